What follows belongs to an exercise in optimizing a design on an open flow for small area; a production flow would make more cautious choices. Only simulation tests tie the RTL to the original design; equivalence was not proved. Order is by start time. A run may have started before the one above it ended, and the first run may already hold edits. Not every run is shown, and edits may drop behaviour that the tests do not exercise. Power is estimated from default activity; no workload was simulated.

<file path="flow/run.sh">
#!/bin/bash
# synth_recipe.tcl (not shown) runs the flow's synth.tcl, then flattens the netlist and writes it again
# the make line also repeats each setting of config.mk as NAME=value (left out here)
make -C /OpenROAD-flow-scripts/flow DESIGN_CONFIG=/design/flow/config.mk WORK_HOME=/design/flow/orfs CLKGATE_MAP_FILE= SYNTH_SCRIPT=/design/flow/synth_recipe.tcl finish
</file>
<file path="flow/config.mk">
export PLATFORM = sky130hd
export DESIGN_NAME = exec_mem_unit
export DESIGN_NICKNAME = exec_mem_unit
export VERILOG_FILES = /design/flow/design.v
export SDC_FILE = /design/flow/constraint.sdc
export NUM_CORES = 8
export LEC_CHECK = 0
export CAP_MARGIN = 20
export CORE_MARGIN = 2
export CORE_UTILIZATION = 45
export SLEW_MARGIN = 20
</file>
<file path="flow/constraint.sdc">
create_clock -name core_clock -period 55.0 [get_ports {clk}]
set_input_delay 11.0000 -clock core_clock [delete_from_list [all_inputs] [get_ports {clk}]]
set_output_delay 11.0000 -clock core_clock [all_outputs]
set_load 0.01 [all_outputs]
</file>
<file path="flow/design.v">
package cpu_pkg;
  localparam int DATA_W = 16;
  localparam logic [3:0] ALU_ADD   = 4'b0000;
  localparam logic [3:0] ALU_SUB   = 4'b0001;
  localparam logic [3:0] ALU_AND   = 4'b0010;
  localparam logic [3:0] ALU_OR    = 4'b0011;
  localparam logic [3:0] ALU_MUL   = 4'b0100;
  localparam logic [3:0] ALU_DIV   = 4'b0101;
  localparam logic [3:0] ALU_SLL   = 4'b0110;
  localparam logic [3:0] ALU_SRL   = 4'b0111;
  localparam logic [3:0] ALU_ROL   = 4'b1000;
  localparam logic [3:0] ALU_ROR   = 4'b1001;
  localparam logic [3:0] ALU_PASSB = 4'b1010;
endpackage
import cpu_pkg::*;
module exec_mem_unit
#(
  parameter int DATA_W_P = 16,
  parameter int MEM_AW   = 8
) (
  input  logic              clk,
  input  logic              rst,
  input  logic [15:0]       pc_in,
  output logic [15:0]       pc_plus2,
  input  logic [15:0]       alu_a,
  input  logic [15:0]       alu_b,
  input  logic [3:0]        alu_op,
  output logic [15:0]       alu_res,
  output logic [15:0]       alu_res_hi,
  output logic              alu_ovf,
  input  logic              mem_we,
  input  logic [15:0]       mem_addr,
  input  logic [15:0]       mem_wdata,
  output logic [15:0]       mem_rdata
);
  logic unused_param;
  assign unused_param = (DATA_W_P == DATA_W);
  assign pc_plus2 = pc_in + 16'd2;
  logic [15:0] sum, diff;
  logic [31:0] prod, rot_l, rot_r;
  logic [15:0] quot, rem;
  logic [3:0]  sh;
  assign sum   = alu_a + alu_b;
  assign diff  = alu_a - alu_b;
  assign prod  = $signed({{16{alu_a[15]}}, alu_a}) * $signed({{16{alu_b[15]}}, alu_b});
  assign sh    = alu_b[3:0];
  assign rot_l = {alu_a, alu_a} << sh;
  assign rot_r = {alu_a, alu_a} >> sh;
  always_comb begin
    quot = '0;
    rem  = '0;
    if (alu_b != 16'h0000 && !(alu_a == 16'h8000 && alu_b == 16'hFFFF)) begin
      quot = $signed(alu_a) / $signed(alu_b);
      rem  = $signed(alu_a) % $signed(alu_b);
    end
  end
  always_comb begin
    alu_res    = '0;
    alu_res_hi = '0;
    alu_ovf    = 1'b0;
    case (alu_op)
      ALU_ADD: begin
        alu_res = sum;
        alu_ovf = (alu_a[15] == alu_b[15]) && (sum[15] != alu_a[15]);
      end
      ALU_SUB: begin
        alu_res = diff;
        alu_ovf = (alu_a[15] != alu_b[15]) && (diff[15] != alu_a[15]);
      end
      ALU_AND: alu_res = alu_a & alu_b;
      ALU_OR:  alu_res = alu_a | alu_b;
      ALU_MUL: begin
        alu_res    = prod[15:0];
        alu_res_hi = prod[31:16];
      end
      ALU_DIV: begin
        if (alu_b == 16'h0000) begin
          alu_res_hi = alu_a;
          alu_ovf    = 1'b1;
        end else if (alu_a == 16'h8000 && alu_b == 16'hFFFF) begin
          alu_res = 16'h8000;
          alu_ovf = 1'b1;
        end else begin
          alu_res    = quot;
          alu_res_hi = rem;
        end
      end
      ALU_SLL:   alu_res = alu_a << sh;
      ALU_SRL:   alu_res = alu_a >> sh;
      ALU_ROL:   alu_res = rot_l[31:16];
      ALU_ROR:   alu_res = rot_r[15:0];
      ALU_PASSB: alu_res = alu_b;
      default:   ;
    endcase
  end
  logic unused_addr;
  assign unused_addr = ^{mem_addr[15:MEM_AW+1], mem_addr[0]};
  dmem_array #(.MEM_AW(MEM_AW)) u_dmem (
    .clk   (clk),
    .rst   (rst),
    .we    (mem_we),
    .index (mem_addr[MEM_AW:1]),
    .wdata (mem_wdata),
    .rdata (mem_rdata)
  );
endmodule
import cpu_pkg::*;
module dmem_array
#(
  parameter int MEM_AW = 8
) (
  input  logic              clk,
  input  logic              rst,
  input  logic              we,
  input  logic [MEM_AW-1:0] index,
  input  logic [DATA_W-1:0] wdata,
  output logic [DATA_W-1:0] rdata
);
  localparam int DEPTH = 2 ** MEM_AW;
  logic [DATA_W-1:0] mem [DEPTH];
  always_ff @(posedge clk) begin
    if (rst) begin
      for (int i = 0; i < DEPTH; i++) mem[i] <= '0;
    end else if (we) begin
      mem[index] <= wdata;
    end
  end
  assign rdata = mem[index];
endmodule
</file>
==> run_results.csv, run 1 <==
group,metric,value,unit
run_status,status,"finished clean",
critical_path,worstPathRequired,44000,ps
drt,drt_pre_antenna_iters,6,
synth,synth_common_cells,"and2_1, edfxtp_1, mux4_2",
clock_tree,cts.clk_slew.worst_paths,60,ps
drt,via_per_inst,5.824,
clock_tree,cts_root_buffer,"clkbuf_16",
final_layout,instances_no_fill,20920,
floorplan,io_pins,152,
synth,yosysMostFrequentCell,"and2_1",
synth,yosysTopAreaCell,"edfxtp_1",
sta,worst_pin_slew,1213,ps
final_layout,nets,15010,
sta,slew_viol_final,0,
critical_path,crit_family,"compound AO/OA/AOI/OAI gates",
sta,fmax,18.74,MHz
critical_path,cp.arrival,42360,ps
final_layout,reg.largest.list,"u_dmem.mem x4096",
synth,syn_inst,14460,
place,dp.cells,20110,
critical_path,critPathSlowestCell,"or4b_2",
critical_path,cp_max_fo,14,
grt,grt_pass1_vias,120700,
synth,yosysTopAreaCellShare,0.5878,
clock_tree,cts_tree,"done",
floorplan,dieWidth,685.9,um
final_layout,area_delta_synth_final,10.94,%
grt,track_usage,0.2620,
clock_tree,cts.htree.levels,5,
place,gp_congestion,0.9196,
sta,relSlewSlack,0.1916,
sta,min_period,53360,ps
final_layout,largest_register_ff_count,4096,
final_layout,utilization,0.5011,
run,cap_violations,0,
synth,ys_types,112,
critical_path,critPathCaptureType,"primary output",
pwr,total_leakage_power,0.08204,uW
sta,post-route-period-util,0.9702,
synth,ys_seq_elements,4096,
critical_path,path_buf_inv,22,
place,hpwl,390800,um
floorplan,die-area,0.4705,mm^2
drt,num_vias,121800,
grt,grt_pass1_wl,891700,um
critical_path,cp-start-kind,"input pin",
grt,antenna_found_initial,54,
pwr,power_density,38.34,mW/mm^2
sta,timing.final.hold_violations,0,
synth,ys.flop_type,"edfxtp_1",
synth,avgSynthCellArea,14.47,um^2
final_layout,regMostFlops,"u_dmem.mem",
final_layout,drive_gt1_frac,0.1977,
clock_tree,cts_sinks,4096,
sta,fin_ws,1637,ps
floorplan,die_h,685.9,um
sta,fin_setup_tns,0,ps
drt,wl,624600,um
clock_tree,clockBufferDepth,4,
drt,drtIter0Drc,14740,
floorplan,initial_utilization,0.4517,
floorplan,core,0.4633,mm^2
min_path,hold_class,"input pin to flip-flop",
place,port_buffers,141,
synth,ys_warn_count,2,
clock_tree,postCtsHoldBufs,0,
grt,grt_start_max_net_pins,145,
drt,wl_per_cell,29.85,um
synth,synth_edf_count,4096,
floorplan,fp-row-count,250,
grt,overflow,0,
synth,ys_top_cells_by_area,"edfxtp_1, mux4_2, and2_1",
drt,drc,0,
drt,drt.antenna.violating_nets,0,
pwr,peakVddDrop,0.0001018,V
synth,syn-cell-area,0.2093,mm^2
clock_tree,cts-buffers-inserted,434,
synth,synthArstFlopShare,0,
place,pre_cts_ws,-134.4,ps
critical_path,cp_slowest_stage_delay,740,ps
critical_path,crit_type,"input pin to primary output",
sta,setup_viol,0,
synth,yosysSeqAreaShare,0.5878,
-- metrics by stage --
step	cell area [um^2]	hold slack (ps)	total power (uW)
2_1_floorplan	209300	11420	5141
3_3_place_gp	218300	11580	6040
3_5_place_dp	218300	11590	6043
4_1_cts	231800	10520	8860
5_1_grt	232100	10550	9208
6_report	232200	10550	8900
-- cells in the final DEF, fill, tap and decap left out, drive strengths merged, types with 23 or more instances in the layout --
cell and instances:
xnor2 115, clkinv 208, a22oi 29, fa 265, a211oi 23, nand4 38, o31ai 23, xor2 56
or3 31, bufinv 27, or2 272, and2 4112, a21o 54, a21oi 207, nor2b 44, a31oi 26
inv 363, ha 273, o211ai 33, nand3 98, clkbuf 536, o21a 51, buf 601, mux2i 37
and3 23, edfxtp 4096, mux4 1310, nand2b 35, clkdlybuf4s50 110, o21ai 181, nand2 408, nor2 613
nor3 66
-- layer usage --
| metal | wire length (um) | global-route usage | vias to the layer above |
|---|---|---|---|
| li1 | - | - | 52610 |
| met1 | 255900 | 0.3702 | 63230 |
| met2 | 296800 | 0.4193 | 5032 |
| met3 | 50050 | 0.04087 | 945 |
| met4 | 21560 | 0.08256 | 22 |
| met5 | 158 | 0 | - |
-- logic make-up (layout without fill, tap and decap cells) --
| logic type | after synthesis | after routing | share of synthesized area |
|---|---|---|---|
| AO/OA/AOI/OAI | 907 | 907 | 0.03015 |
| buffers and inverters | 1592 | 1857 | 0.02882 |
| flip-flops | 4096 | 4096 | 0.5878 |
| AND/OR/NAND/NOR | 5788 | 5788 | 0.1605 |
| adder cells (fa/ha/maj) | 538 | 538 | 0.04167 |
| other | 0 | 20 | 0 |
| multiplexers | 1369 | 1369 | 0.1439 |
| XOR/XNOR | 171 | 171 | 0.007157 |
-- area by class of cell --
cell class,instances,area (um^2)
well taps,6174,7725
clock inverters,241,1992
diodes,20,50.05
multi-input cells,8773,80640
fillers,38540,231100
repair buffers,713,5938
inverters,367,1381
flip-flops and latches,4096,123000
clock buffers,536,11430
-- report_power, final --
group / switching, uW / internal, uW
Clock: 1240 / 1590
Sequential: 39.8 / 3580
Combinational: 1540 / 903
-- repair_timing --
action,CTS,global route
pin swaps,0,6
setup buffers,0,10
setup endpoints to repair,12,32
resized for setup,2,61
-- path summary, 6_finish.rpt --
path	start	to	slack (ps)	cells after the start
hold / removal	mem_wdata[5]	u_dmem.mem[57][5]	10550	2
setup / recovery	alu_a[10]	alu_res_hi[15]	1640	142
==> inputs of run 2 (changes only) <==
--- a/flow/design.v
+++ b/flow/design.v
@@ -105,6 +105,18 @@
   );
 endmodule
 import cpu_pkg::*;
+module dm_aoi222 (input logic a0, b0, a1, b1, a2, b2, output logic y);
+  assign y = ~((a0 & b0) | (a1 & b1) | (a2 & b2));
+endmodule
+module dm_nand4 (input logic a, b, c, d, output logic y);
+  assign y = ~(a & b & c & d);
+endmodule
+module dm_nor4 (input logic a, b, c, d, output logic y);
+  assign y = ~(a | b | c | d);
+endmodule
+module dm_nor2 (input logic a, b, output logic y);
+  assign y = ~(a | b);
+endmodule
 module dmem_array
 #(
   parameter int MEM_AW = 8
@@ -118,12 +130,48 @@
 );
   localparam int DEPTH = 2 ** MEM_AW;
   logic [DATA_W-1:0] mem [DEPTH];
+  logic [DATA_W-1:0] wd;
+  assign wd = wdata & {DATA_W{~rst}};
   always_ff @(posedge clk) begin
     if (rst) begin
-      for (int i = 0; i < DEPTH; i++) mem[i] <= '0;
+      for (int i = 0; i < DEPTH; i++) mem[i] <= wd;
     end else if (we) begin
-      mem[index] <= wdata;
+      mem[index] <= wd;
     end
   end
-  assign rdata = mem[index];
+  logic [15:0] lo_n, hi_n;
+  always_comb begin
+    for (int k = 0; k < 16; k++) begin
+      lo_n[k] = ~(index[3:0] == k);
+      hi_n[k] = ~(index[7:4] == k);
+    end
+  end
+  logic [DEPTH-1:0] sel;
+  for (genvar w = 0; w < DEPTH; w++) begin : g_dec
+    dm_nor2 u_sel (.a(hi_n[w / 16]), .b(lo_n[w % 16]), .y(sel[w]));
+  end
+  for (genvar c = 0; c < DATA_W; c++) begin : g_rd
+    logic [85:0] t;       
+    logic [21:0] u;       
+    logic [5:0]  v;       
+    for (genvar g = 0; g < 85; g++) begin : g_a
+      dm_aoi222 u_a (.a0(sel[3*g]),   .b0(mem[3*g][c]),
+                     .a1(sel[3*g+1]), .b1(mem[3*g+1][c]),
+                     .a2(sel[3*g+2]), .b2(mem[3*g+2][c]), .y(t[g]));
+    end
+    assign t[85] = ~(sel[255] & mem[255][c]);
+    for (genvar g = 0; g < 22; g++) begin : g_b
+      if (4*g+3 < 86)
+        dm_nand4 u_b (.a(t[4*g]), .b(t[4*g+1]), .c(t[4*g+2]), .d(t[4*g+3]), .y(u[g]));
+      else
+        assign u[g] = ~(t[4*g] & t[4*g+1]);
+    end
+    for (genvar g = 0; g < 6; g++) begin : g_c
+      if (4*g+3 < 22)
+        dm_nor4 u_c (.a(u[4*g]), .b(u[4*g+1]), .c(u[4*g+2]), .d(u[4*g+3]), .y(v[g]));
+      else
+        assign v[g] = ~(u[4*g] | u[4*g+1]);
+    end
+    assign rdata[c] = ~(&v);
+  end
 endmodule
--- a/flow/config.mk
+++ b/flow/config.mk
@@ -9,3 +9,4 @@
 export CORE_MARGIN = 2
 export CORE_UTILIZATION = 45
 export SLEW_MARGIN = 20
+export SYNTH_HIERARCHICAL = 1
==> run_results.csv, run 2 <==
group,metric,value,unit
run_status,status,"finished clean",
synth,synth_compound_area_frac,0.1276,
sta,fmax,18.70,MHz
sta,worst_pin_slew,1399,ps
final_layout,area_delta_synth_final,15.51,%
synth,ys.flop_type,"edfxtp_1",
clock_tree,postCtsHoldBufs,0,
synth,synthArstFlopShare,0,
pwr,seqPwrFrac,0.447,
grt,grt_pass1_wl,706100,um
clock_tree,cts.clk_slew.worst_paths,60,ps
min_path,hold_class,"input pin to flip-flop",
critical_path,worstPathRequired,44000,ps
grt,grt_start_max_net_pins,199,
place,post_dp_cell_area,0.1800,mm^2
sta,min_period,53490,ps
final_layout,largest_register_ff_count,4096,
place,hpwl,315600,um
pwr,combPwrFrac,0.245,
place,gp_congestion,0.9592,
clock_tree,cts-buffers-inserted,381,
pwr,p_int,5918,uW
pwr,peakVddDrop,0.0001114,V
synth,ys_warn_count,8,
synth,synth-simple-area-share,0.05638,
synth,ys_types,101,
final_layout,reg.largest.list,"u_dmem.mem x4096",
floorplan,core,0.3694,mm^2
drt,num_vias,104600,
grt,antenna_found_initial,15,
critical_path,crit_family,"compound AO/OA/AOI/OAI gates",
clock_tree,cts_root_buffer,"clkbuf_16",
synth,syn_inst,9715,
place,pre_cts_ws,-779.9,ps
place,port_buffers,141,
grt,track_usage,0.2582,
final_layout,layout_commonest_cell,"edfxtp_1",
pwr,total_leakage_power,0.06519,uW
synth,synth_comb_area_leader,"compound AO/OA/AOI/OAI gates",
synth,synth_fa_ha_area_frac,0.05219,
pwr,swShare,0.3003,
synth,synth_mux_area_frac,0.003182,
critical_path,cp-start-kind,"input pin",
synth,synth_edf_count,4096,
pwr,power_density,43.82,mW/mm^2
critical_path,crit_type,"input pin to primary output",
critical_path,cp_slowest_stage_delay,640,ps
synth,ys_top_cells_by_area,"edfxtp_1, a222oi_1, fa_1",
drt,wl_per_cell,31.47,um
sta,setup_viol,0,
floorplan,fp-row-count,223,
grt,overflow,0,
synth,yosysTopAreaCell,"edfxtp_1",
drt,drc,0,
final_layout,drive_gt1_frac,0.1696,
final_layout,final_area,0.1930,mm^2
floorplan,initial_utilization,0.4523,
critical_path,cp_max_fo,15,
clock_tree,cts_tree,"done",
drt,drt_pre_antenna_iters,10,
final_layout,nets,11250,
pwr,netSwitchingPower,2540,uW
clock_tree,cts.htree.levels,5,
floorplan,die_h,613.4,um
final_layout,final_cell_mix,"edfxtp_1, a222oi_1, buf_4, nor2_1, clkbuf_16",
critical_path,critPathCaptureType,"primary output",
final_layout,regMostFlops,"u_dmem.mem",
synth,syn-cell-area,0.1671,mm^2
synth,synthXorXnorAreaFrac,0.009434,
critical_path,path_buf_inv,15,
synth,ys_seq_elements,4096,
sta,post-route-period-util,0.9725,
drt,wl,499800,um
floorplan,die-area,0.3762,mm^2
sta,relSlewSlack,0.06714,
sta,fin_setup_tns,0,ps
sta,slew_viol_final,0,
sta,hold-worst-slack,10870,ps
critical_path,cp.arrival,42490,ps
pwr,power_frac_clock,0.309,
synth,yosysTopAreaCellShare,0.7361,
synth,avgSynthCellArea,17.20,um^2
critical_path,cp_common_cell,"ha_1",
synth,yosysSeqAreaShare,0.7361,
sta,timing.final.hold_violations,0,
sta,fin_ws,1511,ps
clock_tree,cts_sinks,4096,
synth,yosysMostFrequentCell,"edfxtp_1",
synth,synth_common_cells,"edfxtp_1, a222oi_1, nor2_1",
clock_tree,clockBufferDepth,4,
grt,grt_pass1_vias,100300,
floorplan,dieWidth,613.4,um
drt,via_per_inst,6.587,
floorplan,io_pins,152,
run,cap_violations,0,
drt,drt.antenna.violating_nets,0,
drt,drtIter0Drc,17990,
critical_path,critPathSlowestCell,"clkdlybuf4s50_1",
## run 2: logic make-up (layout without fill, tap and decap cells)
logic type	after synthesis	after routing
flops	4096	4096
compound gates	2451	2451
simple gates	1777	1777
buf+inv	622	1835
fa+ha+maj	538	538
xor+xnor	180	180
mux	51	51
other cells	0	5
## run 2: repair_timing
item | in CTS | in global routing
pin swaps | 0 | 13
setup buffers | 0 | 11
setup endpoints to repair | 25 | 32
gates resized for setup | 12 | 78
endpoints found under the hold margin | 0 | 0
gates cloned | 0 | 0
## run 2: through the flow
| step | util | total power (uW) | instances |
|---|---|---|---|
| finish | 0.5225 | 8458 | 15880 |
| global placement | 0.4868 | 5827 | 15170 |
| detailed placement | 0.4872 | 5872 | 15180 |
| global route | 0.5225 | 8806 | 15880 |
| floorplan | - | 5061 | 9715 |
| CTS | 0.5207 | 8465 | 15860 |
## run 2: layer usage
metal,vias up,part of all wire,GRT usage
met4,16,0.043,0.1032
met3,912,0.11,0.04978
met5,-,0.00020,0
li1,43880,-,-
met2,6102,0.46,0.4028
met1,53710,0.39,0.3580
## run 2: area by class of cell
type	instances	area, um^2
fillers	29590	176400
diodes	5	12.51
repair buffers	788	6460
well taps	4950	6193
inverters	361	1365
clock buffers	453	10020
multi-input cells	4997	43650
clock inverters	233	2316
flip-flops and latches	4096	123000
## run 2: power groups by stage
stage          logic (uW)  clock network (uW)  registers (uW)
3_3_place_gp         2000                   0            3830
4_1_cts              2040                2640            3780
2_1_floorplan        1220                   0            3840
5_1_grt              2250                2760            3800
6_report             2070                2610            3780
3_5_place_dp         2030                   0            3840
## run 2: worst paths after layout
kind | from | end | slack [ps] | cells after the start
worst min-delay path | mem_wdata[9] | u_dmem.mem[69][9] | 10870 | 2
worst max-delay path | alu_b[7] | alu_res_hi[15] | 1510 | 143
## run 2: per-module statistics from Yosys, one instance, submodules excluded, excerpt
module | cell area (um^2) | times used | flops+latches
dm_nor4 | 12.51 | 80 | 0
dm_nor2 | 3.754 | 256 | 0
dm_aoi222 | 10.01 | 1360 | 0
exec_mem_unit | 22810 | 1 | 0
dm_nand4 | 6.256 | 336 | 0
--- run 3: outline of the changes from run 2 ---
flow/design.v: 177 -> 3164 lines; modules unchanged: 5
  g_inv: new, 3 lines
  g_nand2: new, 3 lines
  g_nor2: new, 3 lines
  g_nand2b: new, 3 lines
  g_nor2b: new, 3 lines
  g_xor2: new, 3 lines
  g_xnor2: new, 3 lines
  g_aoi21: new, 3 lines
  g_oai21: new, 3 lines
  g_a21boi: new, 3 lines
  g_o21bai: new, 3 lines
  g_mux2i: new, 3 lines
  g_nand3: new, 3 lines
  g_nor3: new, 3 lines
  g_xor3: new, 3 lines
  g_fa: new, 3 lines
  g_ha: new, 3 lines
  exec_mem_unit: edited, 91 -> 79 lines
  alu_mul: new, 1240 lines, not shown
  alu_div: new, 1708 lines, shown in part
==> module g_inv as of run 3 <==
module g_inv (input logic a, output logic y);
  assign y = ~a;
endmodule
==> module g_nand2 as of run 3 <==
module g_nand2 (input logic a, b, output logic y);
  assign y = ~(a & b);
endmodule
==> module g_nor2 as of run 3 <==
module g_nor2 (input logic a, b, output logic y);
  assign y = ~(a | b);
endmodule
==> module g_nand2b as of run 3 <==
module g_nand2b (input logic an, b, output logic y);
  assign y = ~(~an & b);
endmodule
==> module g_nor2b as of run 3 <==
module g_nor2b (input logic a, bn, output logic y);
  assign y = ~(a | ~bn);
endmodule
==> module g_xor2 as of run 3 <==
module g_xor2 (input logic a, b, output logic y);
  assign y = a ^ b;
endmodule
==> module g_xnor2 as of run 3 <==
module g_xnor2 (input logic a, b, output logic y);
  assign y = ~(a ^ b);
endmodule
==> module g_aoi21 as of run 3 <==
module g_aoi21 (input logic a1, a2, b1, output logic y);
  assign y = ~((a1 & a2) | b1);
endmodule
==> module g_oai21 as of run 3 <==
module g_oai21 (input logic a1, a2, b1, output logic y);
  assign y = ~((a1 | a2) & b1);
endmodule
==> module g_a21boi as of run 3 <==
module g_a21boi (input logic a1, a2, b1n, output logic y);
  assign y = ~((a1 & a2) | ~b1n);
endmodule
==> module g_o21bai as of run 3 <==
module g_o21bai (input logic a1, a2, b1n, output logic y);
  assign y = ~((a1 | a2) & ~b1n);
endmodule
==> module g_mux2i as of run 3 <==
module g_mux2i (input logic a0, a1, s, output logic y);
  assign y = ~(s ? a1 : a0);
endmodule
==> module g_nand3 as of run 3 <==
module g_nand3 (input logic a, b, c, output logic y);
  assign y = ~(a & b & c);
endmodule
==> module g_nor3 as of run 3 <==
module g_nor3 (input logic a, b, c, output logic y);
  assign y = ~(a | b | c);
endmodule
==> module g_xor3 as of run 3 <==
module g_xor3 (input logic a, b, c, output logic y);
  assign y = a ^ b ^ c;
endmodule
==> module g_fa as of run 3 <==
module g_fa (input logic a, b, ci, output logic s, co);
  assign {co, s} = a + b + ci;
endmodule
==> module g_ha as of run 3 <==
module g_ha (input logic a, b, output logic s, co);
  assign {co, s} = a + b;
endmodule
==> module exec_mem_unit as of run 3 <==
module exec_mem_unit
#(
  parameter int DATA_W_P = 16,
  parameter int MEM_AW   = 8
) (
  input  logic              clk,
  input  logic              rst,
  input  logic [15:0]       pc_in,
  output logic [15:0]       pc_plus2,
  input  logic [15:0]       alu_a,
  input  logic [15:0]       alu_b,
  input  logic [3:0]        alu_op,
  output logic [15:0]       alu_res,
  output logic [15:0]       alu_res_hi,
  output logic              alu_ovf,
  input  logic              mem_we,
  input  logic [15:0]       mem_addr,
  input  logic [15:0]       mem_wdata,
  output logic [15:0]       mem_rdata
);
  logic unused_param;
  assign unused_param = (DATA_W_P == DATA_W);
  assign pc_plus2 = pc_in + 16'd2;
  logic        sub;
  logic [15:0] bx, sum;
  assign sub = (alu_op == ALU_SUB);
  assign bx  = alu_b ^ {16{sub}};
  assign sum = alu_a + bx + {15'd0, sub};
  logic [31:0] prod;
  logic [15:0] quot, rem;
  logic [3:0]  sh;
  logic [31:0] rot_l, rot_r;
  assign sh    = alu_b[3:0];
  assign rot_l = {alu_a, alu_a} << sh;
  assign rot_r = {alu_a, alu_a} >> sh;
  alu_mul u_mul (.a(alu_a), .b(alu_b), .p(prod));
  alu_div u_div (.a(alu_a), .b(alu_b), .quo(quot), .rem(rem));
  logic b_zero, div_ovf;
  assign b_zero  = (alu_b == 16'h0000);
  assign div_ovf = (alu_a == 16'h8000) && (alu_b == 16'hFFFF);
  always_comb begin
    alu_res    = '0;
    alu_res_hi = '0;
    alu_ovf    = 1'b0;
    case (alu_op)
      ALU_ADD, ALU_SUB: begin
        alu_res = sum;
        alu_ovf = (alu_a[15] == bx[15]) && (sum[15] != alu_a[15]);
      end
      ALU_AND: alu_res = alu_a & alu_b;
      ALU_OR:  alu_res = alu_a | alu_b;
      ALU_MUL: begin
        alu_res    = prod[15:0];
        alu_res_hi = prod[31:16];
      end
      ALU_DIV: begin
        alu_res    = b_zero ? 16'h0000 : quot;
        alu_res_hi = b_zero ? alu_a : rem;
        alu_ovf    = b_zero | div_ovf;
      end
      ALU_SLL:   alu_res = alu_a << sh;
      ALU_SRL:   alu_res = alu_a >> sh;
      ALU_ROL:   alu_res = rot_l[31:16];
      ALU_ROR:   alu_res = rot_r[15:0];
      ALU_PASSB: alu_res = alu_b;
      default:   ;
    endcase
  end
  logic unused_addr;
  assign unused_addr = ^{mem_addr[15:MEM_AW+1], mem_addr[0]};
  dmem_array #(.MEM_AW(MEM_AW)) u_dmem (
    .clk   (clk),
    .rst   (rst),
    .we    (mem_we),
    .index (mem_addr[MEM_AW:1]),
    .wdata (mem_wdata),
    .rdata (mem_rdata)
  );
endmodule
==> module alu_div as of run 3, first 101 of 1708 lines <==
module alu_div (input logic [15:0] a, input logic [15:0] b, output logic [15:0] quo, output logic [15:0] rem);
  logic sa, sb;
  logic [15:0] A, An, B, Bn, Q, R;
  logic [15:1] bhi;
  assign sa = a[15];
  assign sb = b[15];
  assign A  = sa ? -a : a;
  assign B  = sb ? -b : b;
  assign An = ~A;
  assign Bn = ~B;
  for (genvar w = 1; w < 16; w++) begin : g_bhi
    assign bhi[w] = |B[15:w];
  end
  logic dv_n1;
  logic dv_n2;
  logic dv_n3;
  logic dv_n4;
  logic dv_n5;
  logic dv_n6;
  logic dv_n7;
  logic dv_n8;
  logic dv_n9;
  logic dv_n10;
  logic dv_n11;
  logic dv_n12;
  logic dv_n13;
  logic dv_n14;
  logic dv_n15;
  logic dv_n16;
  logic dv_n17;
  logic dv_n18;
  logic dv_n19;
  logic dv_i20;
  logic dv_n21;
  logic dv_n22;
  logic dv_n23;
  logic dv_n24;
  logic dv_n25;
  logic dv_n26;
  logic dv_n27;
  logic dv_n28;
  logic dv_n29;
  logic dv_n30;
  logic dv_n31;
  logic dv_n32;
  logic dv_n33;
  logic dv_n34;
  logic dv_n35;
  logic dv_n36;
  logic dv_n37;
  logic dv_n38;
  logic dv_n39;
  logic dv_i40;
  logic dv_n41;
  logic dv_n42;
  logic dv_n43;
  logic dv_n44;
  logic dv_n45;
  logic dv_n46;
  logic dv_n47;
  logic dv_n48;
  logic dv_n49;
  logic dv_n50;
  logic dv_n51;
  logic dv_n52;
  logic dv_n53;
  logic dv_n54;
  logic dv_n55;
  logic dv_n56;
  logic dv_n57;
  logic dv_n58;
  logic dv_n59;
  logic dv_n60;
  logic dv_n61;
  logic dv_n62;
  logic dv_n63;
  logic dv_i64;
  logic dv_n65;
  logic dv_n66;
  logic dv_n67;
  logic dv_n68;
  logic dv_n69;
  logic dv_n70;
  logic dv_n71;
  logic dv_n72;
  logic dv_n73;
  logic dv_n74;
  logic dv_n75;
  logic dv_n76;
  logic dv_n77;
  logic dv_n78;
  logic dv_n79;
  logic dv_n80;
  logic dv_n81;
  logic dv_n82;
  logic dv_n83;
  logic dv_n84;
  logic dv_n85;
  logic dv_n86;
  logic dv_n87;
  logic dv_n88;
--- a/flow/config.mk
+++ b/flow/config.mk
@@ -8,5 +8,7 @@
 export CAP_MARGIN = 20
 export CORE_MARGIN = 2
 export CORE_UTILIZATION = 45
+export CTS_CLUSTER_DIAMETER = 100
+export CTS_CLUSTER_SIZE = 30
 export SLEW_MARGIN = 20
 export SYNTH_HIERARCHICAL = 1
==> run_results.csv, run 3 <==
group,metric,value,unit
run,cap_violations,0,
clock_tree,cts-buffers-inserted,162,
synth,synth_mux_area_frac,0.01461,
critical_path,cp_common_cell,"o21ai_1",
synth,yosysMostFrequentCell,"edfxtp_1",
floorplan,io_pins,152,
floorplan,fp-row-count,220,
sta,post-route-period-util,0.9539,
clock_tree,cts.clk_slew.worst_paths,110,ps
final_layout,reg.largest.list,"u_dmem.mem x4096",
clock_tree,cts_tree,"done",
place,gp_congestion,0.9359,
grt,overflow,0,
final_layout,drive_gt1_frac,0.1494,
drt,drt_pre_antenna_iters,10,
drt,drtIter0Drc,16720,
critical_path,worstSetupEndpoint,"alu_res_hi[13]",
floorplan,die-area,0.3647,mm^2
final_layout,layout_commonest_cell,"edfxtp_1",
critical_path,cp_slowest_stage_delay,600,ps
floorplan,initial_utilization,0.4515,
pwr,power_density,34.98,mW/mm^2
synth,synthArstFlopShare,0,
synth,yosysTopAreaCellShare,0.7595,
synth,ys_top_cells_by_area,"edfxtp_1, a222oi_1, fa_1",
grt,track_usage,0.2497,
floorplan,dieWidth,603.9,um
synth,synth_fa_ha_area_frac,0.03086,
sta,min_period,52460,ps
critical_path,path_buf_inv,20,
synth,yosysTopAreaCell,"edfxtp_1",
critical_path,cp.depth,133,
sta,grt_setup_unrepaired,"false",
clock_tree,cts_root_buffer,"clkbuf_16",
grt,grt_start_max_net_pins,200,
critical_path,critPathSlowestCell,"clkdlybuf4s50_1",
sta,fmax,19.06,MHz
run_status,status,"finished clean",
drt,wl,471400,um
sta,slew_viol_final,0,
clock_tree,clockBufferDepth,4,
drt,drt.antenna.violating_nets,0,
place,hpwl,292900,um
synth,ys_seq_elements,4096,
place,port_buffers,141,
sta,worst_pin_slew,1249,ps
final_layout,area_delta_synth_final,10.56,%
synth,ys_warn_count,8,
final_layout,final_area,0.1791,mm^2
sta,setup_viol,0,
pwr,total_leakage_power,0.05808,uW
critical_path,worstPathRequired,44000,ps
critical_path,cp_max_fo,17,
grt,antenna_found_initial,13,
synth,synth_comb_area_leader,"compound AO/OA/AOI/OAI gates",
synth,synthXorXnorAreaFrac,0.01919,
sta,relSlewSlack,0.1601,
critical_path,critPathCaptureType,"primary output",
synth,ys.flop_type,"edfxtp_1",
sta,fin_setup_tns,0,ps
synth,synth_common_cells,"edfxtp_1, a222oi_1, nor2_1",
critical_path,cp.arrival,41460,ps
floorplan,die_h,603.9,um
synth,synth-simple-area-share,0.05087,
critical_path,crit_type,"input pin to primary output",
clock_tree,cts_sinks,4096,
min_path,hold_class,"input pin to flip-flop",
grt,grt_pass1_wl,660700,um
synth,yosysSeqAreaShare,0.7595,
synth,synth_compound_area_frac,0.1157,
critical_path,crit_start,"alu_b[3]",
clock_tree,cts.htree.levels,4,
pwr,total_power,6264,uW
drt,wl_per_cell,32.84,um
sta,timing.final.hold_violations,0,
drt,drc,0,
floorplan,core,0.3587,mm^2
drt,via_per_inst,6.709,
final_layout,regMostFlops,"u_dmem.mem",
synth,synth_edf_count,4096,
grt,grt_pass1_vias,90940,
synth,ys_types,93,
final_layout,largest_register_ff_count,4096,
pwr,peakVddDrop,0.00005090,V
synth,syn-cell-area,0.1620,mm^2
critical_path,cp-start-kind,"input pin",
place,post_dp_cell_area,0.1745,mm^2
drt,num_vias,96300,
critical_path,crit_family,"compound AO/OA/AOI/OAI gates",
synth,syn_inst,8842,
synth,avgSynthCellArea,18.32,um^2
final_layout,final_cell_mix,"edfxtp_1, a222oi_1, buf_4, nor2_1, nand4_1",
final_layout,nets,9912,
run 3: layout make-up:
| cell class | count | area (um^2) |
|---|---|---|
| antenna | 12 | 30.03 |
| clock buffer | 164 | 4104 |
| clock inverter | 6 | 52.55 |
| fill | 28940 | 179600 |
| inverter | 103 | 394.1 |
| multi-input combinational | 4428 | 39200 |
| sequential | 4096 | 123000 |
| tap | 4773 | 5972 |
| timing repair buffer | 771 | 6306 |
run 3: timing repair:
action	4_1_cts	5_1_grt
hold buffers	0	0
setup buffers	0	3
hold endpoints to repair	0	0
resized for setup	0	40
endpoints found under the setup margin	0	32
run 3: worst min path at each step:
stage	from	endpoint	slack [ps]	depth (start not counted)
2_1_floorplan	u_dmem.mem[255][0]	mem_rdata[0]	11450	1
3_3_place_gp	mem_wdata[13]	u_dmem.mem[10][13]	11860	2
3_5_place_dp	mem_wdata[13]	u_dmem.mem[10][13]	11880	2
4_1_cts	mem_wdata[7]	u_dmem.mem[115][7]	10920	2
5_1_grt	mem_wdata[7]	u_dmem.mem[114][7]	10950	2
6_report	mem_wdata[13]	u_dmem.mem[10][13]	10960	2
run 3: cell families (layout without fill, tap and decap cells):
family,count (synthesis),in the layout
flip-flops,4096,4096
AO/OA/AOI/OAI,2046,2046
AND/OR/NAND/NOR,1539,1539
XOR/XNOR,354,354
buffers and inverters,319,1044
adder cells (fa/ha/maj),264,264
multiplexers,223,223
other,1,14
run 3: per-layer routing:
metal	part of all wire	track usage	vias up
met5	0.000057	0	-
met4	0.037	0.08278	4
met3	0.092	0.03616	643
met2	0.48	0.4069	5119
met1	0.39	0.3462	50590
li1	-	-	39940
run 3: power breakdown:
part | internal (uW) | total [uW] | switching [uW]
logic | 383 | 1080 | 696
clock network | 542 | 1410 | 871
registers | 3710 | 3770 | 65.1
total | 4630 | 6260 | 1630
run 3: stage by stage:
stage	instances	hold slack, ps	util	setup WS, ps
final	14350	10960	0.4992	2536
after CTS	14340	10920	0.4981	43.26
after detailed placement	14170	11880	0.4866	163.8
after global routing	14340	10950	0.4991	167.4
after global placement	14160	11860	0.4864	430.3
after floorplan	8843	11450	-	4482
run 3: modules after synthesis, one instance, submodules excluded, a selection:
module     times used  cells  cell area, um^2
alu_mul             1     65            364.1
dm_aoi222        1360      1            10.01
dm_nor2           256      1            3.754
g_aoi21            94      1            8.758
g_fa              225      1            20.02
g_inv              37      1            3.754
g_mux2i           136      1            10.01
g_nand2b           11      1            6.256
g_nor2            332      1            3.754
g_oai21            91      1            5.005
==> run 4: too many edits to list; what changed since run 3 <==
flow/design.v: 3164 -> 2978 lines; modules unchanged: 21
  g_o22ai: new, 3 lines
  exec_mem_unit: edited, 79 -> 99 lines
  alu_mul: edited, 1240 -> 1026 lines, shown in part
  dm_nand2: new, 3 lines
  dm_nand3: new, 3 lines
  dm_and2: new, 3 lines
  dmem_array: edited, 58 -> 57 lines
  removed: dm_nor4
==> module g_o22ai as of run 4 <==
module g_o22ai (input logic a1, a2, b1, b2, output logic y);
  assign y = ~((a1 | a2) & (b1 | b2));
endmodule
==> module exec_mem_unit as of run 4 <==
module exec_mem_unit
#(
  parameter int DATA_W_P = 16,
  parameter int MEM_AW   = 8
) (
  input  logic              clk,
  input  logic              rst,
  input  logic [15:0]       pc_in,
  output logic [15:0]       pc_plus2,
  input  logic [15:0]       alu_a,
  input  logic [15:0]       alu_b,
  input  logic [3:0]        alu_op,
  output logic [15:0]       alu_res,
  output logic [15:0]       alu_res_hi,
  output logic              alu_ovf,
  input  logic              mem_we,
  input  logic [15:0]       mem_addr,
  input  logic [15:0]       mem_wdata,
  output logic [15:0]       mem_rdata
);
  logic unused_param;
  assign unused_param = (DATA_W_P == DATA_W);
  logic [15:2] pcc;
  assign pc_plus2[0] = pc_in[0];
  assign pc_plus2[1] = ~pc_in[1];
  assign pcc[2]      = pc_in[1];
  for (genvar k = 2; k < 15; k++) begin : g_pc
    g_ha u_ha (.a(pc_in[k]), .b(pcc[k]), .s(pc_plus2[k]), .co(pcc[k+1]));
  end
  assign pc_plus2[15] = pc_in[15] ^ pcc[15];
  logic        sub;
  logic [15:0] bx, sum;
  logic [16:0] cy;
  assign sub   = (alu_op == ALU_SUB);
  assign bx    = alu_b ^ {16{sub}};
  assign cy[0] = sub;
  for (genvar k = 0; k < 16; k++) begin : g_add
    g_fa u_fa (.a(alu_a[k]), .b(bx[k]), .ci(cy[k]), .s(sum[k]), .co(cy[k+1]));
  end
  logic [3:0]  sh, rl;
  logic        right;
  logic [15:0] s1, s2, s4, s8, shres;
  assign sh    = alu_b[3:0];
  assign right = (alu_op == ALU_SRL) || (alu_op == ALU_ROR);
  assign rl    = right ? (4'd0 - sh) : sh;
  assign s1    = rl[0] ? {alu_a[14:0], alu_a[15]} : alu_a;
  assign s2    = rl[1] ? {s1[13:0], s1[15:14]} : s1;
  assign s4    = rl[2] ? {s2[11:0], s2[15:12]} : s2;
  assign s8    = rl[3] ? {s4[7:0], s4[15:8]} : s4;
  always_comb begin
    case (alu_op)
      ALU_SLL: shres = s8 & (16'hFFFF << sh);
      ALU_SRL: shres = s8 & (16'hFFFF >> sh);
      default: shres = s8;
    endcase
  end
  logic [31:0] prod;
  logic [15:0] quot, rem;
  alu_mul u_mul (.a(alu_a), .b(alu_b), .p(prod));
  alu_div u_div (.a(alu_a), .b(alu_b), .quo(quot), .rem(rem));
  logic b_zero, div_ovf;
  assign b_zero  = (alu_b == 16'h0000);
  assign div_ovf = (alu_a == 16'h8000) && (alu_b == 16'hFFFF);
  always_comb begin
    alu_res    = '0;
    alu_res_hi = '0;
    alu_ovf    = 1'b0;
    case (alu_op)
      ALU_ADD, ALU_SUB: begin
        alu_res = sum;
        alu_ovf = (alu_a[15] == bx[15]) && (sum[15] != alu_a[15]);
      end
      ALU_AND: alu_res = alu_a & alu_b;
      ALU_OR:  alu_res = alu_a | alu_b;
      ALU_MUL: begin
        alu_res    = prod[15:0];
        alu_res_hi = prod[31:16];
      end
      ALU_DIV: begin
        alu_res    = b_zero ? 16'h0000 : quot;
        alu_res_hi = b_zero ? alu_a : rem;
        alu_ovf    = b_zero | div_ovf;
      end
      ALU_SLL, ALU_SRL, ALU_ROL, ALU_ROR: alu_res = shres;
      ALU_PASSB: alu_res = alu_b;
      default:   ;
    endcase
  end
  logic unused_addr;
  assign unused_addr = ^{mem_addr[15:MEM_AW+1], mem_addr[0]};
  dmem_array #(.MEM_AW(MEM_AW)) u_dmem (
    .clk   (clk),
    .rst   (rst),
    .we    (mem_we),
    .index (mem_addr[MEM_AW:1]),
    .wdata (mem_wdata),
    .rdata (mem_rdata)
  );
endmodule
==> module alu_mul as of run 4, first 112 of 1026 lines <==
module alu_mul (input logic [15:0] a, input logic [15:0] b, output logic [31:0] p);
  logic [15:0] an;
  assign an = ~a;
  logic bo_n0;
  logic bt_n0;
  logic bs0_0;
  logic bp0_0;
  logic bs0_1;
  logic bp0_1;
  logic bs0_2;
  logic bp0_2;
  logic bs0_3;
  logic bp0_3;
  logic bs0_4;
  logic bp0_4;
  logic bs0_5;
  logic bp0_5;
  logic bs0_6;
  logic bp0_6;
  logic bs0_7;
  logic bp0_7;
  logic bs0_8;
  logic bp0_8;
  logic bs0_9;
  logic bp0_9;
  logic bs0_10;
  logic bp0_10;
  logic bs0_11;
  logic bp0_11;
  logic bs0_12;
  logic bp0_12;
  logic bs0_13;
  logic bp0_13;
  logic bs0_14;
  logic bp0_14;
  logic bs0_15;
  logic bp0_15;
  logic bs0_16;
  logic bp0_16;
  logic bo_n1;
  logic bt_n1;
  logic bx1;
  logic bs1_0;
  logic bp1_0;
  logic bs1_1;
  logic bp1_1;
  logic bs1_2;
  logic bp1_2;
  logic bs1_3;
  logic bp1_3;
  logic bs1_4;
  logic bp1_4;
  logic bs1_5;
  logic bp1_5;
  logic bs1_6;
  logic bp1_6;
  logic bs1_7;
  logic bp1_7;
  logic bs1_8;
  logic bp1_8;
  logic bs1_9;
  logic bp1_9;
  logic bs1_10;
  logic bp1_10;
  logic bs1_11;
  logic bp1_11;
  logic bs1_12;
  logic bp1_12;
  logic bs1_13;
  logic bp1_13;
  logic bs1_14;
  logic bp1_14;
  logic bs1_15;
  logic bp1_15;
  logic bs1_16;
  logic bp1_16;
  logic bo_n2;
  logic bt_n2;
  logic bx2;
  logic bs2_0;
  logic bp2_0;
  logic bs2_1;
  logic bp2_1;
  logic bs2_2;
  logic bp2_2;
  logic bs2_3;
  logic bp2_3;
  logic bs2_4;
  logic bp2_4;
  logic bs2_5;
  logic bp2_5;
  logic bs2_6;
  logic bp2_6;
  logic bs2_7;
  logic bp2_7;
  logic bs2_8;
  logic bp2_8;
  logic bs2_9;
  logic bp2_9;
  logic bs2_10;
  logic bp2_10;
  logic bs2_11;
  logic bp2_11;
  logic bs2_12;
  logic bp2_12;
  logic bs2_13;
  logic bp2_13;
  logic bs2_14;
  logic bp2_14;
  logic bs2_15;
  logic bp2_15;
  logic bs2_16;
==> module dm_nand2 as of run 4 <==
module dm_nand2 (input logic a, b, output logic y);
  assign y = ~(a & b);
endmodule
==> module dm_nand3 as of run 4 <==
module dm_nand3 (input logic a, b, c, output logic y);
  assign y = ~(a & b & c);
endmodule
==> module dm_and2 as of run 4 <==
module dm_and2 (input logic a, b, output logic y);
  assign y = a & b;
endmodule
==> module dmem_array as of run 4 <==
module dmem_array
#(
  parameter int MEM_AW = 8
) (
  input  logic              clk,
  input  logic              rst,
  input  logic              we,
  input  logic [MEM_AW-1:0] index,
  input  logic [DATA_W-1:0] wdata,
  output logic [DATA_W-1:0] rdata
);
  localparam int DEPTH = 2 ** MEM_AW;
  logic [DATA_W-1:0] mem [DEPTH];
  logic [DATA_W-1:0] wd;
  assign wd = wdata & {DATA_W{~rst}};
  always_ff @(posedge clk) begin
    if (rst) begin
      for (int i = 0; i < DEPTH; i++) mem[i] <= wd;
    end else if (we) begin
      mem[index] <= wd;
    end
  end
  logic [15:0] lo, hi;
  always_comb begin
    for (int k = 0; k < 16; k++) begin
      lo[k] = (index[3:0] == k);
      hi[k] = (index[7:4] == k);
    end
  end
  logic [DEPTH-1:0] sel;
  for (genvar w = 0; w < DEPTH; w++) begin : g_dec
    dm_and2 u_sel (.a(hi[w / 16]), .b(lo[w % 16]), .y(sel[w]));
  end
  for (genvar c = 0; c < DATA_W; c++) begin : g_rd
    logic [85:0] t;       
    logic [21:0] u;       
    logic [10:0] v;       
    logic [2:0]  x;       
    for (genvar g = 0; g < 85; g++) begin : g_a
      dm_aoi222 u_a (.a0(sel[3*g]),   .b0(mem[3*g][c]),
                     .a1(sel[3*g+1]), .b1(mem[3*g+1][c]),
                     .a2(sel[3*g+2]), .b2(mem[3*g+2][c]), .y(t[g]));
    end
    dm_nand2 u_t85 (.a(sel[255]), .b(mem[255][c]), .y(t[85]));
    for (genvar g = 0; g < 21; g++) begin : g_b
      dm_nand4 u_b (.a(t[4*g]), .b(t[4*g+1]), .c(t[4*g+2]), .d(t[4*g+3]), .y(u[g]));
    end
    dm_nand2 u_b21 (.a(t[84]), .b(t[85]), .y(u[21]));
    for (genvar g = 0; g < 11; g++) begin : g_c
      dm_nor2 u_c (.a(u[2*g]), .b(u[2*g+1]), .y(v[g]));
    end
    dm_nand4 u_d0 (.a(v[0]), .b(v[1]), .c(v[2]), .d(v[3]), .y(x[0]));
    dm_nand4 u_d1 (.a(v[4]), .b(v[5]), .c(v[6]), .d(v[7]), .y(x[1]));
    dm_nand3 u_d2 (.a(v[8]), .b(v[9]), .c(v[10]), .y(x[2]));
    assign rdata[c] = |x;
  end
endmodule
==> run_results.csv, run 4 <==
group,metric,value,unit
final_layout,final_cell_mix,"edfxtp_1, a222oi_1, buf_4, nand4_1, xor2_1",
sta,slew_viol_final,0,
final_layout,nets,9599,
min_path,hold_depth,2,
synth,synth_common_cells,"edfxtp_1, a222oi_1, nand4_1",
critical_path,cp_max_fo,9,
pwr,peakVddDrop,0.00004887,V
synth,ys_seq_elements,4096,
min_path,hold_start,"rst",
drt,drc,0,
sta,worst_pin_slew,1193,ps
pwr,power_density,35.76,mW/mm^2
clock_tree,cts_sinks,4096,
grt,grt_pass1_wl,645300,um
grt,grt_pass1_vias,89740,
critical_path,crit_start,"alu_a[6]",
floorplan,die_h,601.0,um
floorplan,die-area,0.3612,mm^2
synth,ys.flop_type,"edfxtp_1",
final_layout,largest_register_ff_count,4096,
drt,drtIter0Drc,16840,
final_layout,instances_no_fill,14140,
synth,ys_types,74,
pwr,seqPwrFrac,0.598,
synth,syn_inst,8790,
sta,relSlewSlack,0.2047,
drt,via_per_inst,6.685,
floorplan,io_pins,152,
final_layout,final_area,0.1765,mm^2
pwr,netSwitchingPower,1652,uW
place,port_buffers,141,
critical_path,crit_family,"compound AO/OA/AOI/OAI gates",
final_layout,utilization,0.4967,
critical_path,critPathCaptureType,"primary output",
final_layout,n_fill_cell,28950,
critical_path,cp_common_cell,"o21ai_1",
pwr,swShare,0.2618,
critical_path,cp_slowest_stage_delay,740,ps
clock_tree,cts.htree.levels,4,
place,hpwl,286400,um
critical_path,path_buf_inv,18,
synth,yosysSeqAreaShare,0.7668,
drt,drt.antenna.violating_nets,0,
synth,synth_edf_count,4096,
clock_tree,cts-buffers-inserted,163,
final_layout,area_delta_synth_final,10.05,%
final_layout,regMostFlops,"u_dmem.mem",
grt,antenna_found_initial,36,
critical_path,cp-start-kind,"input pin",
drt,drt_pre_antenna_iters,10,
critical_path,critPathSlowestCell,"or4_1",
synth,avgSynthCellArea,18.25,um^2
synth,syn-cell-area,0.1604,mm^2
floorplan,initial_utilization,0.4513,
final_layout,drive_gt1_frac,0.1155,
pwr,total_leakage_power,0.05708,uW
floorplan,fp-row-count,219,
critical_path,cp.depth,131,
place,post_dp_cell_area,0.1719,mm^2
final_layout,reg.largest.list,"u_dmem.mem x4096",
run_status,status,"finished clean",
clock_tree,cts.clk_slew.worst_paths,110,ps
grt,track_usage,0.2452,
critical_path,cp.arrival,41540,ps
min_path,hold_class,"input pin to flip-flop",
synth,yosysTopAreaCell,"edfxtp_1",
pwr,combPwrFrac,0.177,
floorplan,dieWidth,601.0,um
floorplan,core,0.3554,mm^2
drt,wl_per_cell,32.56,um
drt,num_vias,94550,
synth,synthArstFlopShare,0,
clock_tree,cts_root_buffer,"clkbuf_16",
sta,min_period,52540,ps
critical_path,crit_type,"input pin to primary output",
run,cap_violations,0,
sta,fin_setup_tns,0,ps
drt,wl,460600,um
place,dp.cells,13910,
grt,grt_start_max_net_pins,200,
sta,grt_setup_unrepaired,"false",
synth,ys_top_cells_by_area,"edfxtp_1, a222oi_1, xor2_1",
synth,yosysMostFrequentCell,"edfxtp_1",
clock_tree,cts_tree,"done",
synth,ys_warn_count,8,
clock_tree,clockBufferDepth,4,
sta,setup_viol,0,
pwr,power_frac_clock,0.225,
place,gp_congestion,0.9114,
sta,fmax,19.03,MHz
synth,yosysTopAreaCellShare,0.7668,
sta,post-route-period-util,0.9553,
critical_path,worstPathRequired,44000,ps
sta,timing.final.hold_violations,0,
final_layout,layout_commonest_cell,"edfxtp_1",
pwr,p_int,4660,uW
grt,overflow,0,
## run 4: cell count changes after synthesis, sizes merged, moves of 28 or more
cell	change
nor2	-324
and2	+253
xor2	+132
o22ai	+126
fa	-90
nor4	-86
buf	-28
## run 4: cell type report
| type | count | area [um^2] | share of cell area |
|---|---|---|---|
| Sequential cell | 4096 | 123000 | 0.6968 |
| Multi-Input combinational cell | 4375 | 38020 | 0.2154 |
| Tap cell | 4751 | 5944 | 0.03368 |
| Timing Repair Buffer | 578 | 4770 | 0.02702 |
| Clock buffer | 166 | 4133 | 0.02341 |
| Inverter | 117 | 446.7 | 0.002530 |
| Antenna cell | 52 | 130.1 | 0.0007372 |
| Clock inverter | 9 | 82.58 | 0.0004678 |
## run 4: power by group through the flow
stage	clock (uW)	combinational (uW)	sequential [uW]
2_1_floorplan	0	787	3840
3_3_place_gp	0	1090	3830
3_5_place_dp	0	1110	3840
4_1_cts	1440	1110	3770
5_1_grt	1540	1200	3790
6_report	1420	1120	3770
## run 4: layer usage
metal,GRT usage,up-vias,share of wire
li1,-,39420,-
met1,0.3358,49140,0.38
met2,0.3978,5392,0.48
met3,0.04521,591,0.11
met4,0.07903,8,0.034
met5,0,-,0.00011
## run 4: cells by family after synthesis
family	synth area share
AO/OA/AOI/OAI	0.1179
other	0.00002338
AND/OR/NAND/NOR	0.04668
XOR/XNOR	0.02652
flip-flops	0.7668
multiplexers	0.01276
adder cells (fa/ha/maj)	0.02048
buffers and inverters	0.008853
## run 4: Yosys stat by module (local to each module, per instance), a selection
| module | area, um^2 | flops+latches | times used | cells inside |
|---|---|---|---|---|
| g_xor2 | 8.758 | 0 | 279 | 1 |
| g_aoi21 | 8.758 | 0 | 94 | 1 |
| dm_nand4 | 6.256 | 0 | 368 | 1 |
| g_nand2b | 6.256 | 0 | 12 | 1 |
| g_mux2i | 10.01 | 0 | 136 | 1 |
| dm_aoi222 | 10.01 | 0 | 1360 | 1 |
| exec_mem_unit | 2664 | 0 | 1 | 403 |
| alu_div | 1659 | 0 | 1 | 247 |
| g_ha | 12.51 | 0 | 36 | 1 |
| dm_nor2 | 3.754 | 0 | 176 | 1 |
| alu_mul | 307.8 | 0 | 1 | 50 |
## run 4: through the flow
step	hold WS [ps]	worst slack, ps	power (uW)
final	10580	2458	6312
after global routing	10570	90.51	6530
after CTS	10540	732.9	6328
after detailed placement	11520	826.6	4954
after global placement	11500	1454	4918
after floorplan	11600	4476	4628
## run 4: timing repair
item | 4_1_cts | 5_1_grt
setup endpoints to repair | 0 | 32
setup buffers | 0 | 0
hold buffers | 0 | 0
resized for setup | 0 | 36
## run 4: worst paths after layout
check / end / slack (ps)
worst max-delay path: alu_res_hi[13] / 2460
worst min-delay path: u_dmem.mem[73][7] / 10580
==> inputs of run 5 (changes only) <==
==> flow/flow/run.sh (new file) <==
#!/bin/bash
# Own layout flow: the standard synthesis, then the memory's write enables rebuilt
# so that each word's enable gate drives its sixteen flip-flops without buffers
# (flow/fix_netlist.py), then the standard flow from floorplan to the final layout.
set -euo pipefail
cd "$(dirname "$0")/.."
R="$PWD/orfs/results/sky130hd/exec_mem_unit/base"
bash standard.sh "$R/1_2_yosys.v" > synth.log 2>&1
cp "$R/1_2_yosys.v" 1_2_yosys_standard.v
python3 flow/fix_netlist.py 1_2_yosys_standard.v "$R/1_2_yosys.v" > fix_netlist.log 2>&1
rm -f "$R/1_synth.odb" "$R/1_synth.sdc"
bash standard.sh finish > layout.log 2>&1
==> flow/flow/fix_netlist.py (new file) <==
#!/usr/bin/env python3
"""Rebuild the data memory's per-word write enables in a synthesized netlist.

Synthesis maps each word's enable (reset, or write and address match) to a weak
gate, and placement then buffers all 256 of them. This replaces that logic with
a predecoded form whose last stage, one nor2_2 per word, drives the sixteen DE
pins itself. The logic function of every enable is unchanged, and the flip-flops
(names, cells, other pins) are untouched. Logic left without loads is removed.

usage: fix_netlist.py IN.v OUT.v
"""
import re, sys
from collections import defaultdict

P = "sky130_fd_sc_hd__"
OUT_PINS = {"X", "Y", "Q", "Q_N", "SUM", "COUT", "HI", "LO"}
INST = re.compile(r"^  (" + P + r"\w+)\s+(\\\S+ |[A-Za-z_][\w$]*)\s*\((.*?)\);\n", re.M | re.S)
PIN = re.compile(r"\.(\w+)\(([^()]*)\)")

def main(src, dst):
    text = open(src).read()
    cells = []
    spans = []
    for m in INST.finditer(text):
        pins = [(p, n.strip()) for p, n in PIN.findall(m.group(3))]
        cells.append({"type": m.group(1), "name": m.group(2), "pins": pins})
        spans.append((m.start(), m.end()))
    if not cells:
        sys.exit("no cells found")
    head = text[:spans[0][0]]
    tail = text[spans[-1][1]:]
    between = "".join(text[spans[i][1]:spans[i + 1][0]] for i in range(len(spans) - 1))
    if between.strip():
        sys.exit("unexpected text between cells")

    # word -> flops
    wen = {}
    word_of = re.compile(r"^\\u_dmem\.mem\[(\d+)\]\[(\d+)\]")
    flops = [c for c in cells if c["type"].startswith(P + "edfxtp")]
    for c in flops:
        m = word_of.match(c["name"])
        if not m:
            sys.exit("unexpected flop name " + c["name"])
        wen.setdefault(int(m.group(1)), []).append(c)
    if len(wen) != 256 or any(len(v) != 16 for v in wen.values()):
        sys.exit("unexpected memory shape")

    new_cells, new_wires = [], []
    k = [0]
    def cell(t, pins, out_pin="Y"):
        k[0] += 1
        y = f"wdec_n{k[0]}"
        new_wires.append(y)
        new_cells.append({"type": P + t, "name": f"wdec_c{k[0]}",
                          "pins": list(pins) + [(out_pin, y)]})
        return y
    A = [f"mem_addr[{i + 1}]" for i in range(8)]
    An = [cell("inv_1", [("A", a)]) for a in A]
    we_n = cell("inv_1", [("A", "mem_we")])
    def lits(bits, v):
        return [(A[b] if (v >> i) & 1 else An[b]) for i, b in enumerate(bits)]
    lo_wn, hi_wn = [], []
    for v in range(16):
        l = lits([0, 1, 2, 3], v)
        eq_n = cell("nand4_1", [("A", l[0]), ("B", l[1]), ("C", l[2]), ("D", l[3])])
        # ~(rst | eq) = ~rst & eq_n
        lo_wn.append(cell("nor2b_1", [("A", "rst"), ("B_N", eq_n)]))
        h = lits([4, 5, 6, 7], v)
        heq_n = cell("nand4_1", [("A", h[0]), ("B", h[1]), ("C", h[2]), ("D", h[3])])
        u = cell("nor2_1", [("A", heq_n), ("B", we_n)])          # we & eq
        hi_wn.append(cell("nor2_1", [("A", u), ("B", "rst")]))    # ~(rst | (we & eq))
    for w, fl in wen.items():
        en = cell("nor2_2", [("A", hi_wn[w // 16]), ("B", lo_wn[w % 16])])
        for c in fl:
            c["pins"] = [(p, en if p == "DE" else n) for p, n in c["pins"]]
    cells += new_cells

    # remove logic without loads
    keep_nets = set()
    for line in (head + tail).splitlines():
        if line.strip().startswith("assign") or line.strip().startswith("output"):
            keep_nets.update(x.strip() for x in re.findall(r"\\\S+ |[A-Za-z_][\w$]*(?:\[\d+(?::\d+)?\])?", line))
    outs_decl = re.findall(r"^\s*output\s+(?:\[(\d+):(\d+)\]\s+)?(\w+);", head, re.M)
    for hi, lo, nm in outs_decl:
        if hi:
            for i in range(int(lo), int(hi) + 1): keep_nets.add(f"{nm}[{i}]")
        keep_nets.add(nm)
    alive = [True] * len(cells)
    while True:
        loads = defaultdict(int)
        for i, c in enumerate(cells):
            if alive[i]:
                for p, n in c["pins"]:
                    if p not in OUT_PINS: loads[n] += 1
        removed = 0
        for i, c in enumerate(cells):
            if not alive[i] or c["type"].startswith(P + "edfxtp"):
                continue
            outs = [n for p, n in c["pins"] if p in OUT_PINS]
            if outs and all(loads[n] == 0 and n not in keep_nets for n in outs):
                alive[i] = False
                removed += 1
        if not removed:
            break
    nrem = alive.count(False)
    body = []
    for i, c in enumerate(cells):
        if not alive[i]: continue
        pins = ",\n".join(f"    .{p}({n} )" if n.startswith("\\") else f"    .{p}({n})"
                           for p, n in c["pins"])
        body.append(f"  {c['type']} {c['name']} (\n{pins}\n  );\n")
    head = head + "".join(f"  wire {w};\n" for w in new_wires)
    open(dst, "w").write(head + "".join(body) + tail)
    print(f"fix_netlist: {len(new_cells)} cells added, {nrem} removed")

if __name__ == "__main__":
    main(sys.argv[1], sys.argv[2])
==> flow/standard.sh (new file) <==
#!/bin/bash
# synth_recipe.tcl (not shown) runs the flow's synth.tcl, then flattens the netlist and writes it again
# the make line also repeats each setting of config.mk as NAME=value (left out here)
make -C /OpenROAD-flow-scripts/flow DESIGN_CONFIG=/design/flow/config.mk WORK_HOME=/design/flow/orfs CLKGATE_MAP_FILE= SYNTH_SCRIPT=/design/flow/synth_recipe.tcl "${@:-finish}"
removed: flow/run.sh
==> run_results.csv, run 5 <==
group,metric,value,unit
clock_tree,cts-buffers-inserted,159,
critical_path,cp.arrival,41450,ps
critical_path,cp_common_cell,"o21ai_1",
sta,min_period,52450,ps
critical_path,cp-start-kind,"input pin",
floorplan,die_h,600.4,um
final_layout,layout_commonest_cell,"edfxtp_1",
drt,drc,0,
grt,grt_pass1_wl,633000,um
critical_path,crit_type,"input pin to primary output",
clock_tree,clockBufferDepth,4,
clock_tree,cts_sinks,4096,
grt,grt_start_max_net_pins,200,
place,post_dp_cell_area,0.1687,mm^2
drt,wl,450000,um
final_layout,final_area,0.1734,mm^2
floorplan,initial_utilization,0.4511,
drt,drt.antenna.violating_nets,0,
critical_path,cp_slowest_stage_delay,720,ps
place,dp.cells,13750,
drt,drt_pre_antenna_iters,9,
place,hpwl,279700,um
floorplan,io_pins,152,
critical_path,crit_start,"alu_a[5]",
drt,wl_met1,178300,um
sta,fin_setup_tns,0,ps
clock_tree,cts_tree,"done",
final_layout,reg.largest.list,"u_dmem.mem x4096",
sta,relSlewSlack,0.1215,
sta,timing.final.hold_violations,0,
sta,fmax,19.06,MHz
sta,hold-worst-slack,10770,ps
final_layout,largest_register_ff_count,4096,
synth,syn_inst,8783,
synth,syn-cell-area,0.1601,mm^2
sta,slew_viol_final,0,
run,cap_violations,0,
final_layout,final_cell_mix,"edfxtp_1, a222oi_1, nand4_1, nor2_1, xor2_1",
drt,wl_met3,44620,um
grt,overflow,0,
floorplan,core,0.3548,mm^2
grt,grt_pass1_vias,87620,
clock_tree,cts.clk_slew.worst_paths,110,ps
drt,num_vias,92190,
final_layout,drive_gt1_frac,0.09353,
drt,route.met2.wl,213300,um
clock_tree,cts_root_buffer,"clkbuf_16",
pwr,peakVddDrop,0.0001195,V
drt,top_layer_used,"met5",
min_path,hold_class,"input pin to flip-flop",
synth,ys_warn_count,8,
sta,grt_setup_unrepaired,"false",
grt,antenna_found_initial,41,
clock_tree,cts.htree.levels,4,
final_layout,instances_no_fill,14000,
grt,track_usage,0.2405,
critical_path,critPathSlowestCell,"or4_1",
critical_path,worstPathRequired,44000,ps
synth,avgSynthCellArea,18.22,um^2
final_layout,n_fill_cell,29140,
sta,worst_pin_slew,1318,ps
floorplan,dieWidth,600.4,um
critical_path,cp_max_fo,14,
sta,post-route-period-util,0.9537,
final_layout,nets,9438,
run_status,status,"finished clean",
floorplan,fp-row-count,219,
place,port_buffers,141,
floorplan,die-area,0.3605,mm^2
critical_path,critPathCaptureType,"primary output",
pwr,total_leakage_power,0.05293,uW
place,gp_congestion,0.9123,
final_layout,area_delta_synth_final,8.325,%
drt,via_per_inst,6.584,
drt,drtIter0Drc,16830,
sta,setup_viol,0,
final_layout,regMostFlops,"u_dmem.mem",
critical_path,worstSetupEndpoint,"alu_res_hi[15]",
pwr,power_density,36.65,mW/mm^2
drt,wl_per_cell,32.14,um
run 5: cell count changes in the layout (fill, tap and decap cells not counted), sizes merged, moves of 4 or more:
cell	before	now
diode	52	68
nand4	378	409
inv	116	124
nor2b	37	53
clkinv	9	13
o31ai	266	13
nor2	313	601
buf	450	217
run 5: timing repair:
| item | 4_1_cts | 5_1_grt |
|---|---|---|
| hold endpoints to repair | 0 | 0 |
| resized for setup | 2 | 30 |
| pin swaps | 0 | 1 |
| setup buffers | 0 | 3 |
| hold buffers | 0 | 0 |
| setup endpoints to repair | 6 | 32 |
run 5: metal layers:
metal	up-vias	GRT usage
li1	38740	-
met1	47880	0.3356
met2	4989	0.3851
met3	574	0.04307
met4	6	0.07514
met5	-	0
run 5: layout make-up:
class                      instances  area (um^2)  area share
sequential                      4096       123000      0.7094
multi-input combinational       4440        36490      0.2105
tap                             4751         5944     0.03428
clock buffer                     163         4079     0.02352
timing repair buffer             348         3117     0.01797
inverter                         125        469.2    0.002706
antenna                           68        170.2   0.0009814
clock inverter                    12        126.4   0.0007288
run 5: how the worst min path moves through the flow:
stage	start	slack, ps	cells after the start	endpoint
after floorplan	u_dmem.mem[255][0]	11600	5	mem_rdata[0]
after global placement	rst	11690	2	u_dmem.mem[247][8]
after detailed placement	rst	11710	2	u_dmem.mem[246][8]
after CTS	rst	10720	2	u_dmem.mem[246][8]
after global routing	rst	10770	2	u_dmem.mem[246][8]
final	rst	10770	2	u_dmem.mem[250][8]
run 5: where the power goes:
part           internal [uW]  switching [uW]  total, uW
Sequential              3710            62.9       3780
Combinational            403             758       1160
Clock                    541             875       1420
run 5: worst max-delay path, delay by kind of cell:
kind                   cells  cell delay (ps)
AO/OA/AOI/OAI             46             9770
AND/OR/NAND/NOR           34             8600
multiplexers              17             5640
XOR/XNOR                  16             3770
buffers and inverters     14             2590
run 5: stage by stage:
step	worst slack, ps	util	power (uW)
3_5_place_dp	-245.3	0.4754	4995
4_1_cts	56.29	0.4873	6367
2_1_floorplan	4476	-	4642
3_3_place_gp	144.8	0.4753	4966
6_report	2547	0.4886	6355
5_1_grt	53.40	0.4883	6577
==> inputs of run 6 (changes only) <==
--- a/flow/design.v
+++ b/flow/design.v
@@ -147,7 +147,7 @@
       end
       ALU_DIV: begin
         alu_res    = b_zero ? 16'h0000 : quot;
-        alu_res_hi = b_zero ? alu_a : rem;
+        alu_res_hi = rem;
         alu_ovf    = b_zero | div_ovf;
       end
       ALU_SLL, ALU_SRL, ALU_ROL, ALU_ROR: alu_res = shres;
==> flow/flow/run.sh (replaced) <==
#!/bin/bash
# Own layout flow: the standard synthesis; then flow/fix_netlist.py rebuilds the
# memory's write enables so that each word's enable gate drives its sixteen
# flip-flops without buffers; then the standard flow from floorplan to the final
# layout, with the smallest buffer (buf_1) as the buffer on each port.
set -euo pipefail
cd "$(dirname "$0")/.."
R="$PWD/orfs/results/sky130hd/exec_mem_unit/base"
bash standard.sh "$R/1_2_yosys.v" > synth.log 2>&1
cp "$R/1_2_yosys.v" 1_2_yosys_standard.v
python3 flow/fix_netlist.py 1_2_yosys_standard.v "$R/1_2_yosys.v" > fix_netlist.log 2>&1
rm -f "$R/1_synth.odb" "$R/1_synth.sdc"
BUFFER_PORTS_ARGS="-buffer_cell sky130_fd_sc_hd__buf_1" bash standard.sh finish > layout.log 2>&1
--- a/flow/flow/fix_netlist.py
+++ b/flow/flow/fix_netlist.py
@@ -6,6 +6,7 @@
 a predecoded form whose last stage, one nor2_2 per word, drives the sixteen DE
 pins itself. The logic function of every enable is unchanged, and the flip-flops
 (names, cells, other pins) are untouched. Logic left without loads is removed.
+It also sets the divider's AOI gates back to their smallest size (see below).
 
 usage: fix_netlist.py IN.v OUT.v
 """
@@ -75,6 +76,15 @@
             c["pins"] = [(p, en if p == "DE" else n) for p, n in c["pins"]]
     cells += new_cells
 
+    # Synthesis sizes the divider's one-gate AOI modules up (it assumes a fixed load
+    # on every module output); put them back to the smallest size and leave any
+    # upsizing to the layout's timing repair.
+    nres = 0
+    for c in cells:
+        if c["type"] == P + "a21oi_2" and any(p == "Y" and n.startswith("\\u_div.dv_") for p, n in c["pins"]):
+            c["type"] = P + "a21oi_1"
+            nres += 1
+
     # remove logic without loads
     keep_nets = set()
     for line in (head + tail).splitlines():
@@ -111,7 +121,7 @@
         body.append(f"  {c['type']} {c['name']} (\n{pins}\n  );\n")
     head = head + "".join(f"  wire {w};\n" for w in new_wires)
     open(dst, "w").write(head + "".join(body) + tail)
-    print(f"fix_netlist: {len(new_cells)} cells added, {nrem} removed")
+    print(f"fix_netlist: {len(new_cells)} cells added, {nrem} removed, {nres} resized")
 
 if __name__ == "__main__":
     main(sys.argv[1], sys.argv[2])
==> run_results.csv, run 6 <==
group,metric,value,unit
grt,antenna_found_initial,30,
critical_path,cp_max_fo,12,
grt,track_usage,0.2473,
clock_tree,cts.clk_slew.worst_paths,100,ps
drt,num_vias,92780,
clock_tree,cts_tree,"done",
final_layout,instances_no_fill,13920,
min_path,hold_class,"input pin to flip-flop",
place,port_buffers,141,
critical_path,critPathCaptureType,"primary output",
synth,syn_inst,8735,
place,hpwl,278100,um
grt,grt_pass1_vias,87190,
sta,setup_viol,0,
drt,drc,0,
floorplan,core,0.3527,mm^2
floorplan,die-area,0.3592,mm^2
sta,worst_pin_slew,1278,ps
clock_tree,cts_root_buffer,"clkbuf_16",
sta,grt_setup_unrepaired,"false",
final_layout,regMostFlops,"u_dmem.mem",
critical_path,critPathSlowestCell,"or4b_1",
clock_tree,cts_sinks,4096,
sta,slew_viol_final,0,
clock_tree,clockBufferDepth,4,
grt,grt_pass1_wl,639400,um
run_status,status,"finished clean",
sta,fin_setup_tns,0,ps
final_layout,drive_gt1_frac,0.07968,
place,dp.cells,13660,
clock_tree,postCtsHoldBufs,0,
final_layout,layout_commonest_cell,"edfxtp_1",
final_layout,seq_area,0.1230,mm^2
critical_path,cp_common_cell,"o21ai_1",
final_layout,multi_input_area,0.03588,mm^2
critical_path,cp_slowest_stage_delay,630,ps
final_layout,area_delta_synth_final,7.715,%
final_layout,largest_register_ff_count,4096,
pwr,total_leakage_power,0.05231,uW
floorplan,die_h,599.3,um
grt,grt_start_max_net_pins,192,
clock_tree,cts.htree.levels,4,
floorplan,initial_utilization,0.4522,
grt,overflow,0,
synth,avgSynthCellArea,18.26,um^2
pwr,total_power,6285,uW
synth,ys_warn_count,8,
sta,timing.final.hold_violations,0,
synth,syn-cell-area,0.1595,mm^2
clock_tree,cts-buffers-inserted,164,
drt,drtIter0Drc,18110,
final_layout,final_cell_mix,"edfxtp_1, a222oi_1, nand4_1, nor2_1, xor2_1",
floorplan,io_pins,152,
run,cap_violations,0,
pwr,peakVddDrop,0.00006532,V
pwr,power_density,36.58,mW/mm^2
drt,wl_per_cell,33.02,um
place,gp_congestion,0.8937,
sta,hold-worst-slack,10540,ps
sta,relSlewSlack,0.1482,
sta,min_period,52310,ps
final_layout,n_fill_cell,29040,
floorplan,dieWidth,599.3,um
drt,drt.antenna.violating_nets,0,
floorplan,fp-row-count,218,
critical_path,worstPathRequired,44000,ps
drt,wl,459700,um
final_layout,reg.largest.list,"u_dmem.mem x4096",
drt,drt_pre_antenna_iters,10,
drt,via_per_inst,6.665,
final_layout,utilization,0.4871,
critical_path,crit_type,"input pin to primary output",
final_layout,nets,9371,
sta,fmax,19.12,MHz
critical_path,cp-start-kind,"input pin",
sta,post-route-period-util,0.9510,
critical_path,cp.arrival,41310,ps
run 6: worst paths after layout:
kind           from            endpoint  slack, ps  cells past startpoint
max        alu_b[0]      alu_res_hi[13]       2690                    129
min   mem_wdata[10]  u_dmem.mem[55][10]      10540                      2
run 6: per-stage QoR:
step	worst slack (ps)	area, um^2
after floorplan	4359	159500
after global placement	1540	167100
after detailed placement	1086	167100
after CTS	957.9	171400
after global routing	13.98	171600
final	2693	171800
run 6: repair_timing:
action                                  in CTS  in global routing
endpoints found under the setup margin       0                 32
setup buffers                                0                  0
hold endpoints to repair                     0                  0
gates resized for setup                      0                 18
run 6: report_power, final:
group          total [uW]  internal [uW]  switching (uW)
registers            3780           3710            63.0
logic                1070            357             714
clock network        1440            551             885
run 6: worst max-delay path: cells and delay by family:
| family | cells | cell delay, ps |
|---|---|---|
| xor gates and xnor gates | 16 | 3020 |
| buffers and inverters | 16 | 2050 |
| and+or+nand+nor | 23 | 5870 |
| AOI/OAI and AO/OA | 57 | 13680 |
| muxes | 16 | 5320 |
| adders and majority gates | 1 | 220 |
run 6: per-layer routing:
layer | track usage | routed length (um)
met5 | 0 | 27
met4 | 0.07986 | 15350
met1 | 0.3451 | 178100
met2 | 0.3977 | 216800
met3 | 0.04061 | 49330
run 6: area by class of cell:
class	count	area share
Timing Repair Buffer	316	0.01189
Tap cell	4730	0.03445
Clock buffer	167	0.02420
Multi-Input combinational cell	4401	0.2089
Inverter	124	0.002709
Clock inverter	7	0.0007574
Sequential cell	4096	0.7160
Antenna cell	80	0.001165
==> inputs of run 7 (changes only) <==
==> flow/flow/run.sh (replaced) <==
#!/bin/bash
# Own layout flow: the standard synthesis; then flow/fix_netlist.py rebuilds the
# memory's write enables so that each word's enable gate drives its sixteen
# flip-flops without buffers; then the standard flow from floorplan to the final
# layout, with the smallest buffer (buf_1) as the buffer on each port and a
# smaller clock tree (below).
set -euo pipefail
cd "$(dirname "$0")/.."
R="$PWD/orfs/results/sky130hd/exec_mem_unit/base"
bash standard.sh "$R/1_2_yosys.v" > synth.log 2>&1
cp "$R/1_2_yosys.v" 1_2_yosys_standard.v
python3 flow/fix_netlist.py 1_2_yosys_standard.v "$R/1_2_yosys.v" > fix_netlist.log 2>&1
rm -f "$R/1_synth.odb" "$R/1_synth.sdc"
# Clock tree: the standard arguments (config.mk's cluster size and diameter), without
# dummy loads, which only even out the load of sibling clock nets, and with clkbuf_8
# above the leaf level, where clkbuf_16 drives each cluster of flip-flops.
export CTS_ARGS="-sink_clustering_enable -repair_clock_nets -sink_clustering_size 30 -sink_clustering_max_diameter 100 -dont_use_dummy_load -root_buf sky130_fd_sc_hd__clkbuf_8 -tree_buf sky130_fd_sc_hd__clkbuf_8 -sink_clustering_buffer sky130_fd_sc_hd__clkbuf_16"
BUFFER_PORTS_ARGS="-buffer_cell sky130_fd_sc_hd__buf_1" bash standard.sh finish > layout.log 2>&1
==> run_results.csv, run 7 <==
group,metric,value,unit
run,cap_violations,0,
synth,ys_warn_count,8,
clock_tree,cts_sinks,4096,
grt,grt_pass1_wl,638900,um
pwr,total_power,6209,uW
run_status,status,"finished clean",
clock_tree,postCtsHoldBufs,0,
grt,overflow,0,
final_layout,n_fill_cell,29080,
pwr,total_leakage_power,0.05210,uW
final_layout,seq_area,0.1230,mm^2
final_layout,largest_register_ff_count,4096,
drt,drc,0,
final_layout,area_delta_synth_final,7.429,%
floorplan,die_h,599.3,um
pwr,power_density,36.24,mW/mm^2
sta,worst_pin_slew,1286,ps
critical_path,crit_type,"input pin to primary output",
grt,antenna_found_initial,31,
critical_path,cp_slowest_stage_delay,630,ps
critical_path,cp-start-kind,"input pin",
clock_tree,cts_setup_buffers,0,
drt,drt_pre_antenna_iters,10,
drt,via_per_inst,6.692,
final_layout,nets,9372,
clock_tree,cts_root_buffer,"clkbuf_8",
place,gp_congestion,0.8937,
critical_path,critPathSlowestCell,"or4b_1",
final_layout,regMostFlops,"u_dmem.mem",
critical_path,cp_common_cell,"o21ai_1",
synth,syn_inst,8735,
min_path,hold_class,"input pin to flip-flop",
clock_tree,cts.clk_slew.worst_paths,100,ps
sta,timing.final.hold_violations,0,
critical_path,cp_max_fo,12,
clock_tree,cts.htree.levels,4,
floorplan,die-area,0.3592,mm^2
floorplan,initial_utilization,0.4522,
sta,slew_viol_final,0,
drt,drtIter0Drc,17850,
final_layout,layout_commonest_cell,"edfxtp_1",
place,hpwl,278100,um
sta,relSlewSlack,0.1429,
clock_tree,cts_tree,"done",
floorplan,io_pins,152,
sta,grt_setup_unrepaired,"false",
pwr,peakVddDrop,0.00006675,V
drt,num_vias,93110,
grt,track_usage,0.2472,
floorplan,dieWidth,599.3,um
synth,avgSynthCellArea,18.26,um^2
final_layout,reg.largest.list,"u_dmem.mem x4096",
critical_path,worstPathRequired,44000,ps
clock_tree,clockBufferDepth,4,
sta,setup_viol,0,
floorplan,fp-row-count,218,
critical_path,critPathCaptureType,"primary output",
grt,grt_pass1_vias,87110,
sta,fin_setup_tns,0,ps
place,port_buffers,141,
final_layout,drive_gt1_frac,0.07888,
synth,syn-cell-area,0.1595,mm^2
sta,min_period,52340,ps
grt,grt_start_max_net_pins,192,
clock_tree,cts-buffers-inserted,164,
drt,drt.antenna.violating_nets,0,
drt,wl_per_cell,33.01,um
clock_tree,post_cts_resize_count,0,
floorplan,core,0.3527,mm^2
final_layout,final_cell_mix,"edfxtp_1, a222oi_1, nand4_1, nor2_1, xor2_1",
critical_path,cp.arrival,41340,ps
drt,wl,459300,um
final_layout,multi_input_area,0.03588,mm^2
sta,fmax,19.11,MHz
sta,post-route-period-util,0.9516,
-- run 7: cell type report --
cell class,instances,area share
antenna,81,0.001183
inverter,124,0.002717
timing repair buffer,317,0.01197
tap,4730,0.03454
multi-input combinational,4401,0.2094
clock buffer,164,0.02231
sequential,4096,0.7179
-- run 7: worst paths after layout --
check | cells after the start | to | start
setup / recovery | 130 | alu_res_hi[15] | alu_b[0]
hold / removal | 2 | u_dmem.mem[55][10] | mem_wdata[10]
-- run 7: critical path: cells and delay by family --
family                   cells  cell delay, ps
AO/OA/AOI/OAI               55           12890
AND/OR/NAND/NOR             25            6210
multiplexers                16            5480
XOR/XNOR                    16            3160
buffers and inverters       17            2310
adder cells (fa/ha/maj)      1             220
-- run 7: metrics by stage --
stage / util / cell area, um^2 / setup slack (ps) / cells / hold slack, ps
3_3_place_gp: 0.4738 / 167100 / 1540 / 13660 / 11420
6_report: 0.4858 / 171300 / 2660 / 13910 / 10350
2_1_floorplan: - / 159500 / 4359 / 8743 / 11600
5_1_grt: 0.4854 / 171200 / 13.98 / 13850 / 10270
4_1_cts: 0.4846 / 170900 / 957.9 / 13830 / 10270
3_5_place_dp: 0.4738 / 167100 / 1086 / 13660 / 11420
-- run 7: power breakdown --
| group | leakage, uW | internal [uW] | total (uW) | switching (uW) |
|---|---|---|---|---|
| combinational | 0.0141 | 357 | 1070 | 715 |
| sequential | 0.0361 | 3710 | 3780 | 63.0 |
| clock | 0.00189 | 494 | 1360 | 866 |
-- run 7: routing by layer --
layer  vias up  share of wire  track usage
li1      38600              -            -
met4         4          0.035      0.08211
met5         -       0.000059            0
met1     48500           0.39       0.3459
met3       653           0.10      0.03918
met2      5349           0.47       0.3965
==> inputs of run 8 (changes only) <==
==> flow/flow/run.sh (replaced) <==
#!/bin/bash
# Own layout flow: the standard synthesis; then flow/fix_netlist.py rebuilds the
# memory's write enables so that each word's enable gate drives its sixteen
# flip-flops without buffers; then the standard flow from floorplan to the final
# layout, with the smallest buffer (buf_1) as the buffer on each port and a
# smaller clock tree (below).
set -euo pipefail
cd "$(dirname "$0")/.."
R="$PWD/orfs/results/sky130hd/exec_mem_unit/base"
bash standard.sh "$R/1_2_yosys.v" > synth.log 2>&1
cp "$R/1_2_yosys.v" 1_2_yosys_standard.v
python3 flow/fix_netlist.py 1_2_yosys_standard.v "$R/1_2_yosys.v" > fix_netlist.log 2>&1
rm -f "$R/1_synth.odb" "$R/1_synth.sdc"
# Clock tree: the standard arguments without dummy loads (which only even out the
# load of sibling clock nets); buf_12, which drives a cluster of 27 flip-flops with
# about the same clock-pin slew as clkbuf_16 drives 30, at the leaves; clkbuf_8
# above them.
export CTS_ARGS="-sink_clustering_enable -repair_clock_nets -sink_clustering_size 27 -sink_clustering_max_diameter 100 -dont_use_dummy_load -root_buf sky130_fd_sc_hd__clkbuf_8 -tree_buf sky130_fd_sc_hd__clkbuf_8 -sink_clustering_buffer sky130_fd_sc_hd__buf_12"
BUFFER_PORTS_ARGS="-buffer_cell sky130_fd_sc_hd__buf_1" bash standard.sh finish > layout.log 2>&1
==> run_results.csv, run 8 <==
group,metric,value,unit
run_status,status,"finished clean",
sta,setup_viol,0,
synth,syn-cell-area,0.1595,mm^2
critical_path,crit_family,"compound AO/OA/AOI/OAI gates",
floorplan,initial_utilization,0.4522,
pwr,total_leakage_power,0.05184,uW
final_layout,n_fill_cell,29100,
grt,antenna_found_initial,36,
floorplan,die-area,0.3592,mm^2
sta,grt_setup_unrepaired,"false",
floorplan,core,0.3527,mm^2
final_layout,seq_area,0.1230,mm^2
pwr,p_int,4542,uW
floorplan,dieWidth,599.3,um
synth,avgSynthCellArea,18.26,um^2
grt,grt_start_max_net_pins,192,
final_layout,drive_gt1_frac,0.08050,
sta,relSlewSlack,0.1149,
sta,min_period,52170,ps
critical_path,critPathCaptureType,"primary output",
critical_path,cp_slowest_stage_delay,630,ps
drt,drt.antenna.violating_nets,0,
critical_path,crit_type,"input pin to primary output",
place,port_buffers,141,
final_layout,area_delta_synth_final,7.172,%
run,cap_violations,0,
critical_path,path_buf_inv,17,
critical_path,cp.arrival,41170,ps
sta,slew_viol_final,0,
min_path,hold_class,"input pin to flip-flop",
place,hpwl,278100,um
floorplan,fp-row-count,218,
sta,fmax,19.17,MHz
clock_tree,cts_root_buffer,"clkbuf_8",
drt,drt_pre_antenna_iters,9,
critical_path,cp_max_fo,12,
place,post_dp_cell_area,0.1671,mm^2
final_layout,largest_register_ff_count,4096,
pwr,seqPwrFrac,0.609,
drt,num_vias,93060,
clock_tree,postCtsHoldBufs,0,
clock_tree,cts.clk_slew.worst_paths,100,ps
drt,drc,0,
critical_path,cp_common_cell,"o21ai_1",
final_layout,final_cell_mix,"edfxtp_1, a222oi_1, nand4_1, nor2_1, xor2_1",
pwr,netSwitchingPower,1664,uW
pwr,peakVddDrop,0.00006495,V
clock_tree,cts-buffers-inserted,178,
clock_tree,cts_tree,"done",
sta,worst_pin_slew,1328,ps
drt,wl_per_cell,32.99,um
final_layout,final_area,0.1709,mm^2
drt,via_per_inst,6.686,
pwr,swShare,0.2681,
final_layout,layout_commonest_cell,"edfxtp_1",
critical_path,worstPathRequired,44000,ps
sta,fin_setup_tns,0,ps
final_layout,utilization,0.4847,
sta,post-route-period-util,0.9486,
grt,grt_pass1_vias,87390,
floorplan,die_h,599.3,um
synth,syn_inst,8735,
place,gp_congestion,0.8937,
drt,wl,459100,um
grt,grt_pass1_wl,639200,um
final_layout,regMostFlops,"u_dmem.mem",
floorplan,io_pins,152,
sta,timing.final.hold_violations,0,
synth,ys_warn_count,8,
clock_tree,cts_sinks,4096,
pwr,power_density,36.31,mW/mm^2
clock_tree,clockBufferDepth,4,
clock_tree,cts_setup_buffers,0,
drt,drtIter0Drc,17250,
critical_path,cp-start-kind,"input pin",
pwr,combPwrFrac,0.172,
grt,track_usage,0.2474,
final_layout,multi_input_area,0.03588,mm^2
pwr,power_frac_clock,0.219,
clock_tree,cts.htree.levels,4,
grt,overflow,0,
final_layout,nets,9388,
final_layout,reg.largest.list,"u_dmem.mem x4096",
critical_path,critPathSlowestCell,"or4b_1",
==> run 8: metrics by stage <==
stage / setup WS (ps) / hold WS [ps] / total power [uW] / instances
after floorplan: 4359 / 11600 / 4615 / 8743
after global placement: 1540 / 11420 / 4895 / 13660
after detailed placement: 1086 / 11420 / 4927 / 13660
after CTS: 957.9 / 10240 / 6241 / 13840
after global routing: 49.98 / 10270 / 6424 / 13870
final: 2826 / 10330 / 6206 / 13920
==> run 8: routing by layer <==
layer | vias up | wire (um) | GRT usage
met5 | - | 13 | 0
met4 | 2 | 15690 | 0.08358
met3 | 636 | 48740 | 0.04237
met2 | 5380 | 216300 | 0.3957
met1 | 48460 | 178300 | 0.3446
li1 | 38580 | - | -
==> run 8: power groups by stage <==
stage	Sequential [uW]	Combinational [uW]	Clock (uW)
after floorplan	3840	775	0
after global placement	3830	1060	0
after detailed placement	3850	1080	0
after CTS	3780	1080	1380
after global routing	3800	1150	1480
final	3780	1070	1360
==> run 8: path summary, 6_finish.rpt <==
path              depth (start not counted)          start                 end
hold / removal                            2  mem_wdata[10]  u_dmem.mem[55][10]
setup / recovery                        130       alu_b[0]      alu_res_hi[13]
==> run 8: repair_timing <==
action,in CTS,in global routing
resized for setup,0,18
hold endpoints to repair,0,0
setup endpoints to repair,0,32
==> run 8: area by class of cell <==
type,count,area share
tap,4730,0.03462
clock buffer,178,0.01993
timing repair buffer,319,0.01222
antenna,70,0.001025
inverter,124,0.002723
sequential,4096,0.7196
multi-input combinational,4401,0.2099
==> inputs of run 9 (changes only) <==
--- a/flow/flow/run.sh
+++ b/flow/flow/run.sh
@@ -12,8 +12,8 @@
 python3 flow/fix_netlist.py 1_2_yosys_standard.v "$R/1_2_yosys.v" > fix_netlist.log 2>&1
 rm -f "$R/1_synth.odb" "$R/1_synth.sdc"
 # Clock tree: the standard arguments without dummy loads (which only even out the
-# load of sibling clock nets); buf_12, which drives a cluster of 27 flip-flops with
+# load of sibling clock nets); buf_12, which drives a cluster of 29 flip-flops with
 # about the same clock-pin slew as clkbuf_16 drives 30, at the leaves; clkbuf_8
 # above them.
-export CTS_ARGS="-sink_clustering_enable -repair_clock_nets -sink_clustering_size 27 -sink_clustering_max_diameter 100 -dont_use_dummy_load -root_buf sky130_fd_sc_hd__clkbuf_8 -tree_buf sky130_fd_sc_hd__clkbuf_8 -sink_clustering_buffer sky130_fd_sc_hd__buf_12"
+export CTS_ARGS="-sink_clustering_enable -repair_clock_nets -sink_clustering_size 29 -sink_clustering_max_diameter 100 -dont_use_dummy_load -root_buf sky130_fd_sc_hd__clkbuf_8 -tree_buf sky130_fd_sc_hd__clkbuf_8 -sink_clustering_buffer sky130_fd_sc_hd__buf_12"
 BUFFER_PORTS_ARGS="-buffer_cell sky130_fd_sc_hd__buf_1" bash standard.sh finish > layout.log 2>&1
--- a/flow/config.mk
+++ b/flow/config.mk
@@ -9,6 +9,6 @@
 export CORE_MARGIN = 2
 export CORE_UTILIZATION = 45
 export CTS_CLUSTER_DIAMETER = 100
-export CTS_CLUSTER_SIZE = 30
+export CTS_CLUSTER_SIZE = 29
 export SLEW_MARGIN = 20
 export SYNTH_HIERARCHICAL = 1
==> run_results.csv, run 9 <==
group,metric,value,unit
sta,post-route-period-util,0.9505,
sta,fmax,19.13,MHz
pwr,combPwrFrac,0.173,
place,hpwl,278100,um
final_layout,seq_area,0.1230,mm^2
critical_path,cp.arrival,41280,ps
sta,fin_setup_tns,0,ps
pwr,seqPwrFrac,0.612,
pwr,p_int,4514,uW
pwr,peakVddDrop,0.00006610,V
final_layout,drive_gt1_frac,0.07919,
clock_tree,clockBufferDepth,4,
drt,drtIter0Drc,17950,
floorplan,fp-row-count,218,
drt,drt.antenna.violating_nets,0,
sta,grt_setup_unrepaired,"false",
final_layout,regMostFlops,"u_dmem.mem",
floorplan,io_pins,152,
critical_path,cp_common_cell,"o21ai_1",
grt,grt_pass1_wl,639200,um
final_layout,area_delta_synth_final,7.025,%
final_layout,final_cell_mix,"edfxtp_1, a222oi_1, nand4_1, nor2_1, xor2_1",
place,port_buffers,141,
critical_path,worstPathRequired,44000,ps
drt,drt_pre_antenna_iters,10,
pwr,netSwitchingPower,1656,uW
pwr,power_density,36.15,mW/mm^2
place,dp.cells,13660,
sta,timing.final.hold_violations,0,
final_layout,nets,9375,
pwr,total_leakage_power,0.05173,uW
grt,track_usage,0.2473,
floorplan,dieWidth,599.3,um
final_layout,multi_input_area,0.03589,mm^2
clock_tree,cts-buffers-inserted,168,
critical_path,cp_max_fo,12,
floorplan,die-area,0.3592,mm^2
place,pre_cts_ws,1086,ps
critical_path,critPathSlowestCell,"or4b_1",
grt,overflow,0,
floorplan,initial_utilization,0.4522,
final_layout,layout_commonest_cell,"edfxtp_1",
final_layout,utilization,0.4840,
run,cap_violations,0,
sta,slew_viol_final,0,
drt,num_vias,92860,
clock_tree,cts_root_buffer,"clkbuf_8",
floorplan,die_h,599.3,um
sta,relSlewSlack,0.1570,
final_layout,n_fill_cell,29140,
grt,grt_pass1_vias,87100,
critical_path,cp-start-kind,"input pin",
pwr,swShare,0.2684,
drt,drc,0,
clock_tree,cts_setup_buffers,0,
clock_tree,post_cts_resize_count,0,
final_layout,largest_register_ff_count,4096,
synth,avgSynthCellArea,18.26,um^2
pwr,power_frac_clock,0.214,
min_path,hold_class,"input pin to flip-flop",
drt,wl,459300,um
clock_tree,cts.htree.levels,4,
place,gp_congestion,0.8937,
drt,via_per_inst,6.681,
sta,min_period,52280,ps
synth,ys_warn_count,8,
grt,grt_start_max_net_pins,192,
critical_path,critPathCaptureType,"primary output",
clock_tree,cts.clk_slew.worst_paths,110,ps
clock_tree,postCtsHoldBufs,0,
run_status,status,"finished clean",
critical_path,crit_type,"input pin to primary output",
final_layout,reg.largest.list,"u_dmem.mem x4096",
final_layout,instances_no_fill,13900,
floorplan,core,0.3527,mm^2
pwr,total_power,6170,uW
clock_tree,cts_tree,"done",
grt,antenna_found_initial,34,
synth,syn-cell-area,0.1595,mm^2
critical_path,cp_slowest_stage_delay,630,ps
sta,fin_ws,2724,ps
sta,worst_pin_slew,1263,ps
sta,setup_viol,0,
drt,wl_per_cell,33.04,um
clock_tree,cts_sinks,4096,
synth,syn_inst,8735,
==> run 9: power by group through the flow <==
stage	clock, uW	sequential (uW)	combinational [uW]
floorplan	0	3840	775
global placement	0	3830	1060
detailed placement	0	3850	1080
CTS	1350	3780	1080
global route	1440	3800	1150
finish	1320	3780	1070
==> run 9: area by class of cell <==
class	instances	share of cell area
Sequential cell	4096	0.7206
Multi-Input combinational cell	4401	0.2102
Tap cell	4730	0.03467
Clock buffer	168	0.01879
Timing Repair Buffer	316	0.01204
Inverter	124	0.002727
Antenna cell	65	0.0009529
==> run 9: final timing paths <==
check	start	end	slack, ps	cells after the start
max	alu_b[0]	alu_res_hi[15]	2720	130
min	mem_wdata[10]	u_dmem.mem[55][10]	10380	2
==> run 9: layer usage <==
layer | share of wire | track usage
met5 | 0.000083 | 0
met4 | 0.034 | 0.07935
met3 | 0.11 | 0.03890
met2 | 0.47 | 0.3978
met1 | 0.39 | 0.3465
==> run 9: through the flow <==
stage / instance area [um^2] / hold slack [ps]
floorplan: 159500 / 11600
CTS: 170300 / 10290
finish: 170700 / 10380
global placement: 167100 / 11420
global route: 170600 / 10330
detailed placement: 167100 / 11420
==> run 9: critical path, delay by kind of cell <==
kind | cells | cell delay (ps)
adders and majority gates | 1 | 220
and+or+nand+nor | 25 | 6210
xor gates and xnor gates | 16 | 3170
muxes | 16 | 5470
buffers and inverters | 17 | 2310
AOI/OAI and AO/OA | 55 | 12820
==> inputs of run 10 (changes only) <==
--- a/flow/design.v
+++ b/flow/design.v
@@ -1198,8 +1198,15 @@
   logic [15:1] bhi;
   assign sa = a[15];
   assign sb = b[15];
-  assign A  = sa ? -a : a;
-  assign B  = sb ? -b : b;
+  for (genvar k = 0; k < 16; k++) begin : g_abs
+    if (k == 0) begin : g_lsb
+      assign A[k] = a[k];
+      assign B[k] = b[k];
+    end else begin : g_up
+      assign A[k] = a[k] ^ (sa & |a[k-1:0]);
+      assign B[k] = b[k] ^ (sb & |b[k-1:0]);
+    end
+  end
   assign An = ~A;
   assign Bn = ~B;
   for (genvar w = 1; w < 16; w++) begin : g_bhi
@@ -2897,8 +2904,15 @@
   assign R[13] = dv_n826;
   assign R[14] = dv_n828;
   assign R[15] = dv_n830;
-  assign quo = (sa ^ sb) ? -Q : Q;
-  assign rem = sa ? -R : R;
+  for (genvar k = 0; k < 16; k++) begin : g_sgn
+    if (k == 0) begin : g_lsb
+      assign quo[k] = Q[k];
+      assign rem[k] = R[k];
+    end else begin : g_up
+      assign quo[k] = Q[k] ^ ((sa ^ sb) & |Q[k-1:0]);
+      assign rem[k] = R[k] ^ (sa & |R[k-1:0]);
+    end
+  end
 endmodule
 import cpu_pkg::*;
 module dm_aoi222 (input logic a0, b0, a1, b1, a2, b2, output logic y);
==> run_results.csv, run 10 <==
group,metric,value,unit
min_path,hold_depth,2,
floorplan,die-area,0.3590,mm^2
drt,wl,451500,um
place,hpwl,278200,um
clock_tree,cts_tree,"done",
critical_path,crit_family,"compound AO/OA/AOI/OAI gates",
floorplan,initial_utilization,0.4519,
drt,via_per_inst,6.659,
floorplan,fp-row-count,218,
min_path,hold_class,"input pin to flip-flop",
critical_path,critPathSlowestCell,"or4_1",
floorplan,die_h,599.1,um
drt,num_vias,92510,
sta,worst_pin_slew,1255,ps
critical_path,cp-start-kind,"input pin",
critical_path,cp_slowest_stage_delay,690,ps
final_layout,largest_register_ff_count,4096,
grt,use_met1,0.3306,
critical_path,worstPathRequired,44000,ps
drt,drt.antenna.violating_nets,2,
clock_tree,post_cts_resize_count,0,
grt,grt_pass1_vias,87870,
critical_path,crit_type,"input pin to primary output",
run,cap_violations,0,
final_layout,final_cell_mix,"edfxtp_1, a222oi_1, nand4_1, nor2_1, xor2_1",
synth,syn-cell-area,0.1594,mm^2
clock_tree,cts.clk_slew.worst_paths,110,ps
critical_path,cp_max_fo,20,
critical_path,critPathCaptureType,"primary output",
final_layout,final_area,0.1706,mm^2
place,post_dp_cell_area,0.1670,mm^2
clock_tree,cts-buffers-inserted,168,
synth,syn_inst,8725,
place,pre_cts_ws,1386,ps
grt,track_usage,0.2435,
place,port_buffers,141,
final_layout,utilization,0.4838,
sta,setup_viol,0,
drt,wl_per_cell,32.50,um
final_layout,regMostFlops,"u_dmem.mem",
sta,fmax,19.07,MHz
pwr,total_power,6135,uW
pwr,total_leakage_power,0.05169,uW
sta,fin_ws,2564,ps
pwr,peakVddDrop,0.00003587,V
grt,busiest_layer,"met2",
critical_path,cp.arrival,41440,ps
pwr,power_density,35.96,mW/mm^2
grt,grt_start_max_net_pins,217,
floorplan,dieWidth,599.1,um
final_layout,area_delta_synth_final,7.045,%
drt,drtIter0Drc,17490,
clock_tree,cts_setup_buffers,0,
floorplan,core,0.3527,mm^2
sta,post-route-period-util,0.9534,
critical_path,path_buf_inv,17,
sta,relSlewSlack,0.1615,
final_layout,drive_gt1_frac,0.07884,
synth,ys_warn_count,8,
grt,overflow,0,
clock_tree,cts.htree.levels,4,
grt,grtUsageMet2,0.3993,
clock_tree,postCtsHoldBufs,0,
run_status,violations,"antenna rules",
final_layout,nets,9373,
clock_tree,cts_root_buffer,"clkbuf_8",
sta,min_period,52440,ps
synth,avgSynthCellArea,18.27,um^2
critical_path,crit_start,"alu_b[2]",
sta,fin_setup_tns,0,ps
grt,antenna_found_initial,35,
critical_path,cp_common_cell,"o21ai_1",
critical_path,cp.depth,127,
final_layout,layout_commonest_cell,"edfxtp_1",
drt,drc,0,
run_status,status,"finished with violations",
floorplan,io_pins,152,
drt,drt_pre_antenna_iters,10,
clock_tree,clockBufferDepth,4,
clock_tree,cts_sinks,4096,
sta,timing.final.hold_violations,0,
grt,grt_pass1_wl,631700,um
sta,grt_setup_unrepaired,"false",
place,gp_congestion,0.9169,
grt,grt_use_met3,0.04149,
min_path,hold_start,"mem_wdata[13]",
sta,slew_viol_final,0,
final_layout,reg.largest.list,"u_dmem.mem x4096",
run 10: final cells by class:
type / count / area [um^2]
antenna: 55 / 137.6
tap: 4730 / 5918
fill: 29110 / 182100
timing repair buffer: 334 / 2187
multi-input combinational: 4396 / 35750
sequential: 4096 / 123000
clock buffer: 168 / 3207
inverter: 113 / 424.2
run 10: final timing paths:
kind,to,slack [ps]
setup / recovery,alu_res_hi[13],2560
hold / removal,u_dmem.mem[6][13],10390
run 10: stage by stage:
step                hold WS, ps  cells
global placement          11450  13660
detailed placement        11470  13660
finish                    10390  13890
CTS                       10310  13830
global route              10350  13850
floorplan                 11600   8733
run 10: power breakdown:
group | total (uW) | switching (uW) | internal, uW | leakage (uW)
clock network | 1320 | 873 | 443 | 0.00152
logic | 1040 | 691 | 350 | 0.0141
registers | 3780 | 63.3 | 3710 | 0.0361
run 10: layer usage:
layer  routed length [um]  up-vias
met4                16430        8
met1               172800    48120
li1                     -    38550
met2               217400     5214
met3                44900      621
met5                   46        -

afterwards: timing with drivers on the ports:
The flow's constraints put no driver on any port. The routed layouts listed below were extracted and timed again, unchanged, in two steps.
Step 1: set_driving_cell puts a clkbuf_16 on clk and a buf_2 on each other input, an assumption about the parent block.
Step 2 also shifts input and output timing later by t, the mid clock arrival at the registers, as if the neighbouring blocks saw the same clock.
Slacks: ideal / step 1 / step 2; pairs: ideal / step 1.
| run | t, ns | setup slack, ns | worst slew at a driven data input, ns |
|---|---|---|---|
| run 1 | 1.095 | 1.637 / 1.614 / 1.614 | 0.16 |
| run 2 | 1.018 | 1.511 / 1.479 / 1.479 | 0.12 |
| run 3 | 0.989 | 2.536 / 2.505 / 2.505 | 0.09 |
| run 4 | 0.979 | 2.458 / 2.428 / 2.428 | 0.24 |
| run 5 | 0.992 | 2.547 / 2.524 / 2.524 | 0.21 |
| run 6 | 0.980 | 2.693 / 2.670 / 2.670 | 0.13 |
| run 7 | 1.138 | 2.660 / 2.637 / 2.637 | 0.11 |
| run 8 | 1.135 | 2.826 / 2.803 / 2.803 | 0.11 |
| run 9 | 1.116 | 2.724 / 2.701 / 2.701 | 0.11 |
| run 10 | 1.103 | 2.564 / 2.539 / 2.539 | 0.13 |
The setup slack of run 2, which loses most, moves by -0.032 ns with the drivers and by -0.032 ns with both steps.
